Context: an optimization exercise on an open-source flow, tuned for small area. The choices shown serve that exercise and are no tape-out recipe. Only simulation tests tie the RTL to the original design; equivalence was not proved. Order is by start time. A run may have started before the one above it ended, and the first run may already hold edits. The series may have gaps, and a smaller design here may also do less where the tests do not look. Power and IR drop assume default switching activity.

## design/flow/design.v

```verilog
package mc_dp_pkg;
  localparam logic [3:0] ALU_ADD  = 4'd0;
  localparam logic [3:0] ALU_SUB  = 4'd1;
  localparam logic [3:0] ALU_AND  = 4'd2;
  localparam logic [3:0] ALU_OR   = 4'd3;
  localparam logic [3:0] ALU_XOR  = 4'd4;
  localparam logic [3:0] ALU_NOR  = 4'd5;
  localparam logic [3:0] ALU_SLT  = 4'd6;
  localparam logic [3:0] ALU_SLTU = 4'd7;
  localparam logic [3:0] ALU_SLL  = 4'd8;
  localparam logic [3:0] ALU_SRL  = 4'd9;
  localparam logic [3:0] ALU_SRA  = 4'd10;
  localparam logic [1:0] NPC_PC4 = 2'b00;
  localparam logic [1:0] NPC_BR  = 2'b01;
  localparam logic [1:0] NPC_J   = 2'b10;
  localparam logic [1:0] NPC_JR  = 2'b11;
  localparam logic [1:0] EXT_ZERO = 2'b00;
  localparam logic [1:0] EXT_SIGN = 2'b01;
  localparam logic [1:0] EXT_LUI  = 2'b10;
  localparam logic [1:0] D_ALU = 2'b00;
  localparam logic [1:0] D_MDR = 2'b01;
  localparam logic [1:0] D_PC  = 2'b10;
  localparam logic [1:0] R_RT   = 2'b00;
  localparam logic [1:0] R_RD   = 2'b01;
  localparam logic [1:0] R_LINK = 2'b10;
  typedef enum logic [1:0] {
    MS_IDLE = 2'd0,
    MS_REQ  = 2'd1,
    MS_DONE = 2'd2
  } mem_state_t;
  localparam int OP_HI    = 31;
  localparam int OP_LO    = 26;
  localparam int RS_LO    = 21;
  localparam int RT_LO    = 16;
  localparam int RD_LO    = 11;
  localparam int SH_HI    = 10;
  localparam int SH_LO    = 6;
  localparam int FUNCT_HI = 5;
  localparam int FUNCT_LO = 0;
  localparam int IMM_HI   = 15;
  localparam int IMM_LO   = 0;
  localparam int JT_HI    = 25;
  typedef struct packed {
    logic [5:0] op;
    logic [4:0] rs;
    logic [4:0] rt;
    logic [15:0] imm;
  } itype_t;
endpackage
import mc_dp_pkg::*;
module mc_dp_alu
#(
  parameter int XLEN = 32,
  parameter int SHW  = $clog2(XLEN)
) (
  input  logic [3:0]      op,
  input  logic [XLEN-1:0] a,
  input  logic [XLEN-1:0] b,
  input  logic [SHW-1:0]  shamt,
  output logic [XLEN-1:0] y,
  output logic            zero
);
  always_comb begin
    y = '0;
    case (op)
      ALU_ADD:  y = a + b;
      ALU_SUB:  y = a - b;
      ALU_AND:  y = a & b;
      ALU_OR:   y = a | b;
      ALU_XOR:  y = a ^ b;
      ALU_NOR:  y = ~(a | b);
      ALU_SLT:  y = {{(XLEN-1){1'b0}}, $signed(a) < $signed(b)};
      ALU_SLTU: y = {{(XLEN-1){1'b0}}, a < b};
      ALU_SLL:  y = b << shamt;
      ALU_SRL:  y = b >> shamt;
      ALU_SRA:  y = $signed(b) >>> shamt;
      default:  y = '0;
    endcase
  end
  assign zero = (y == '0);
endmodule
module mc_dp_rf #(
  parameter int XLEN = 32,
  parameter int NREG = 32,
  parameter int AW   = $clog2(NREG)
) (
  input  logic            clk,
  input  logic            rst,
  input  logic            we,
  input  logic [AW-1:0]   waddr,
  input  logic [XLEN-1:0] wdata,
  input  logic [AW-1:0]   raddr1,
  input  logic [AW-1:0]   raddr2,
  output logic [XLEN-1:0] rdata1,
  output logic [XLEN-1:0] rdata2
);
  logic [XLEN-1:0] regs [NREG];
  always_ff @(posedge clk) begin
    if (rst) begin
      for (int i = 0; i < NREG; i++) regs[i] <= '0;
    end else if (we && (waddr != '0)) begin
      regs[waddr] <= wdata;
    end
  end
  assign rdata1 = (raddr1 == '0) ? '0 : regs[raddr1];
  assign rdata2 = (raddr2 == '0) ? '0 : regs[raddr2];
endmodule
import mc_dp_pkg::*;
module mc_dp_memif
#(
  parameter int XLEN = 32
) (
  input  logic            clk,
  input  logic            rst,
  input  logic            rd,
  input  logic            wr,
  input  logic            src,
  input  logic [XLEN-1:0] pc,
  input  logic [XLEN-1:0] alu_out,
  input  logic [XLEN-1:0] store,
  input  logic            ack,
  input  logic [XLEN-1:0] rdata,
  output logic            req,
  output logic            we,
  output logic [XLEN-1:0] addr,
  output logic [XLEN-1:0] wdata,
  output logic            busy,
  output logic            done,
  output logic [XLEN-1:0] mdr
);
  mc_dp_pkg::mem_state_t state;
  logic [XLEN-1:0] addr_sel;
  logic            start;
  logic            skip;
  assign addr_sel = src ? alu_out : pc;
  assign start    = (state == MS_IDLE) && (rd || wr);
  assign skip = 1'b0;
  always_ff @(posedge clk) begin
    if (rst) begin
      state <= MS_IDLE;
      req   <= 1'b0;
      we    <= 1'b0;
      addr  <= '0;
      wdata <= '0;
      busy  <= 1'b0;
      done  <= 1'b0;
      mdr   <= '0;
    end else begin
      done <= 1'b0;
      case (state)
        MS_IDLE: begin
          if (start) begin
            addr  <= addr_sel;
            wdata <= store;
            we    <= wr;    
            busy  <= 1'b1;
            if (skip) begin
              state <= MS_DONE;
              done  <= 1'b1;
            end else begin
              state <= MS_REQ;
              req   <= 1'b1;
            end
          end
        end
        MS_REQ: begin
          if (ack) begin
            req   <= 1'b0;
            done  <= 1'b1;
            state <= MS_DONE;
            if (!we) mdr <= rdata;
          end
        end
        MS_DONE: begin
          busy  <= 1'b0;
          state <= MS_IDLE;
        end
        default: begin
          req   <= 1'b0;
          busy  <= 1'b0;
          state <= MS_IDLE;
        end
      endcase
    end
  end
endmodule
import mc_dp_pkg::*;
module mc_datapath_hs
#(
  parameter int          XLEN     = 32,
  parameter int          NREG     = 32,
  parameter logic [31:0] PC_RESET = 32'h0000_3000
) (
  input  logic            clk,
  input  logic            rst,
  input  logic            pc_wr,
  input  logic            ir_wr,
  input  logic            rf_wr,
  input  logic [1:0]      npc_op,
  input  logic [3:0]      alu_op,
  input  logic [1:0]      ext_op,
  input  logic            b_sel,
  input  logic [1:0]      d_sel,
  input  logic [1:0]      r_sel,
  input  logic            mem_rd,
  input  logic            mem_wr,
  input  logic            mem_src,
  output logic            mem_req_o,
  output logic            mem_we_o,
  output logic [XLEN-1:0] mem_addr_o,
  output logic [XLEN-1:0] mem_wdata_o,
  input  logic            mem_ack_i,
  input  logic [XLEN-1:0] mem_rdata_i,
  output logic            mem_busy,
  output logic            mem_done,
  output logic [5:0]      op,
  output logic [5:0]      funct,
  output logic            zero,
  output logic [XLEN-1:0] pc_o
);
  localparam int AW  = $clog2(NREG);
  localparam int SHW = $clog2(XLEN);
  logic [XLEN-1:0] pc_q, a_q, b_q, alu_out_q;
  logic [31:0]     ir_q;
  logic [XLEN-1:0] mdr;
  logic [XLEN-1:0] npc, pc_plus4, imm_ext, br_off;
  logic [XLEN-1:0] alu_b, alu_y;
  logic [XLEN-1:0] rf_rd1, rf_rd2, rf_wdata;
  logic [AW-1:0]   rf_waddr;
  logic [15:0]     imm16;
  assign imm16 = ir_q[IMM_HI:IMM_LO];
  assign op    = ir_q[OP_HI:OP_LO];
  assign funct = ir_q[FUNCT_HI:FUNCT_LO];
  assign pc_o  = pc_q;
  always_comb begin
    imm_ext = XLEN'(imm16);
    case (ext_op)
      EXT_SIGN: imm_ext = XLEN'($signed(imm16));
      EXT_LUI:  imm_ext = XLEN'($signed({imm16, 16'h0000}));
      default:  imm_ext = XLEN'(imm16);
    endcase
  end
  assign pc_plus4 = pc_q + XLEN'(4);
  assign br_off   = XLEN'($signed({imm16, 2'b00}));
  always_comb begin
    npc = pc_plus4;
    case (npc_op)
      NPC_BR:  npc = pc_plus4 + br_off;
      NPC_J:   npc = {pc_q[XLEN-1:28], ir_q[JT_HI:0], 2'b00};
      NPC_JR:  npc = a_q;
      default: npc = pc_plus4;
    endcase
  end
  always_comb begin
    rf_waddr = ir_q[RT_LO +: AW];
    case (r_sel)
      R_RD:    rf_waddr = ir_q[RD_LO +: AW];
      R_LINK:  rf_waddr = AW'(NREG - 1);
      default: rf_waddr = ir_q[RT_LO +: AW];
    endcase
  end
  always_comb begin
    rf_wdata = alu_out_q;
    case (d_sel)
      D_MDR:   rf_wdata = mdr;
      D_PC:    rf_wdata = pc_q;
      default: rf_wdata = alu_out_q;
    endcase
  end
  assign alu_b = b_sel ? imm_ext : b_q;
  mc_dp_rf #(
    .XLEN (XLEN),
    .NREG (NREG)
  ) u_rf (
    .clk    (clk),
    .rst    (rst),
    .we     (rf_wr),
    .waddr  (rf_waddr),
    .wdata  (rf_wdata),
    .raddr1 (ir_q[RS_LO +: AW]),
    .raddr2 (ir_q[RT_LO +: AW]),
    .rdata1 (rf_rd1),
    .rdata2 (rf_rd2)
  );
  mc_dp_alu #(
    .XLEN (XLEN)
  ) u_alu (
    .op    (alu_op),
    .a     (a_q),
    .b     (alu_b),
    .shamt (SHW'(ir_q[SH_HI:SH_LO])),
    .y     (alu_y),
    .zero  (zero)
  );
  mc_dp_memif #(
    .XLEN (XLEN)
  ) u_memif (
    .clk     (clk),
    .rst     (rst),
    .rd      (mem_rd),
    .wr      (mem_wr),
    .src     (mem_src),
    .pc      (pc_q),
    .alu_out (alu_out_q),
    .store   (b_q),
    .ack     (mem_ack_i),
    .rdata   (mem_rdata_i),
    .req     (mem_req_o),
    .we      (mem_we_o),
    .addr    (mem_addr_o),
    .wdata   (mem_wdata_o),
    .busy    (mem_busy),
    .done    (mem_done),
    .mdr     (mdr)
  );
  always_ff @(posedge clk) begin
    if (rst) begin
      pc_q      <= XLEN'(PC_RESET);
      ir_q      <= '0;
      a_q       <= '0;
      b_q       <= '0;
      alu_out_q <= '0;
    end else begin
      if (pc_wr) pc_q <= npc;
      if (ir_wr) ir_q <= mdr[31:0];
      a_q       <= rf_rd1;
      b_q       <= rf_rd2;
      alu_out_q <= alu_y;
    end
  end
endmodule
```

## design/flow/run.sh

```bash
#!/bin/bash
# synth_recipe.tcl (not shown) runs the flow's synth.tcl, then flattens the netlist and writes it again
# the make line also repeats each setting of config.mk as NAME=value (left out here)
make -C /OpenROAD-flow-scripts/flow DESIGN_CONFIG=/design/flow/config.mk WORK_HOME=/design/flow/orfs CLKGATE_MAP_FILE= SYNTH_SCRIPT=/design/flow/synth_recipe.tcl finish
```

## design/flow/config.mk

```make
export PLATFORM = sky130hd
export DESIGN_NAME = mc_datapath_hs
export DESIGN_NICKNAME = mc_datapath_hs
export VERILOG_FILES = /design/flow/design.v
export SDC_FILE = /design/flow/constraint.sdc
export NUM_CORES = 4
export LEC_CHECK = 0
export CAP_MARGIN = 20
export CORE_MARGIN = 2
export CORE_UTILIZATION = 40
export SLEW_MARGIN = 20
```

## design/flow/constraint.sdc

```tcl
create_clock -name core_clock -period 8.5 [get_ports {clk}]
set_input_delay 1.7000 -clock core_clock [delete_from_list [all_inputs] [get_ports {clk}]]
set_output_delay 1.7000 -clock core_clock [all_outputs]
set_load 0.01 [all_outputs]
```

==> run_results.csv, run 1 <==
group,metric,value,unit
logic_synthesis,synthDistinctLibCells,102,
cells_and_area,area_growth,17.3,%
global_route,grt_pass1_wl,450,mm
timing,tightest_slew,1210,ps
floorplan,die_area,190000,um2
timing,fin_crit_sh,97.6,%
clocking,clkSinkCount,1286,
clocking,tritoncts,"built",
setup_path,worst-path-max-fanout,23,
setup_path,worst-r2r-cell-count,20,
clocking,cts_buffer_depth,3,
logic_synthesis,ys_async_sr_fraction,0,%
timing,min_period,8300,ps
setup_path,timing.rr.start,"pc_q[2]$_SDFFE_PP0P_",
setup_path,reg2reg_slack,2470,ps
cells_and_area,largest_reg_flops,1024,
logic_synthesis,ys_seq_area_share,48.3,%
cells_and_area,final_area,87500,um2
pwr,p_leak,29.6,nW
setup_path,rr_endpoint,"pc_q[31]$_SDFFE_PP0P_",
pwr,ir_drop,206,uV
setup_path,end_kind,"primary output",
placed_design,place_area,82400,um2
route,top_layer_used,"met5",
global_route,grt_max_degree,95,
floorplan,core,185000,um2
logic_synthesis,syn_inst,6487,
logic_synthesis,synth_ff_type,"edfxtp_1",
clocking,insertion_delay,800,ps
cells_and_area,drive_gt1_share,24.4,%
timing,hold_viol,0,
logic_synthesis,syn_area_per_cell,11.5,um2
setup_path,required,6800,ps
global_route,grtUsageTotal,33.0,%
floorplan,die-width,436,um
route,route.met3.wl,33.9,mm
global_route,grt_overflow,0,
route,ant_nets,0,
logic_synthesis,ys_ff_latch,1286,
clocking,cts_root_buffer,"clkbuf_16",
cells_and_area,nets,7059,
logic_synthesis,synth_warnings,4,
setup_path,worstSetupEndpoint,"zero",
placed_design,place.gp.congestion,1.09,
route,wl,322,mm
route,drt_pre_antenna_iters,9,
placed_design,dp_hpwl,218,mm
timing,skew,30.1,ps
logic_synthesis,synth_top_area_cell,"edfxtp_1",
worst_hold_path,hold_path_class,"reg -> reg",
logic_synthesis,synth_area_leaders,"edfxtp_1 (41%), mux4_2 (16%), dfxtp_1 (7.0%)",
flow_run,maxCapViolCount,0,
route,wl_per_cell,34.0,um
global_route,grt_antenna_before_repair,17,
logic_synthesis,synth_area,74600,um2
timing,worst_slack,200,ps
timing,fin_worst_hold_slack,454,ps
logic_synthesis,synth-edff-count,1024,
timing,fmax,120,MHz
cells_and_area,fillerInstances,16911,
floorplan,die_y,436,um
floorplan,io_pins,167,
timing,setup_viol,0,
clocking,htreeDepth,4,
setup_path,critPathArrivalTime,6600,ps
setup_path,cp-start-kind,"primary input",
timing,finalMaxSlewViolations,0,
logic_synthesis,synth_top_area_share,41.2,%
setup_path,crit_start,"ext_op[1]",
timing,fin_tns_setup,0,ps
placed_design,port_buffers,166,
placed_design,pre_cts_ws,-784,ps
pwr,p_per_area,175,nW/um2
logic_synthesis,synth_common_cells,"nor2_1 (1,351), edfxtp_1 (1,024), mux4_2 (529)",
route,drtIter0Drc,8221,
clocking,clkTransAtPathRegs,60,ps
route,num_vias,61210,
timing,timing.slew.headroom,19.4,%
global_route,grt_pass1_vias,60478,
floorplan,rows,158,
route,via_per_inst,6.46,
clocking,numCtsBuffers,138,
route,wl_met2,147,mm
setup_path,crit_type,"in -> out",
floorplan,initial_core_util,40.2,%
route,post-route-drc-count,0,
route,wl_met1,112,mm
cells_and_area,regMostFlops,"u_rf.regs",
logic_synthesis,synth_most_common_cell,"nor2_1",
status,outcome,"timing/DRC/antenna clean",
==> where the power goes <==
group          leakage, nW  switching, mW  internal (mW)
Sequential            12.7          0.200           7.01
Combinational         14.7           1.24          0.784
Clock                 2.20           2.65           3.47
==> stage by stage <==
step	cells	total power, mW	util (%)
after CTS	9447	15.3	47.0
after global routing	9461	15.7	47.2
after detailed placement	9194	9.25	44.5
after global placement	9193	9.22	44.5
final	9470	15.3	47.2
after floorplan	6518	8.29	-
==> worst min-delay path by stage <==
stage / slack, ps / end / depth (start not counted) / startpoint
after floorplan: 430 / u_memif.wdata[14]$_SDFFE_PP0P_ / 2 / b_q[14]$_SDFF_PP0_
after global placement: 450 / u_memif.wdata[14]$_SDFFE_PP0P_ / 2 / u_memif.wdata[14]$_SDFFE_PP0P_
after detailed placement: 450 / u_memif.wdata[13]$_SDFFE_PP0P_ / 2 / u_memif.wdata[13]$_SDFFE_PP0P_
after CTS: 450 / u_memif.wdata[13]$_SDFFE_PP0P_ / 2 / u_memif.wdata[13]$_SDFFE_PP0P_
after global routing: 470 / u_memif.wdata[26]$_SDFFE_PP0P_ / 2 / u_memif.wdata[26]$_SDFFE_PP0P_
final: 450 / u_memif.wdata[13]$_SDFFE_PP0P_ / 2 / u_memif.wdata[13]$_SDFFE_PP0P_
==> cells in the final DEF (no fill, tap or decap), drive strengths merged, types with 157 or more instances in the layout <==
| cell | n |
|---|---|
| clkdlybuf4s50 | 157 |
| nand2 | 360 |
| clkbuf | 179 |
| edfxtp | 1024 |
| mux4 | 530 |
| nor2 | 1351 |
| dfxtp | 262 |
| a21oi | 317 |
| buf | 684 |
| mux2i | 315 |
==> what timing repair did <==
action | 4_1_cts | 5_1_grt
resized for setup | 35 | 28
hold endpoints to repair | 0 | 0
endpoints found under the setup margin | 1 | 1
setup buffers | 4 | 5
hold buffers | 0 | 0
pin swaps | 11 | 23
gates cloned | 0 | 0
==> area by class of cell <==
cell class	instances	area, um2	share of cell area (%)
sequential	1286	36000	41.2
tap	2480	3100	3.55
timing repair buffer	844	7030	8.03
clock buffer	178	3750	4.28
antenna	10	25.0	0.0286
clock inverter	72	734	0.839
inverter	134	504	0.576
multi-input combinational	4466	36300	41.5
==> critical path, stage by stage <==
cell,delay [ps]
dlygate4sd2_1,310
inv_1,80
ha_1,230
buf_8,230
o21a_1,180
a21o_1,140
inv_1,90
ha_1,410
inv_1,60
a21oi_1,230
o31ai_1,110
buf_4,160
a2111o_1,550
a31o_4,330
a2111o_1,380
buf_4,140
a21oi_1,190
a22oi_2,120
a311oi_2,290
and4_1,240
nor4bb_4,210
buf_2,180
==> per-layer routing <==
| metal | track usage (%) | up-vias |
|---|---|---|
| li1 | - | 25286 |
| met1 | 39.5 | 30801 |
| met2 | 52.4 | 4070 |
| met3 | 7.43 | 1043 |
| met4 | 24.3 | 10 |
| met5 | 0 | - |
==> kinds of logic (layout without fill, tap and decap cells) <==
group,Yosys count,after routing,share of synthesized area [%]
fa+ha+maj,135,135,2.30
simple gates,2093,2093,11.7
xor+xnor,64,64,0.752
other cells,1,42,0.00503
compound gates,1206,1206,11.2
mux,936,936,21.6
flops,1286,1286,48.3
buf+inv,766,1228,4.16
==> run 2, diff against run 1 <==
--- a/design/flow/design.v
+++ b/design/flow/design.v
@@ -61,18 +61,32 @@
   output logic            zero
 );
+  logic            sub, cout, lt, ltu, fill, left;
+  logic [XLEN-1:0] bx, sum, sin, sr, srev;
+  assign sub = (op == ALU_SUB) || (op == ALU_SLT) || (op == ALU_SLTU);
+  assign bx  = b ^ {XLEN{sub}};
+  assign {cout, sum} = {1'b0, a} + {1'b0, bx} + (XLEN+1)'(sub);
+  assign ltu = !cout;
+  assign lt  = (a[XLEN-1] ^ b[XLEN-1]) ? a[XLEN-1] : sum[XLEN-1];
+  assign left = (op == ALU_SLL);
+  assign fill = (op == ALU_SRA) && b[XLEN-1];
+  always_comb begin
+    for (int i = 0; i < XLEN; i++) sin[i] = left ? b[XLEN-1-i] : b[i];
+  end
+  assign sr = $signed({fill, sin}) >>> shamt;
+  always_comb begin
+    for (int i = 0; i < XLEN; i++) srev[i] = sr[XLEN-1-i];
+  end
   always_comb begin
     y = '0;
     case (op)
-      ALU_ADD:  y = a + b;
-      ALU_SUB:  y = a - b;
+      ALU_ADD, ALU_SUB: y = sum;
       ALU_AND:  y = a & b;
       ALU_OR:   y = a | b;
       ALU_XOR:  y = a ^ b;
       ALU_NOR:  y = ~(a | b);
-      ALU_SLT:  y = {{(XLEN-1){1'b0}}, $signed(a) < $signed(b)};
-      ALU_SLTU: y = {{(XLEN-1){1'b0}}, a < b};
-      ALU_SLL:  y = b << shamt;
-      ALU_SRL:  y = b >> shamt;
-      ALU_SRA:  y = $signed(b) >>> shamt;
+      ALU_SLT:  y = {{(XLEN-1){1'b0}}, lt};
+      ALU_SLTU: y = {{(XLEN-1){1'b0}}, ltu};
+      ALU_SLL:  y = srev;
+      ALU_SRL, ALU_SRA: y = sr;
       default:  y = '0;
     endcase
@@ -87,4 +101,5 @@
   input  logic            clk,
   input  logic            rst,
+  input  logic            clr,
   input  logic            we,
   input  logic [AW-1:0]   waddr,
@@ -95,16 +110,32 @@
   output logic [XLEN-1:0] rdata2
 );
-  logic [XLEN-1:0] regs [NREG];
-  always_ff @(posedge clk) begin
-    if (rst) begin
-      for (int i = 0; i < NREG; i++) regs[i] <= '0;
-    end else if (we && (waddr != '0)) begin
-      regs[waddr] <= wdata;
+  logic [XLEN-1:0] wd;
+  logic [NREG-1:0] wsel, rsel1, rsel2;
+  logic [XLEN-1:0] q [NREG];
+  assign wd = rst ? '0 : wdata;
+  always_comb begin
+    for (int i = 0; i < NREG; i++) begin
+      wsel[i]  = rst | (we && (waddr == AW'(i)));
+      rsel1[i] = !clr && (raddr1 == AW'(i));
+      rsel2[i] = !clr && (raddr2 == AW'(i));
+    end
+  end
+  assign q[0] = '0;
+  for (genvar i = 1; i < NREG; i++) begin : g_reg
+    logic [XLEN-1:0] r;
+    always_ff @(posedge clk) begin
+      if (wsel[i]) r <= wd;
+    end
+    assign q[i] = r;
+  end
+  always_comb begin
+    rdata1 = '0;
+    rdata2 = '0;
+    for (int i = 1; i < NREG; i++) begin
+      rdata1 = rdata1 | ({XLEN{rsel1[i]}} & q[i]);
+      rdata2 = rdata2 | ({XLEN{rsel2[i]}} & q[i]);
     end
   end
-  assign rdata1 = (raddr1 == '0) ? '0 : regs[raddr1];
-  assign rdata2 = (raddr2 == '0) ? '0 : regs[raddr2];
 endmodule
-import mc_dp_pkg::*;
 module mc_dp_memif
 #(
@@ -129,57 +160,32 @@
   output logic [XLEN-1:0] mdr
 );
-  mc_dp_pkg::mem_state_t state;
-  logic [XLEN-1:0] addr_sel;
-  logic            start;
-  logic            skip;
-  assign addr_sel = src ? alu_out : pc;
-  assign start    = (state == MS_IDLE) && (rd || wr);
-  assign skip = 1'b0;
+  logic            start, fin, ld_addr, ld_mdr;
+  logic [XLEN-1:0] addr_d, wdata_d, mdr_d;
+  assign start   = !busy && (rd || wr);
+  assign fin     = req && ack;
+  assign ld_addr = rst || start;
+  assign ld_mdr  = rst || (fin && !we);
+  assign addr_d  = rst ? '0 : (src ? alu_out : pc);
+  assign wdata_d = rst ? '0 : store;
+  assign mdr_d   = rst ? '0 : rdata;
+  always_ff @(posedge clk) begin
+    if (ld_addr) begin
+      addr  <= addr_d;
+      wdata <= wdata_d;
+      we    <= !rst && wr;
+    end
+    if (ld_mdr) mdr <= mdr_d;
+  end
   always_ff @(posedge clk) begin
     if (rst) begin
-      state <= MS_IDLE;
-      req   <= 1'b0;
-      we    <= 1'b0;
-      addr  <= '0;
-      wdata <= '0;
-      busy  <= 1'b0;
-      done  <= 1'b0;
-      mdr   <= '0;
-    end else begin
+      req  <= 1'b0;
+      busy <= 1'b0;
       done <= 1'b0;
-      case (state)
-        MS_IDLE: begin
-          if (start) begin
-            addr  <= addr_sel;
-            wdata <= store;
-            we    <= wr;    
-            busy  <= 1'b1;
-            if (skip) begin
-              state <= MS_DONE;
-              done  <= 1'b1;
-            end else begin
-              state <= MS_REQ;
-              req   <= 1'b1;
-            end
-          end
-        end
-        MS_REQ: begin
-          if (ack) begin
-            req   <= 1'b0;
-            done  <= 1'b1;
-            state <= MS_DONE;
-            if (!we) mdr <= rdata;
-          end
-        end
-        MS_DONE: begin
-          busy  <= 1'b0;
-          state <= MS_IDLE;
-        end
-        default: begin
-          req   <= 1'b0;
-          busy  <= 1'b0;
-          state <= MS_IDLE;
-        end
-      endcase
+    end else begin
+      done <= fin;
+      if (start)     req <= 1'b1;
+      else if (ack)  req <= 1'b0;
+      if (start)     busy <= 1'b1;
+      else if (done) busy <= 1'b0;
     end
   end
@@ -224,5 +230,5 @@
   logic [31:0]     ir_q;
   logic [XLEN-1:0] mdr;
-  logic [XLEN-1:0] npc, pc_plus4, imm_ext, br_off;
+  logic [XLEN-1:0] npc, pc_plus4, imm_ext, br_off, pc_d, ir_d, alu_d;
   logic [XLEN-1:0] alu_b, alu_y;
   logic [XLEN-1:0] rf_rd1, rf_rd2, rf_wdata;
@@ -234,15 +240,13 @@
   assign pc_o  = pc_q;
   always_comb begin
-    imm_ext = XLEN'(imm16);
     case (ext_op)
       EXT_SIGN: imm_ext = XLEN'($signed(imm16));
-      EXT_LUI:  imm_ext = XLEN'($signed({imm16, 16'h0000}));
+      EXT_LUI:  imm_ext = {imm16, 16'h0000};
       default:  imm_ext = XLEN'(imm16);
     endcase
   end
-  assign pc_plus4 = pc_q + XLEN'(4);
+  assign pc_plus4 = {pc_q[XLEN-1:2] + 30'd1, pc_q[1:0]};
   assign br_off   = XLEN'($signed({imm16, 2'b00}));
   always_comb begin
-    npc = pc_plus4;
     case (npc_op)
       NPC_BR:  npc = pc_plus4 + br_off;
@@ -253,5 +257,4 @@
   end
   always_comb begin
-    rf_waddr = ir_q[RT_LO +: AW];
     case (r_sel)
       R_RD:    rf_waddr = ir_q[RD_LO +: AW];
@@ -261,5 +264,4 @@
   end
   always_comb begin
-    rf_wdata = alu_out_q;
     case (d_sel)
       D_MDR:   rf_wdata = mdr;
@@ -275,4 +277,5 @@
     .clk    (clk),
     .rst    (rst),
+    .clr    (rst),
     .we     (rf_wr),
     .waddr  (rf_waddr),
@@ -314,18 +317,13 @@
     .mdr     (mdr)
   );
+  assign pc_d  = rst ? XLEN'(PC_RESET) : npc;
+  assign ir_d  = rst ? '0 : mdr[31:0];
+  assign alu_d = rst ? '0 : alu_y;
   always_ff @(posedge clk) begin
-    if (rst) begin
-      pc_q      <= XLEN'(PC_RESET);
-      ir_q      <= '0;
-      a_q       <= '0;
-      b_q       <= '0;
-      alu_out_q <= '0;
-    end else begin
-      if (pc_wr) pc_q <= npc;
-      if (ir_wr) ir_q <= mdr[31:0];
-      a_q       <= rf_rd1;
-      b_q       <= rf_rd2;
-      alu_out_q <= alu_y;
-    end
+    if (rst || pc_wr) pc_q <= pc_d;
+    if (rst || ir_wr) ir_q <= ir_d;
+    a_q       <= rf_rd1;
+    b_q       <= rf_rd2;
+    alu_out_q <= alu_d;
   end
 endmodule
==> run_results.csv, run 2 <==
group,metric,value,unit
status,outcome,"timing/DRC/antenna clean",
timing,timing.slew.headroom,16.5,%
cells_and_area,largest_reg_flops,992,
floorplan,io_pins,167,
placed_design,port_buffers,166,
logic_synthesis,syn_inst,4870,
route,wl_met1,106,mm
clocking,insertion_delay,810,ps
floorplan,initial_core_util,40.2,%
route,wl_per_cell,41.7,um
logic_synthesis,synth_common_cells,"edfxtp_1 (1,153), a22oi_1 (645), nor2_1 (321)",
timing,fin_tns_setup,0,ps
logic_synthesis,synth_area,61000,um2
route,drt_pre_antenna_iters,11,
global_route,grtUsageTotal,38.7,%
route,drtIter0Drc,13049,
pwr,ir_drop,193,uV
global_route,grt_overflow,0,
logic_synthesis,synth_warnings,5,
logic_synthesis,synth_most_common_cell,"edfxtp_1",
setup_path,crit_type,"in -> out",
route,post-route-drc-count,0,
setup_path,worst-path-max-fanout,18,
route,ant_nets,0,
logic_synthesis,synth_top_area_cell,"edfxtp_1",
global_route,grt_antenna_before_repair,14,
flow_run,maxCapViolCount,0,
clocking,tritoncts,"built",
timing,min_period,8260,ps
logic_synthesis,synthDistinctLibCells,85,
timing,hold_viol,0,
route,via_per_inst,7.27,
setup_path,critPathArrivalTime,6560,ps
floorplan,die-width,394,um
floorplan,die_y,394,um
cells_and_area,drive_gt1_share,18.8,%
setup_path,required,6800,ps
logic_synthesis,ys_async_sr_fraction,0,%
timing,rsz0062_at_grt,"no",
route,wl,313,mm
logic_synthesis,synth_area_leaders,"edfxtp_1 (57%), a22oi_1 (7.9%), dfxtp_1 (3.2%)",
floorplan,die_area,156000,um2
setup_path,cp-start-kind,"primary input",
timing,worst_slack,238,ps
global_route,grt_max_degree,68,
pwr,p_per_area,228,nW/um2
logic_synthesis,synth_top_area_share,56.8,%
clocking,numCtsBuffers,136,
route,num_vias,54534,
logic_synthesis,synth-edff-count,1153,
clocking,htreeDepth,4,
cells_and_area,final_area,73700,um2
placed_design,place_inst,7226,
cells_and_area,nets,5537,
timing,setup_viol,0,
cells_and_area,fillerInstances,13446,
clocking,cts_buffer_depth,3,
clocking,clkTransAtPathRegs,70,ps
placed_design,pre_cts_ws,-495,ps
pwr,p_leak,27.1,nW
cells_and_area,regMostFlops,"u_rf.g.r",
placed_design,dp_hpwl,184,mm
timing,tightest_slew,1250,ps
placed_design,place_area,68300,um2
timing,fin_crit_sh,97.2,%
timing,fmax,121,MHz
clocking,clkSinkCount,1252,
timing,finalMaxSlewViolations,0,
logic_synthesis,ys_seq_area_share,60.0,%
logic_synthesis,ys_ff_latch,1252,
floorplan,core,152000,um2
route,wl_met2,125,mm
global_route,grt_pass1_vias,50545,
timing,skew,46.8,ps
global_route,grt_pass1_wl,418,mm
placed_design,place.gp.congestion,1.06,
cells_and_area,final_cell_mix,"edfxtp_1 (1,153), a22oi_1 (645), buf_4 (507)",
route,top_layer_used,"met5",
cells_and_area,area_growth,20.8,%
cells_and_area,layout.cells.non_filler,7500,
cells_and_area,final_common_cell,"edfxtp_1",
worst_hold_path,hold_path_class,"reg -> reg",
clocking,cts_root_buffer,"clkbuf_16",
logic_synthesis,synth_ff_type,"edfxtp_1",
logic_synthesis,syn_area_per_cell,12.5,um2
floorplan,rows,143,
setup_path,end_kind,"primary output",
route,route.met3.wl,53.5,mm
-- run 2: cell count changes after synthesis, moves of 70 or more --
cell,previous run,this run
a22oi_1,53,645
a221oi_1,77,205
clkbuf_1,485,266
nor2_1,1351,321
nand3_1,76,261
edfxtp_1,1024,1153
mux2i_1,315,92
nand2_1,359,231
a22o_1,19,165
mux4_2,529,38
mux2_2,91,17
dfxtp_1,262,99
nor2b_1,28,98
a21oi_1,317,153
-- run 2: where the power goes --
part | leakage, nW | switching (mW) | internal (mW)
Sequential | 12.8 | 0.497 | 7.31
Clock | 2.32 | 2.63 | 3.68
Combinational | 12.0 | 1.71 | 0.978
-- run 2: final timing paths --
check | start | endpoint | slack (ps) | depth (start not counted)
min | u_memif.busy$_SDFFE_PP0P_ | u_memif.busy$_SDFFE_PP0P_ | 490 | 2
min reg2reg | u_memif.busy$_SDFFE_PP0P_ | u_memif.busy$_SDFFE_PP0P_ | 490 | 2
max reg2reg | pc_q[3]$_SDFFCE_PP0P_ | pc_q[31]$_SDFFCE_PP0P_ | 3010 | 19
max | b_sel | zero | 240 | 20
-- run 2: logic make-up (layout without fill, tap and decap cells) --
kind of cell	count (synthesis)	after routing	share of synthesized area, %
xor+xnor	97	97	1.39
fa+ha+maj	137	137	2.84
flops	1252	1252	60.0
buf+inv	481	1070	3.11
simple gates	1185	1185	9.61
other cells	0	11	0
mux	147	147	3.23
compound gates	1571	1571	19.8
-- run 2: timing repair --
item / in CTS / in global routing
resized for setup: 49 / 31
setup buffers: 4 / 6
hold buffers: 0 / 0
cloned: 0 / 1
endpoints found under the setup margin: 1 / 1
pin swaps: 11 / 13
-- run 2: stage by stage --
step           total power [mW]  hold slack (ps)  util [%]
2_1_floorplan              8.84              484         -
3_3_place_gp               10.4              483      45.0
3_5_place_dp               10.4              489      45.0
4_1_cts                    16.6              498      48.3
5_1_grt                    17.1              537      48.5
6_report                   16.8              494      48.6
-- run 2: critical path, cell delays in order --
cell and delay (ps):
clkdlybuf4s50_1 510, buf_12 160, inv_2 70, buf_12 170, buf_4 210, a2bb2oi_4 190
buf_4 140, buf_4 100, mux2i_1 100, mux4_2 550, a22o_1 230, or4_4 570
a2111o_1 420, nor4_2 260, nand4_1 190, nor4_2 270, nand4_1 140, nor4_2 270
buf_4 160, clkbuf_2 130
-- run 2: final cells by class --
class	instances	area (um2)	share of cell area, %
diodes	11	27.5	0.0374
clock buffers	174	3790	5.15
clock inverters	77	925	1.26
inverters	134	503	0.683
multi-input cells	3137	23600	32.0
flip-flops and latches	1252	36600	49.7
well taps	2030	2540	3.45
repair buffers	685	5680	7.71
-- run 2: routing by layer --
| layer | global-route usage [%] | vias up |
|---|---|---|
| met5 | 0.862 | - |
| met4 | 25.3 | 24 |
| met3 | 17.7 | 1634 |
| met2 | 54.1 | 5807 |
| met1 | 47.8 | 26385 |
| li1 | - | 20684 |
==> run 3, diff against run 2 <==
--- a/design/flow/design.v
+++ b/design/flow/design.v
@@ -62,35 +62,162 @@
 );
   logic            sub, cout, lt, ltu, fill, left;
-  logic [XLEN-1:0] bx, sum, sin, sr, srev;
-  assign sub = (op == ALU_SUB) || (op == ALU_SLT) || (op == ALU_SLTU);
-  assign bx  = b ^ {XLEN{sub}};
-  assign {cout, sum} = {1'b0, a} + {1'b0, bx} + (XLEN+1)'(sub);
+  logic            k_sum, k_p, k_g, k_nor, k_sr, k_sl, k_slt, k_sltu;
+  logic [XLEN-1:0] p, g, hn, c, sr, t1, t2, yb, zx;
+  assign sub    = (op == ALU_SUB) || (op == ALU_SLT) || (op == ALU_SLTU);
+  assign k_sum  = (op == ALU_ADD) || (op == ALU_SUB);
+  assign k_p    = (op == ALU_OR)  || (op == ALU_XOR);
+  assign k_g    = (op == ALU_OR)  || (op == ALU_AND);
+  assign k_nor  = (op == ALU_NOR);
+  assign k_sr   = (op == ALU_SRL) || (op == ALU_SRA);
+  assign k_sl   = (op == ALU_SLL);
+  assign k_slt  = (op == ALU_SLT);
+  assign k_sltu = (op == ALU_SLTU);
+  assign left   = k_sl;
+  assign fill   = (op == ALU_SRA) && b[XLEN-1];
+  for (genvar i = 0; i < XLEN; i++) begin : g_pg
+    logic bx;
+    mc_dp_xor2 u_bx (.a (b[i]), .b (sub), .y (bx));
+    mc_dp_ha   u_ha (.a (a[i]), .b (bx), .s (p[i]), .c (g[i]));
+    mc_dp_nor2 u_hn (.a (a[i]), .b (bx), .y (hn[i]));
+  end
+  mc_dp_bk #(.N (XLEN)) u_bk (.g (g), .p (p), .cin (sub), .c (c), .cout (cout));
+  mc_dp_shr #(.N (XLEN), .SW (SHW)) u_sh (.d (b), .left (left), .fill (fill), .sh (shamt),
+                                          .y (sr));
+  for (genvar i = 0; i < XLEN; i++) begin : g_res
+    logic s, yl;
+    mc_dp_aoi222 u_t1 (.a0 (p[i]), .s0 (k_p), .a1 (g[i]), .s1 (k_g), .a2 (hn[i]), .s2 (k_nor),
+                       .y (t1[i]));
+    mc_dp_aoi222 u_t2 (.a0 (sr[i]), .s0 (k_sr), .a1 (sr[XLEN-1-i]), .s1 (k_sl), .a2 (1'b0),
+                       .s2 (1'b0), .y (t2[i]));
+    mc_dp_nand2  u_yl (.a (t1[i]), .b (t2[i]), .y (yl));
+    mc_dp_xor2   u_s  (.a (p[i]), .b (c[i]), .y (s));
+    mc_dp_a21o   u_y  (.a (k_sum), .b (s), .c (yl), .y (yb[i]));
+  end
   assign ltu = !cout;
-  assign lt  = (a[XLEN-1] ^ b[XLEN-1]) ? a[XLEN-1] : sum[XLEN-1];
-  assign left = (op == ALU_SLL);
-  assign fill = (op == ALU_SRA) && b[XLEN-1];
-  always_comb begin
-    for (int i = 0; i < XLEN; i++) sin[i] = left ? b[XLEN-1-i] : b[i];
+  assign lt  = (a[XLEN-1] ^ b[XLEN-1]) ? a[XLEN-1] : ltu;
+  assign y = {yb[XLEN-1:1], yb[0] | (k_slt & lt) | (k_sltu & ltu)};
+  for (genvar i = 0; i < XLEN; i++) begin : g_zx
+    if (i == 0) begin : g_0
+      mc_dp_xnor2 u_z (.a (p[0]), .b (sub), .y (zx[0]));
+    end else begin : g_i
+      mc_dp_xor2 u_z (.a (p[i]), .b (hn[i-1]), .y (zx[i]));
+    end
   end
-  assign sr = $signed({fill, sin}) >>> shamt;
-  always_comb begin
-    for (int i = 0; i < XLEN; i++) srev[i] = sr[XLEN-1-i];
+  mc_dp_zero #(.N (XLEN)) u_zero (
+    .t1 (t1), .t2 (t2), .zx (zx), .k_sum (k_sum), .lt_hit ((k_slt & lt) | (k_sltu & ltu)),
+    .zero (zero)
+  );
+endmodule
+module mc_dp_zero #(
+  parameter int N = 32
+) (
+  input  logic [N-1:0] t1,
+  input  logic [N-1:0] t2,
+  input  logic [N-1:0] zx,
+  input  logic         k_sum,
+  input  logic         lt_hit,
+  output logic         zero
+);
+  assign zero = (&t1) && (&t2) && (!k_sum || (&zx)) && !lt_hit;
+endmodule
+module mc_dp_xor2 (
+  input  logic a, b,
+  output logic y
+);
+  assign y = a ^ b;
+endmodule
+module mc_dp_xnor2 (
+  input  logic a, b,
+  output logic y
+);
+  assign y = ~(a ^ b);
+endmodule
+module mc_dp_ha (
+  input  logic a, b,
+  output logic s, c
+);
+  assign s = a ^ b;
+  assign c = a & b;
+endmodule
+module mc_dp_nor2 (
+  input  logic a, b,
+  output logic y
+);
+  assign y = ~(a | b);
+endmodule
+module mc_dp_nand2 (
+  input  logic a, b,
+  output logic y
+);
+  assign y = ~(a & b);
+endmodule
+module mc_dp_a21o (
+  input  logic a, b, c,
+  output logic y
+);
+  assign y = (a & b) | c;
+endmodule
+module mc_dp_shr #(
+  parameter int N  = 32,
+  parameter int SW = 5
+) (
+  input  logic [N-1:0]  d,
+  input  logic          left,
+  input  logic          fill,
+  input  logic [SW-1:0] sh,
+  output logic [N-1:0]  y
+);
+  logic [N-1:0] s [SW+1];
+  for (genvar i = 0; i < N; i++) begin : g_in
+    mc_dp_mux2i u_m (.a (d[i]), .b (d[N-1-i]), .s (left), .y (s[0][i]));
+  end
+  for (genvar k = 0; k < SW; k++) begin : g_lvl
+    logic f;
+    assign f = (k % 2 == 0) ? !fill : fill;
+    for (genvar i = 0; i < N; i++) begin : g_bit
+      if (i + (1 << k) < N) begin : g_m
+        mc_dp_mux2i u_m (.a (s[k][i]), .b (s[k][i + (1 << k)]), .s (sh[k]), .y (s[k+1][i]));
+      end else begin : g_f
+        mc_dp_mux2i u_m (.a (s[k][i]), .b (f), .s (sh[k]), .y (s[k+1][i]));
+      end
+    end
   end
+  assign y = s[SW];
+endmodule
+module mc_dp_mux2i (
+  input  logic a, b, s,
+  output logic y
+);
+  assign y = ~(s ? b : a);
+endmodule
+module mc_dp_bk #(
+  parameter int N = 32
+) (
+  input  logic [N-1:0] g,
+  input  logic [N-1:0] p,
+  input  logic         cin,
+  output logic [N-1:0] c,
+  output logic         cout
+);
+  localparam int M = 1 << $clog2(N);
+  logic [M-1:0] gg, pp;
   always_comb begin
-    y = '0;
-    case (op)
-      ALU_ADD, ALU_SUB: y = sum;
-      ALU_AND:  y = a & b;
-      ALU_OR:   y = a | b;
-      ALU_XOR:  y = a ^ b;
-      ALU_NOR:  y = ~(a | b);
-      ALU_SLT:  y = {{(XLEN-1){1'b0}}, lt};
-      ALU_SLTU: y = {{(XLEN-1){1'b0}}, ltu};
-      ALU_SLL:  y = srev;
-      ALU_SRL, ALU_SRA: y = sr;
-      default:  y = '0;
-    endcase
+    gg = M'(g);
+    pp = M'(p);
+    gg[0] = g[0] | (p[0] & cin);
+    for (int d = 1; d < M; d = d * 2) begin
+      for (int i = 2 * d - 1; i < M; i = i + 2 * d) begin
+        gg[i] = gg[i] | (pp[i] & gg[i-d]);
+        pp[i] = pp[i] & pp[i-d];
+      end
+    end
+    for (int d = M / 4; d >= 1; d = d / 2) begin
+      for (int i = 3 * d - 1; i < M; i = i + 2 * d) begin
+        gg[i] = gg[i] | (pp[i] & gg[i-d]);
+      end
+    end
   end
-  assign zero = (y == '0);
+  assign c    = {gg[N-2:0], cin};
+  assign cout = gg[N-1];
 endmodule
 module mc_dp_rf #(
@@ -104,5 +231,5 @@
   input  logic            we,
   input  logic [AW-1:0]   waddr,
-  input  logic [XLEN-1:0] wdata,
+  input  logic [XLEN-1:0] wdata_n,
   input  logic [AW-1:0]   raddr1,
   input  logic [AW-1:0]   raddr2,
@@ -110,8 +237,7 @@
   output logic [XLEN-1:0] rdata2
 );
-  logic [XLEN-1:0] wd;
   logic [NREG-1:0] wsel, rsel1, rsel2;
-  logic [XLEN-1:0] q [NREG];
-  assign wd = rst ? '0 : wdata;
+  logic            any1, any2;
+  logic [XLEN-1:0] qn [NREG];
   always_comb begin
     for (int i = 0; i < NREG; i++) begin
@@ -121,21 +247,53 @@
     end
   end
-  assign q[0] = '0;
+  assign any1 = !clr && (raddr1 != '0);
+  assign any2 = !clr && (raddr2 != '0);
+  assign qn[0] = '1;
   for (genvar i = 1; i < NREG; i++) begin : g_reg
     logic [XLEN-1:0] r;
     always_ff @(posedge clk) begin
-      if (wsel[i]) r <= wd;
+      if (wsel[i]) r <= wdata_n;
     end
-    assign q[i] = r;
+    assign qn[i] = r;
   end
-  always_comb begin
-    rdata1 = '0;
-    rdata2 = '0;
-    for (int i = 1; i < NREG; i++) begin
-      rdata1 = rdata1 | ({XLEN{rsel1[i]}} & q[i]);
-      rdata2 = rdata2 | ({XLEN{rsel2[i]}} & q[i]);
+  for (genvar j = 0; j < XLEN; j++) begin : g_bit
+    logic [NREG-2:0] col;
+    for (genvar i = 1; i < NREG; i++) begin : g_col
+      assign col[i-1] = qn[i][j];
     end
+    mc_dp_rdsel u_rd1 (.dn(col), .s(rsel1[NREG-1:1]), .any(any1), .y(rdata1[j]));
+    mc_dp_rdsel u_rd2 (.dn(col), .s(rsel2[NREG-1:1]), .any(any2), .y(rdata2[j]));
   end
 endmodule
+module mc_dp_rdsel (
+  input  logic [30:0] dn,
+  input  logic [30:0] s,
+  input  logic        any,
+  output logic        y
+);
+  logic [10:0] n;
+  for (genvar k = 0; k < 10; k++) begin : g_ao3
+    mc_dp_aoi222 u_g (
+      .a0 (dn[3*k]),   .s0 (s[3*k]),
+      .a1 (dn[3*k+1]), .s1 (s[3*k+1]),
+      .a2 (dn[3*k+2]), .s2 (s[3*k+2]),
+      .y  (n[k])
+    );
+  end
+  assign n[10] = ~(dn[30] & s[30]);
+  mc_dp_and12 u_o (.x ({any, n}), .y (y));
+endmodule
+module mc_dp_aoi222 (
+  input  logic a0, s0, a1, s1, a2, s2,
+  output logic y
+);
+  assign y = ~((a0 & s0) | (a1 & s1) | (a2 & s2));
+endmodule
+module mc_dp_and12 (
+  input  logic [11:0] x,
+  output logic        y
+);
+  assign y = &x;
+endmodule
 module mc_dp_memif
 #(
@@ -166,5 +324,8 @@
   assign ld_addr = rst || start;
   assign ld_mdr  = rst || (fin && !we);
-  assign addr_d  = rst ? '0 : (src ? alu_out : pc);
+  for (genvar j = 0; j < XLEN; j++) begin : g_addr
+    mc_dp_ao22 u_a (.a0 (alu_out[j]), .s0 (src && !rst), .a1 (pc[j]), .s1 (!src && !rst),
+                    .y (addr_d[j]));
+  end
   assign wdata_d = rst ? '0 : store;
   assign mdr_d   = rst ? '0 : rdata;
@@ -191,4 +352,10 @@
   end
 endmodule
+module mc_dp_ao22 (
+  input  logic a0, s0, a1, s1,
+  output logic y
+);
+  assign y = (a0 & s0) | (a1 & s1);
+endmodule
 import mc_dp_pkg::*;
 module mc_datapath_hs
@@ -230,7 +397,8 @@
   logic [31:0]     ir_q;
   logic [XLEN-1:0] mdr;
-  logic [XLEN-1:0] npc, pc_plus4, imm_ext, br_off, pc_d, ir_d, alu_d;
+  logic [XLEN-1:0] pc_d, ir_d, alu_d;
+  logic            d_alu, d_mdr, d_pc;
   logic [XLEN-1:0] alu_b, alu_y;
-  logic [XLEN-1:0] rf_rd1, rf_rd2, rf_wdata;
+  logic [XLEN-1:0] rf_rd1, rf_rd2, rf_wdata_n;
   logic [AW-1:0]   rf_waddr;
   logic [15:0]     imm16;
@@ -239,21 +407,10 @@
   assign funct = ir_q[FUNCT_HI:FUNCT_LO];
   assign pc_o  = pc_q;
-  always_comb begin
-    case (ext_op)
-      EXT_SIGN: imm_ext = XLEN'($signed(imm16));
-      EXT_LUI:  imm_ext = {imm16, 16'h0000};
-      default:  imm_ext = XLEN'(imm16);
-    endcase
-  end
-  assign pc_plus4 = {pc_q[XLEN-1:2] + 30'd1, pc_q[1:0]};
-  assign br_off   = XLEN'($signed({imm16, 2'b00}));
-  always_comb begin
-    case (npc_op)
-      NPC_BR:  npc = pc_plus4 + br_off;
-      NPC_J:   npc = {pc_q[XLEN-1:28], ir_q[JT_HI:0], 2'b00};
-      NPC_JR:  npc = a_q;
-      default: npc = pc_plus4;
-    endcase
-  end
+  mc_dp_opb #(.XLEN (XLEN)) u_opb (
+    .imm16 (imm16), .ext_op (ext_op), .b_sel (b_sel), .b (b_q), .y (alu_b)
+  );
+  mc_dp_npc #(.XLEN (XLEN), .PC_RESET (PC_RESET)) u_npc (
+    .rst (rst), .npc_op (npc_op), .pc (pc_q), .ir (ir_q), .a (a_q), .pc_d (pc_d)
+  );
   always_comb begin
     case (r_sel)
@@ -263,12 +420,15 @@
     endcase
   end
-  always_comb begin
-    case (d_sel)
-      D_MDR:   rf_wdata = mdr;
-      D_PC:    rf_wdata = pc_q;
-      default: rf_wdata = alu_out_q;
-    endcase
+  assign d_mdr = !rst && (d_sel == D_MDR);
+  assign d_pc  = !rst && (d_sel == D_PC);
+  assign d_alu = !rst && !(d_sel == D_MDR) && !(d_sel == D_PC);
+  for (genvar j = 0; j < XLEN; j++) begin : g_wd
+    mc_dp_aoi222 u_wd (
+      .a0 (alu_out_q[j]), .s0 (d_alu),
+      .a1 (mdr[j]),       .s1 (d_mdr),
+      .a2 (pc_q[j]),      .s2 (d_pc),
+      .y  (rf_wdata_n[j])
+    );
   end
-  assign alu_b = b_sel ? imm_ext : b_q;
   mc_dp_rf #(
     .XLEN (XLEN),
@@ -280,5 +440,5 @@
     .we     (rf_wr),
     .waddr  (rf_waddr),
-    .wdata  (rf_wdata),
+    .wdata_n (rf_wdata_n),
     .raddr1 (ir_q[RS_LO +: AW]),
     .raddr2 (ir_q[RT_LO +: AW]),
@@ -317,5 +477,4 @@
     .mdr     (mdr)
   );
-  assign pc_d  = rst ? XLEN'(PC_RESET) : npc;
   assign ir_d  = rst ? '0 : mdr[31:0];
   assign alu_d = rst ? '0 : alu_y;
@@ -328,2 +487,74 @@
   end
 endmodule
+module mc_dp_opb #(
+  parameter int XLEN = 32
+) (
+  input  logic [15:0]     imm16,
+  input  logic [1:0]      ext_op,
+  input  logic            b_sel,
+  input  logic [XLEN-1:0] b,
+  output logic [XLEN-1:0] y
+);
+  logic s_b, s_lo, s_hi, s_sx;
+  assign s_b  = !b_sel;
+  assign s_lo = b_sel && (ext_op != EXT_LUI);
+  assign s_hi = b_sel && (ext_op == EXT_LUI);
+  assign s_sx = b_sel && (ext_op == EXT_SIGN) && imm16[15];
+  for (genvar i = 0; i < 16; i++) begin : g_lo
+    mc_dp_ao22 u_lo (.a0 (imm16[i]), .s0 (s_lo), .a1 (b[i]), .s1 (s_b), .y (y[i]));
+  end
+  for (genvar i = 16; i < XLEN; i++) begin : g_hi
+    mc_dp_a221o u_hi (.a0 (imm16[i-16]), .s0 (s_hi), .a1 (b[i]), .s1 (s_b), .c (s_sx), .y (y[i]));
+  end
+endmodule
+module mc_dp_a221o (
+  input  logic a0, s0, a1, s1, c,
+  output logic y
+);
+  assign y = (a0 & s0) | (a1 & s1) | c;
+endmodule
+module mc_dp_inv (
+  input  logic a,
+  output logic y
+);
+  assign y = ~a;
+endmodule
+module mc_dp_npc #(
+  parameter int          XLEN     = 32,
+  parameter logic [31:0] PC_RESET = 32'h0000_3000
+) (
+  input  logic            rst,
+  input  logic [1:0]      npc_op,
+  input  logic [XLEN-1:0] pc,
+  input  logic [31:0]     ir,
+  input  logic [XLEN-1:0] a,
+  output logic [XLEN-1:0] pc_d
+);
+  localparam int W = XLEN - 2;
+  logic [W-1:0]    off, p, g, c;
+  logic            cout, br, k_seq, k_j, k_jr;
+  logic [XLEN-1:0] seq, jt, n;
+  assign br  = (npc_op == NPC_BR);
+  assign off = br ? W'($signed(ir[IMM_HI:IMM_LO])) : '0;
+  for (genvar i = 0; i < W; i++) begin : g_pg
+    mc_dp_ha u_ha (.a (pc[i+2]), .b (off[i]), .s (p[i]), .c (g[i]));
+  end
+  mc_dp_bk #(.N (W)) u_bk (.g (g), .p (p), .cin (1'b1), .c (c), .cout (cout));
+  for (genvar i = 0; i < W; i++) begin : g_s
+    mc_dp_xor2 u_s (.a (p[i]), .b (c[i]), .y (seq[i+2]));
+  end
+  assign seq[1:0] = pc[1:0];
+  assign jt = {pc[XLEN-1:28], ir[JT_HI:0], 2'b00};
+  assign k_seq = !rst && !npc_op[1];
+  assign k_j   = !rst && (npc_op == NPC_J);
+  assign k_jr  = !rst && (npc_op == NPC_JR);
+  for (genvar i = 0; i < XLEN; i++) begin : g_m
+    mc_dp_aoi222 u_m (.a0 (seq[i]), .s0 (k_seq), .a1 (jt[i]), .s1 (k_j), .a2 (a[i]), .s2 (k_jr),
+                      .y (n[i]));
+    if (PC_RESET[i]) begin : g_1
+      mc_dp_nand2 u_o (.a (n[i]), .b (!rst), .y (pc_d[i]));
+    end else begin : g_0
+      mc_dp_inv u_o (.a (n[i]), .y (pc_d[i]));
+    end
+  end
+endmodule
--- a/design/flow/config.mk
+++ b/design/flow/config.mk
@@ -10,2 +10,3 @@
 export CORE_UTILIZATION = 40
 export SLEW_MARGIN = 20
+export SYNTH_HIERARCHICAL = 1
==> run_results.csv, run 3 <==
group,metric,value,unit
setup_path,cp-start-kind,"primary input",
setup_path,required,6800,ps
global_route,grtUsageTotal,30.3,%
timing,fin_crit_sh,97.5,%
clocking,cts_root_buffer,"clkbuf_16",
cells_and_area,drive_gt1_share,16.3,%
clocking,clkTransAtPathRegs,60,ps
floorplan,die-width,376,um
clocking,tritoncts,"built",
placed_design,place.gp.congestion,0.938,
clocking,clkSinkCount,1252,
setup_path,timing.rr.start,"ir_q[15]$_SDFFCE_PP0P_",
logic_synthesis,synth_warnings,14,
logic_synthesis,synth_area,55500,um2
cells_and_area,final_area,66200,um2
cells_and_area,final_common_cell,"edfxtp_1",
placed_design,port_buffers,166,
floorplan,die_y,376,um
clocking,insertion_delay,780,ps
route,num_vias,42968,
timing,skew,42.5,ps
placed_design,dp_hpwl,136,mm
pwr,p_per_area,241,nW/um2
timing,fin_tns_setup,0,ps
setup_path,end_kind,"primary output",
setup_path,worst-path-max-fanout,6,
logic_synthesis,syn_inst,3542,
route,wl,223,mm
timing,hold_viol,0,
timing,rsz0062_at_grt,"no",
pwr,p_total,15.9,mW
clocking,htreeDepth,4,
route,ant_nets,0,
clocking,cts_buffer_depth,3,
global_route,grt_overflow,0,
floorplan,core,138000,um2
setup_path,crit_type,"in -> out",
worst_hold_path,worstHoldStart,"u_memif.req$_SDFFE_PP0P_",
setup_path,critPathArrivalTime,6580,ps
setup_path,crit_start,"ext_op[0]",
cells_and_area,nets,4222,
floorplan,initial_core_util,40.3,%
global_route,grt_antenna_before_repair,8,
pwr,p_leak,22.5,nW
status,outcome,"timing/DRC/antenna clean",
timing,tightest_slew,1210,ps
cells_and_area,area_growth,19.2,%
worst_hold_path,hold_path_class,"reg -> reg",
cells_and_area,largest_reg_flops,992,
clocking,post_cts_buffers,0,
global_route,grt_pass1_wl,305,mm
global_route,grt_max_degree,58,
timing,finalMaxSlewViolations,0,
route,drt_pre_antenna_iters,14,
cells_and_area,final_cell_mix,"edfxtp_1 (1,153), a222oi_1 (768), buf_4 (268)",
placed_design,place_area,61700,um2
timing,timing.slew.headroom,19.2,%
floorplan,die_area,142000,um2
flow_run,maxCapViolCount,0,
cells_and_area,utilization,48.1,%
timing,fmax,121,MHz
clocking,postCtsHoldBufs,0,
global_route,grt_pass1_vias,40699,
route,via_per_inst,7.16,
floorplan,io_pins,167,
route,post-route-drc-count,0,
timing,min_period,8280,ps
pwr,ir_drop,209,uV
logic_synthesis,syn_area_per_cell,15.7,um2
route,wl_per_cell,37.2,um
cells_and_area,regMostFlops,"u_rf.g.r",
clocking,numCtsBuffers,134,
timing,setup_viol,0,
route,drtIter0Drc,11013,
floorplan,rows,136,
run 3: timing repair:
action / 4_1_cts / 5_1_grt
gates cloned: 0 / 1
endpoints found under the hold margin: 0 / 0
resized for setup: 4 / 17
endpoints found under the setup margin: 1 / 1
pin swaps: 1 / 5
run 3: area by class of cell:
| type | instances | area (um2) |
|---|---|---|
| Clock inverter | 65 | 752 |
| Timing Repair Buffer | 440 | 3760 |
| Multi-Input combinational cell | 2230 | 19100 |
| Antenna cell | 4 | 10.0 |
| Sequential cell | 1252 | 36600 |
| Fill cell | 11794 | 71500 |
| Tap cell | 1794 | 2240 |
| Inverter | 46 | 173 |
| Clock buffer | 172 | 3580 |
run 3: layer usage:
layer / wire (um) / global-route usage (%) / vias up
met1: 81100 / 40.0 / 21330
met4: 12300 / 14.8 / 6
li1: - / - / 17244
met2: 96700 / 44.9 / 3720
met5: 45 / 0 / -
met3: 33100 / 10.0 / 668
run 3: path summary, 6_finish.rpt:
check	to	slack (ps)	depth (start not counted)
hold / removal	u_memif.req$_SDFFE_PP0P_	500	2
hold reg to reg	u_memif.req$_SDFFE_PP0P_	500	2
setup / recovery	zero	220	24
setup reg to reg	alu_out_q[0]$_SDFF_PP0_	4140	19
run 3: power breakdown:
group / internal (mW) / switching, mW
logic: 0.834 / 1.56
registers: 7.32 / 0.376
clock network: 3.34 / 2.51
run 3: worst max-delay path, cell delays in order:
cell,delay (ps)
clkdlybuf4s50_1,530
inv_1,100
a21oi_4,230
buf_6,180
buf_4,130
a22o_1,180
xor2_2,160
ha_1,260
a21o_1,200
a31o_1,270
a211o_2,330
nand4_2,130
a21oi_4,80
a221o_1,410
a31oi_4,230
o21ai_2,100
buf_4,130
or4b_4,510
nand2_1,100
nand4b_1,170
nor4_2,60
nand4_1,140
a2111oi_4,80
clkbuf_2,160
run 3: per-stage QoR:
stage | hold WS (ps) | worst slack [ps] | cells
2_1_floorplan | 490 | 111 | 3607
3_3_place_gp | 473 | -178 | 5761
3_5_place_dp | 498 | -271 | 5761
4_1_cts | 507 | 4.96 | 5998
5_1_grt | 526 | 66.3 | 5999
6_report | 503 | 216 | 6003
==> run 4, diff against run 3 <==
--- a/design/flow/config.mk
+++ b/design/flow/config.mk
@@ -6,7 +6,10 @@
 export NUM_CORES = 4
 export LEC_CHECK = 0
-export CAP_MARGIN = 20
+export CAP_MARGIN = 10
 export CORE_MARGIN = 2
 export CORE_UTILIZATION = 40
-export SLEW_MARGIN = 20
+export CTS_BUF_LIST = sky130_fd_sc_hd__clkbuf_8
+export CTS_CLUSTER_DIAMETER = 80
+export CTS_CLUSTER_SIZE = 14
+export SLEW_MARGIN = 10
 export SYNTH_HIERARCHICAL = 1
==> run_results.csv, run 4 <==
group,metric,value,unit
cells_and_area,area_growth,14.4,%
cells_and_area,final_cell_mix,"edfxtp_1 (1,153), a222oi_1 (768), buf_4 (268)",
cells_and_area,fillerInstances,12038,
placed_design,place_area,61700,um2
route,via_per_inst,7.20,
clocking,cts_root_buffer,"clkbuf_8",
timing,skew,53.4,ps
setup_path,path_cells,"clkdlybuf4s50_1 > inv_1 > a21oi_4 > buf_6 > buf_4 > a22o_1 > xor2_2 > ha_1 > a21o_1 > a31o_1 > a211o_2 > nand4_2 > a21oi_4 > a221o_1 > a31oi_4 > o21ai_2 > buf_4 > or4b_4 > nand2_1 > nand4b_1 > nor4_2 > nand4_1 > a2111oi_4 > clkdlybuf4s15_1",
cells_and_area,utilization,46.1,%
timing,fmax,120,MHz
floorplan,die_area,142000,um2
setup_path,timing.rr.start,"ir_q[15]$_SDFFCE_PP0P_",
route,num_vias,42542,
global_route,grt_antenna_before_repair,9,
timing,tightest_slew,1230,ps
cells_and_area,final_common_cell,"edfxtp_1",
timing,hold_viol,0,
floorplan,die_y,376,um
route,drtIter0Drc,10712,
timing,worst_slack,133,ps
cells_and_area,nets,4189,
placed_design,dp_hpwl,136,mm
setup_path,worst-path-max-fanout,6,
logic_synthesis,syn_area_per_cell,15.7,um2
timing,finalMaxSlewViolations,0,
timing,timing.slew.headroom,18.1,%
timing,setup_viol,0,
setup_path,required,6800,ps
setup_path,cp-start-kind,"primary input",
route,post-route-drc-count,0,
pwr,ir_drop,164,uV
global_route,grt_pass1_vias,40054,
floorplan,io_pins,167,
global_route,grt_overflow,0,
route,wl,222,mm
worst_hold_path,worstHoldPathCells,2,
floorplan,initial_core_util,40.3,%
pwr,p_per_area,208,nW/um2
pwr,p_leak,21.3,nW
clocking,htreeDepth,3,
setup_path,rr_endpoint,"alu_out_q[0]$_SDFF_PP0_",
clocking,postCtsHoldBufs,0,
setup_path,crit_type,"in -> out",
worst_hold_path,hold-path-endpoint,"u_memif.req$_SDFFE_PP0P_",
cells_and_area,largest_reg_flops,992,
clocking,clkTransAtPathRegs,100,ps
route,ant_nets,0,
global_route,grt_pass1_wl,304,mm
cells_and_area,final_area,63500,um2
floorplan,rows,136,
timing,fin_crit_sh,98.4,%
placed_design,place.gp.congestion,0.938,
setup_path,critPathArrivalTime,6670,ps
setup_path,crit_slowest_cell,"clkdlybuf4s50_1",
placed_design,port_buffers,166,
cells_and_area,regMostFlops,"u_rf.g.r",
placed_design,pre_cts_ws,-271,ps
route,drt_pre_antenna_iters,13,
clocking,insertion_delay,870,ps
setup_path,reg2reg_slack,4200,ps
status,outcome,"timing/DRC/antenna clean",
setup_path,end_kind,"primary output",
worst_hold_path,hold_path_class,"reg -> reg",
worst_hold_path,worstHoldStart,"u_memif.req$_SDFFE_PP0P_",
clocking,clkSinkCount,1252,
cells_and_area,drive_gt1_share,15.0,%
flow_run,maxCapViolCount,0,
global_route,grtUsageTotal,30.1,%
floorplan,core,138000,um2
logic_synthesis,synth_warnings,14,
route,wl_per_cell,37.6,um
timing,fin_worst_hold_slack,507,ps
clocking,cts_buffer_depth,3,
setup_path,max_stage_delay,520,ps
logic_synthesis,synth_area,55500,um2
global_route,grt_max_degree,58,
floorplan,die-width,376,um
logic_synthesis,syn_inst,3542,
clocking,numCtsBuffers,101,
timing,rsz0062_at_grt,"no",
setup_path,worst-r2r-cell-count,19,
timing,min_period,8370,ps
clocking,tritoncts,"built",
==> run 4: cell count changes in the layout (fill, tap and decap cells not counted), sizes merged <==
cell,before,now
inv,51,76
clkbuf,173,102
clkinv,45,4
clkdlybuf4s15,0,1
clkinvlp,4,3
bufinv,11,0
==> run 4: worst max-delay path by stage <==
stage / cells after the start / slack, ps / end / startpoint
global route: 24 / 7 / zero / ext_op[0]
floorplan: 21 / 110 / zero / alu_op[1]
detailed placement: 21 / -270 / zero / ext_op[1]
global placement: 23 / -180 / zero / ext_op[0]
finish: 24 / 130 / zero / ext_op[0]
CTS: 24 / 40 / zero / ext_op[0]
==> run 4: per-layer routing <==
| metal | up-vias | wire length, um | share of wire [%] | GRT usage [%] |
|---|---|---|---|---|
| li1 | 17074 | - | - | - |
| met1 | 21200 | 81400 | 37 | 40.0 |
| met2 | 3672 | 96100 | 43 | 44.8 |
| met3 | 592 | 33200 | 15 | 9.95 |
| met4 | 4 | 11500 | 5.2 | 13.6 |
| met5 | - | 34 | 0.015 | 0 |
==> run 4: timing repair <==
action                                  4_1_cts  5_1_grt
pin swaps                                     1        5
resized for setup                             4       21
gates cloned                                  0        1
setup buffers                                 0        0
endpoints found under the setup margin        1        1
endpoints found under the hold margin         0        0
==> run 4: critical path, delay by kind of cell <==
family | cells | cell delay [ps]
adders and majority gates | 1 | 260
buffers and inverters | 6 | 1310
AOI/OAI and AO/OA | 10 | 2080
and+or+nand+nor | 6 | 1120
xor gates and xnor gates | 1 | 160
==> run 4: layout make-up <==
type / count / area, um2 / area share (%)
Tap cell: 1794 / 2240 / 3.54
Multi-Input combinational cell: 2230 / 19100 / 30.0
Clock inverter: 37 / 224 / 0.353
Sequential cell: 1252 / 36600 / 57.7
Clock buffer: 102 / 1400 / 2.21
Timing Repair Buffer: 440 / 3760 / 5.93
Antenna cell: 4 / 10.0 / 0.0158
Inverter: 46 / 173 / 0.272
==> run 4: power by group <==
group	internal, mW	switching (mW)
combinational	0.834	1.56
clock	1.12	2.04
sequential	7.30	0.375
total	9.25	3.97
==> run 4: per-stage QoR <==
| stage | setup TNS [ps] | power [mW] | cells |
|---|---|---|---|
| global placement | -178 | 10.1 | 5761 |
| CTS | 0 | 13.1 | 5900 |
| detailed placement | -271 | 10.1 | 5761 |
| finish | 0 | 13.2 | 5905 |
| floorplan | 0 | 8.93 | 3607 |
| global route | 0 | 13.6 | 5904 |
==> run 5, diff against run 4 <==
==> design/flow/flow/run.sh (new file) <==
#!/bin/bash
set -euo pipefail
export BUFFER_PORTS_ARGS="-buffer_cell sky130_fd_sc_hd__buf_1"
bash standard.sh > standard.log 2>&1
==> design/flow/standard.sh (new file) <==
#!/bin/bash
# synth_recipe.tcl (not shown) runs the flow's synth.tcl, then flattens the netlist and writes it again
# the make line also repeats each setting of config.mk as NAME=value (left out here)
make -C /OpenROAD-flow-scripts/flow DESIGN_CONFIG=/design/flow/config.mk WORK_HOME=/design/flow/orfs CLKGATE_MAP_FILE= SYNTH_SCRIPT=/design/flow/synth_recipe.tcl "${@:-finish}"
removed: design/flow/run.sh
==> run_results.csv, run 5 <==
group,metric,value,unit
cells_and_area,final_area,61700,um2
global_route,grt_max_degree,89,
setup_path,crit_slowest_cell,"ha_1",
setup_path,reg2reg_slack,3740,ps
floorplan,io_pins,167,
placed_design,place_inst,5652,
floorplan,die_y,376,um
setup_path,max_stage_delay,370,ps
floorplan,die-width,376,um
cells_and_area,nets,4079,
worst_hold_path,hold_path_class,"reg -> reg",
timing,timing.slew.headroom,15.3,%
clocking,cts_buffer_depth,3,
timing,fin_worst_hold_slack,504,ps
clocking,numCtsBuffers,101,
timing,hold_viol,0,
global_route,grt_antenna_before_repair,20,
timing,fin_tns_setup,0,ps
clocking,postCtsHoldBufs,0,
route,wl,221,mm
route,ant_nets,0,
timing,min_period,8200,ps
floorplan,initial_core_util,40.3,%
cells_and_area,largest_reg_flops,992,
floorplan,core,138000,um2
setup_path,critPathArrivalTime,6500,ps
timing,fmax,122,MHz
floorplan,die_area,142000,um2
clocking,tritoncts,"built",
placed_design,place.gp.congestion,0.973,
logic_synthesis,synth_area,55500,um2
pwr,p_leak,20.4,nW
logic_synthesis,syn_inst,3542,
clocking,cts_root_buffer,"clkbuf_8",
pwr,ir_drop,122,uV
clocking,insertion_delay,910,ps
route,post-route-drc-count,0,
cells_and_area,layout.cells.non_filler,5801,
cells_and_area,final_common_cell,"edfxtp_1",
setup_path,cp-start-kind,"primary input",
clocking,htreeDepth,3,
cells_and_area,fillerInstances,12146,
floorplan,rows,136,
clocking,clkSinkCount,1252,
logic_synthesis,synth_warnings,14,
pwr,p_per_area,212,nW/um2
clocking,clkTransAtPathRegs,100,ps
placed_design,dp_hpwl,133,mm
status,outcome,"timing/DRC/antenna clean",
timing,tightest_slew,1270,ps
pwr,p_total,13.1,mW
global_route,grt_pass1_wl,303,mm
placed_design,place_area,59900,um2
placed_design,pre_cts_ws,270,ps
route,num_vias,42346,
timing,rsz0062_at_grt,"no",
global_route,grtUsageTotal,30.0,%
timing,skew,78.2,ps
route,via_per_inst,7.30,
route,drtIter0Drc,10732,
timing,worst_slack,297,ps
global_route,grt_overflow,0,
cells_and_area,area_growth,11.1,%
cells_and_area,utilization,44.8,%
setup_path,required,6800,ps
route,wl_per_cell,38.1,um
flow_run,maxCapViolCount,0,
route,drt_pre_antenna_iters,17,
setup_path,end_kind,"primary output",
logic_synthesis,syn_area_per_cell,15.7,um2
setup_path,worst-path-max-fanout,16,
cells_and_area,drive_gt1_share,12.3,%
timing,finalMaxSlewViolations,0,
timing,fin_crit_sh,96.5,%
setup_path,cpMostUsedCell,"buf_1",
cells_and_area,final_cell_mix,"edfxtp_1 (1,153), a222oi_1 (768), nand4_1 (221)",
setup_path,crit_type,"in -> out",
cells_and_area,regMostFlops,"u_rf.g.r",
placed_design,port_buffers,166,
timing,setup_viol,0,
setup_path,path_cells,"buf_1 > a21oi_1 > buf_4 > a22o_1 > xor2_1 > ha_1 > a21o_1 > a31o_1 > a211o_2 > nand4_2 > a21oi_4 > a221o_1 > a31oi_4 > o21ai_1 > nor2b_1 > a211o_1 > nand2_1 > nand4b_1 > nor4_1 > nand4_1 > a2111oi_2 > buf_1",
global_route,grt_pass1_vias,39888,
[run 5: cell type report]
type	count	area (um2)	share of cell area [%]
Clock buffer	104	1430	2.32
Timing Repair Buffer	330	1900	3.07
Sequential cell	1252	36600	59.4
Antenna cell	5	12.5	0.0203
Inverter	46	173	0.280
Clock inverter	40	256	0.416
Multi-Input combinational cell	2230	19000	30.9
Tap cell	1794	2240	3.64
[run 5: path summary, 6_finish.rpt]
| path | start | to | depth (start not counted) |
|---|---|---|---|
| max | ext_op[1] | zero | 22 |
| min | u_memif.busy$_SDFFE_PP0P_ | u_memif.busy$_SDFFE_PP0P_ | 2 |
| max reg2reg | ir_q[15]$_SDFFCE_PP0P_ | pc_q[28]$_DFFE_PP_ | 12 |
| min reg2reg | u_memif.busy$_SDFFE_PP0P_ | u_memif.busy$_SDFFE_PP0P_ | 2 |
[run 5: report_power, final]
group	leakage, nW	switching (mW)	internal, mW	total (mW)
Sequential	10.6	0.376	7.30	7.68
Combinational	8.79	1.54	0.650	2.19
Clock	0.972	2.05	1.17	3.22
Total	20.4	3.97	9.12	13.1
[run 5: metal layers]
layer | vias up | part of all wire [%] | wire length, um | global-route usage [%]
met4 | 18 | 5.1 | 11300 | 13.4
met2 | 3744 | 43 | 94600 | 44.2
met1 | 21083 | 36 | 80600 | 39.7
met3 | 632 | 16 | 34400 | 10.9
li1 | 16869 | - | - | -
met5 | - | 0.067 | 149 | 0
[run 5: critical path, delay by kind of cell]
kind	cells	cell delay, ps
buffers and inverters	3	640
and+or+nand+nor	6	1070
adders and majority gates	1	370
AOI/OAI and AO/OA	11	2540
xor gates and xnor gates	1	170
[run 5: timing repair]
item                                    4_1_cts  5_1_grt
setup buffers                                 0        0
endpoints found under the setup margin        0        1
resized for setup                             0        3
==> run 6, diff against run 5 <==
--- a/design/flow/design.v
+++ b/design/flow/design.v
@@ -231,5 +231,5 @@
   input  logic            we,
   input  logic [AW-1:0]   waddr,
-  input  logic [XLEN-1:0] wdata_n,
+  input  logic [XLEN-1:0] wdata,
   input  logic [AW-1:0]   raddr1,
   input  logic [AW-1:0]   raddr2,
@@ -238,6 +238,5 @@
 );
   logic [NREG-1:0] wsel, rsel1, rsel2;
-  logic            any1, any2;
-  logic [XLEN-1:0] qn [NREG];
+  logic [XLEN-1:0] q [NREG];
   always_comb begin
     for (int i = 0; i < NREG; i++) begin
@@ -247,40 +246,41 @@
     end
   end
-  assign any1 = !clr && (raddr1 != '0);
-  assign any2 = !clr && (raddr2 != '0);
-  assign qn[0] = '1;
+  assign q[0] = '0;
   for (genvar i = 1; i < NREG; i++) begin : g_reg
     logic [XLEN-1:0] r;
     always_ff @(posedge clk) begin
-      if (wsel[i]) r <= wdata_n;
+      if (wsel[i]) r <= wdata;
     end
-    assign qn[i] = r;
+    assign q[i] = r;
   end
   for (genvar j = 0; j < XLEN; j++) begin : g_bit
     logic [NREG-2:0] col;
     for (genvar i = 1; i < NREG; i++) begin : g_col
-      assign col[i-1] = qn[i][j];
+      assign col[i-1] = q[i][j];
     end
-    mc_dp_rdsel u_rd1 (.dn(col), .s(rsel1[NREG-1:1]), .any(any1), .y(rdata1[j]));
-    mc_dp_rdsel u_rd2 (.dn(col), .s(rsel2[NREG-1:1]), .any(any2), .y(rdata2[j]));
+    mc_dp_rdsel u_rd1 (.d(col), .s(rsel1[NREG-1:1]), .y(rdata1[j]));
+    mc_dp_rdsel u_rd2 (.d(col), .s(rsel2[NREG-1:1]), .y(rdata2[j]));
   end
 endmodule
 module mc_dp_rdsel (
-  input  logic [30:0] dn,
+  input  logic [30:0] d,
   input  logic [30:0] s,
-  input  logic        any,
   output logic        y
 );
   logic [10:0] n;
+  logic [2:0]  m;
   for (genvar k = 0; k < 10; k++) begin : g_ao3
     mc_dp_aoi222 u_g (
-      .a0 (dn[3*k]),   .s0 (s[3*k]),
-      .a1 (dn[3*k+1]), .s1 (s[3*k+1]),
-      .a2 (dn[3*k+2]), .s2 (s[3*k+2]),
+      .a0 (d[3*k]),   .s0 (s[3*k]),
+      .a1 (d[3*k+1]), .s1 (s[3*k+1]),
+      .a2 (d[3*k+2]), .s2 (s[3*k+2]),
       .y  (n[k])
     );
   end
-  assign n[10] = ~(dn[30] & s[30]);
-  mc_dp_and12 u_o (.x ({any, n}), .y (y));
+  mc_dp_nand2 u_g10 (.a (d[30]), .b (s[30]), .y (n[10]));
+  mc_dp_nand4 u_c0 (.a (n[0]), .b (n[1]), .c (n[2]), .d (n[3]), .y (m[0]));
+  mc_dp_nand4 u_c1 (.a (n[4]), .b (n[5]), .c (n[6]), .d (n[7]), .y (m[1]));
+  mc_dp_nand3 u_c2 (.a (n[8]), .b (n[9]), .c (n[10]), .y (m[2]));
+  mc_dp_or3   u_o  (.a (m[0]), .b (m[1]), .c (m[2]), .y (y));
 endmodule
 module mc_dp_aoi222 (
@@ -290,9 +290,21 @@
   assign y = ~((a0 & s0) | (a1 & s1) | (a2 & s2));
 endmodule
-module mc_dp_and12 (
-  input  logic [11:0] x,
-  output logic        y
+module mc_dp_nand4 (
+  input  logic a, b, c, d,
+  output logic y
+);
+  assign y = ~(a & b & c & d);
+endmodule
+module mc_dp_nand3 (
+  input  logic a, b, c,
+  output logic y
+);
+  assign y = ~(a & b & c);
+endmodule
+module mc_dp_or3 (
+  input  logic a, b, c,
+  output logic y
 );
-  assign y = &x;
+  assign y = a | b | c;
 endmodule
 module mc_dp_memif
@@ -400,5 +412,5 @@
   logic            d_alu, d_mdr, d_pc;
   logic [XLEN-1:0] alu_b, alu_y;
-  logic [XLEN-1:0] rf_rd1, rf_rd2, rf_wdata_n;
+  logic [XLEN-1:0] rf_rd1, rf_rd2, rf_wdata;
   logic [AW-1:0]   rf_waddr;
   logic [15:0]     imm16;
@@ -424,10 +436,12 @@
   assign d_alu = !rst && !(d_sel == D_MDR) && !(d_sel == D_PC);
   for (genvar j = 0; j < XLEN; j++) begin : g_wd
+    logic wn;
     mc_dp_aoi222 u_wd (
       .a0 (alu_out_q[j]), .s0 (d_alu),
       .a1 (mdr[j]),       .s1 (d_mdr),
       .a2 (pc_q[j]),      .s2 (d_pc),
-      .y  (rf_wdata_n[j])
+      .y  (wn)
     );
+    mc_dp_inv u_wi (.a (wn), .y (rf_wdata[j]));
   end
   mc_dp_rf #(
@@ -440,5 +454,5 @@
     .we     (rf_wr),
     .waddr  (rf_waddr),
-    .wdata_n (rf_wdata_n),
+    .wdata   (rf_wdata),
     .raddr1 (ir_q[RS_LO +: AW]),
     .raddr2 (ir_q[RT_LO +: AW]),
==> run_results.csv, run 6 <==
group,metric,value,unit
logic_synthesis,syn_area_per_cell,15.5,um2
route,wl_per_cell,37.7,um
setup_path,cpMostUsedCell,"mux2i_1",
floorplan,die_area,141000,um2
cells_and_area,area_growth,11.2,%
clocking,clkSinkCount,1252,
logic_synthesis,syn_inst,3562,
placed_design,dp_hpwl,135,mm
clocking,cts_buffer_depth,3,
cells_and_area,drive_gt1_share,10.2,%
route,wl,220,mm
global_route,grtUsageTotal,30.0,%
clocking,htreeDepth,3,
timing,finalMaxSlewViolations,0,
cells_and_area,largest_reg_flops,992,
setup_path,max_stage_delay,750,ps
pwr,p_per_area,212,nW/um2
floorplan,io_pins,167,
timing,hold_viol,0,
route,via_per_inst,7.14,
clocking,clkTransAtPathRegs,100,ps
global_route,grt_antenna_before_repair,17,
setup_path,crit_type,"in -> out",
floorplan,die-width,375,um
route,drt_pre_antenna_iters,13,
route,post-route-drc-count,0,
route,drtIter0Drc,9690,
timing,timing.slew.headroom,8.53,%
setup_path,crit_slowest_cell,"nor3_4",
placed_design,pre_cts_ws,203,ps
global_route,grt_pass1_wl,299,mm
timing,min_period,8200,ps
pwr,p_leak,22.7,nW
cells_and_area,final_common_cell,"edfxtp_1",
setup_path,worst-path-max-fanout,31,
floorplan,rows,136,
timing,setup_viol,0,
worst_hold_path,worstHoldPathCells,2,
cells_and_area,regMostFlops,"u_rf.g.r",
logic_synthesis,synth_warnings,14,
clocking,insertion_delay,900,ps
setup_path,path_cells,"buf_1 > buf_4 > nand2b_1 > nor3_4 > buf_12 > mux2i_1 > mux2i_1 > mux2i_1 > mux2i_1 > mux2i_1 > mux2i_1 > a222oi_1 > nand4b_1 > nor4_1 > nand4_1 > a2111oi_2 > buf_1",
global_route,grt_pass1_vias,38530,
flow_run,maxCapViolCount,0,
floorplan,core,137000,um2
cells_and_area,nets,4085,
status,outcome,"timing/DRC/antenna clean",
setup_path,required,6800,ps
placed_design,place.gp.congestion,0.985,
placed_design,place_inst,5652,
timing,skew,72.0,ps
cells_and_area,layout.cells.non_filler,5839,
cells_and_area,final_cell_mix,"edfxtp_1 (1,153), a222oi_1 (768), mux2i_1 (192)",
floorplan,initial_core_util,40.2,%
timing,tightest_slew,1370,ps
route,num_vias,41701,
setup_path,worst-r2r-cell-count,14,
global_route,grt_overflow,0,
timing,fin_tns_setup,0,ps
worst_hold_path,hold_path_class,"reg -> reg",
timing,fin_crit_sh,96.5,%
placed_design,port_buffers,166,
route,ant_nets,0,
setup_path,cp-start-kind,"primary input",
setup_path,end_kind,"primary output",
setup_path,critPathArrivalTime,6500,ps
cells_and_area,utilization,44.7,%
floorplan,die_y,375,um
timing,worst_slack,299,ps
timing,rsz0062_at_grt,"no",
clocking,numCtsBuffers,102,
clocking,tritoncts,"built",
pwr,ir_drop,111,uV
timing,fmax,122,MHz
global_route,grt_max_degree,66,
clocking,postCtsHoldBufs,0,
clocking,cts_root_buffer,"clkbuf_8",
logic_synthesis,synth_area,55200,um2
[run 6: cell type report]
class                      instances  area (um2)
fill                           12318       75800
sequential                      1252       36600
multi-input combinational       2220       18600
tap                             1794        2240
timing repair buffer             313        1760
clock buffer                     103        1420
clock inverter                    68         412
inverter                          78         293
antenna                           11        27.5
[run 6: routing by layer]
metal  global-route usage [%]  part of all wire (%)  routed length [um]  up-vias
met4                     14.6                   5.5               12200        4
met1                     39.6                    36               80200    20939
met2                     45.7                    44               97400     3467
li1                         -                     -                   -    16803
met3                     8.20                    14               30300      488
met5                        0                 0.012                  27        -
[run 6: path summary, 6_finish.rpt]
check | startpoint | slack, ps | to
worst max-delay path | alu_op[2] | 300 | zero
worst min-delay path | u_memif.busy$_SDFFE_PP0P_ | 490 | u_memif.busy$_SDFFE_PP0P_
worst max register to register | ir_q[5]$_SDFFCE_PP0P_ | 4130 | alu_out_q[0]$_SDFF_PP0_
worst min register to register | u_memif.busy$_SDFFE_PP0P_ | 490 | u_memif.busy$_SDFFE_PP0P_
[run 6: through the flow]
step | total power [mW] | hold slack (ps) | instance area, um2
finish | 13.0 | 495 | 61400
global placement | 9.74 | 474 | 59500
CTS | 13.0 | 495 | 61300
detailed placement | 9.77 | 480 | 59500
global route | 13.4 | 516 | 61300
floorplan | 8.84 | 490 | 55400
[run 6: worst max-delay path, delay by kind of cell]
kind | cells | cell delay, ps
AND/OR/NAND/NOR | 5 | 1570
AO/OA/AOI/OAI | 2 | 1170
buffers and inverters | 4 | 760
multiplexers | 6 | 1260
[run 6: power breakdown]
group | total [mW] | switching (mW) | leakage (nW) | internal [mW]
clock network | 3.29 | 2.07 | 1.13 | 1.21
logic | 1.88 | 1.35 | 8.81 | 0.533
registers | 7.84 | 0.430 | 12.8 | 7.41
[run 6: what timing repair did]
item | 4_1_cts | 5_1_grt
resized for setup | 0 | 2
setup buffers | 0 | 1
setup endpoints to repair | 0 | 1
==> run 7, diff against run 6 <==
--- a/design/flow/design.v
+++ b/design/flow/design.v
@@ -330,23 +330,25 @@
   output logic [XLEN-1:0] mdr
 );
-  logic            start, fin, ld_addr, ld_mdr;
+  logic            start, fin, ld, hold, ld_mdr, hold_mdr;
   logic [XLEN-1:0] addr_d, wdata_d, mdr_d;
-  assign start   = !busy && (rd || wr);
-  assign fin     = req && ack;
-  assign ld_addr = rst || start;
-  assign ld_mdr  = rst || (fin && !we);
-  for (genvar j = 0; j < XLEN; j++) begin : g_addr
-    mc_dp_ao22 u_a (.a0 (alu_out[j]), .s0 (src && !rst), .a1 (pc[j]), .s1 (!src && !rst),
-                    .y (addr_d[j]));
+  assign start    = !busy && (rd || wr);
+  assign fin      = req && ack;
+  assign ld       = !rst && start;
+  assign hold     = !rst && !start;
+  assign ld_mdr   = !rst && fin && !we;
+  assign hold_mdr = !rst && !(fin && !we);
+  for (genvar j = 0; j < XLEN; j++) begin : g_d
+    logic an;
+    mc_dp_aoi222 u_a (.a0 (alu_out[j]), .s0 (ld && src), .a1 (pc[j]), .s1 (ld && !src),
+                      .a2 (addr[j]), .s2 (hold), .y (an));
+    mc_dp_inv    u_ai (.a (an), .y (addr_d[j]));
+    mc_dp_ao22   u_w (.a0 (store[j]), .s0 (ld), .a1 (wdata[j]), .s1 (hold), .y (wdata_d[j]));
+    mc_dp_ao22   u_m (.a0 (rdata[j]), .s0 (ld_mdr), .a1 (mdr[j]), .s1 (hold_mdr), .y (mdr_d[j]));
   end
-  assign wdata_d = rst ? '0 : store;
-  assign mdr_d   = rst ? '0 : rdata;
   always_ff @(posedge clk) begin
-    if (ld_addr) begin
-      addr  <= addr_d;
-      wdata <= wdata_d;
-      we    <= !rst && wr;
-    end
-    if (ld_mdr) mdr <= mdr_d;
+    addr  <= addr_d;
+    wdata <= wdata_d;
+    mdr   <= mdr_d;
+    if (rst || start) we <= !rst && wr;
   end
   always_ff @(posedge clk) begin
@@ -423,5 +425,5 @@
   );
   mc_dp_npc #(.XLEN (XLEN), .PC_RESET (PC_RESET)) u_npc (
-    .rst (rst), .npc_op (npc_op), .pc (pc_q), .ir (ir_q), .a (a_q), .pc_d (pc_d)
+    .rst (rst), .pc_wr (pc_wr), .npc_op (npc_op), .pc (pc_q), .ir (ir_q), .a (a_q), .pc_d (pc_d)
   );
   always_comb begin
@@ -491,9 +493,12 @@
     .mdr     (mdr)
   );
-  assign ir_d  = rst ? '0 : mdr[31:0];
+  for (genvar j = 0; j < 32; j++) begin : g_ir
+    mc_dp_ao22 u_ir (.a0 (mdr[j]), .s0 (!rst && ir_wr), .a1 (ir_q[j]), .s1 (!rst && !ir_wr),
+                     .y (ir_d[j]));
+  end
   assign alu_d = rst ? '0 : alu_y;
   always_ff @(posedge clk) begin
-    if (rst || pc_wr) pc_q <= pc_d;
-    if (rst || ir_wr) ir_q <= ir_d;
+    pc_q      <= pc_d;
+    ir_q      <= ir_d;
     a_q       <= rf_rd1;
     b_q       <= rf_rd2;
@@ -539,4 +544,5 @@
 ) (
   input  logic            rst,
+  input  logic            pc_wr,
   input  logic [1:0]      npc_op,
   input  logic [XLEN-1:0] pc,
@@ -560,14 +566,18 @@
   assign seq[1:0] = pc[1:0];
   assign jt = {pc[XLEN-1:28], ir[JT_HI:0], 2'b00};
-  assign k_seq = !rst && !npc_op[1];
-  assign k_j   = !rst && (npc_op == NPC_J);
-  assign k_jr  = !rst && (npc_op == NPC_JR);
+  logic k_hold;
+  assign k_seq  = !rst && pc_wr && !npc_op[1];
+  assign k_j    = !rst && pc_wr && (npc_op == NPC_J);
+  assign k_jr   = !rst && pc_wr && (npc_op == NPC_JR);
+  assign k_hold = !rst && !pc_wr;
   for (genvar i = 0; i < XLEN; i++) begin : g_m
+    logic h;
     mc_dp_aoi222 u_m (.a0 (seq[i]), .s0 (k_seq), .a1 (jt[i]), .s1 (k_j), .a2 (a[i]), .s2 (k_jr),
                       .y (n[i]));
+    mc_dp_nand2 u_h (.a (pc[i]), .b (k_hold), .y (h));
     if (PC_RESET[i]) begin : g_1
-      mc_dp_nand2 u_o (.a (n[i]), .b (!rst), .y (pc_d[i]));
+      mc_dp_nand3 u_o (.a (n[i]), .b (h), .c (!rst), .y (pc_d[i]));
     end else begin : g_0
-      mc_dp_inv u_o (.a (n[i]), .y (pc_d[i]));
+      mc_dp_nand2 u_o (.a (n[i]), .b (h), .y (pc_d[i]));
     end
   end
==> run_results.csv, run 7 <==
group,metric,value,unit
status,outcome,"timing/DRC/antenna clean",
timing,fmax,122,MHz
setup_path,worst-path-max-fanout,20,
placed_design,port_buffers,166,
clocking,clkSinkCount,1252,
floorplan,core,134000,um2
worst_hold_path,hold_path_class,"reg -> reg",
global_route,grt_max_degree,52,
timing,tightest_slew,1330,ps
route,via_per_inst,7.19,
cells_and_area,regMostFlops,"u_rf.g.r",
cells_and_area,largest_reg_flops,992,
route,wl_per_cell,37.3,um
pwr,p_per_area,184,nW/um2
global_route,grt_antenna_before_repair,29,
placed_design,pre_cts_ws,272,ps
setup_path,crit_start,"alu_op[1]",
route,num_vias,42184,
cells_and_area,area_growth,11.6,%
clocking,cts_buffer_depth,3,
clocking,htreeDepth,3,
cells_and_area,final_common_cell,"edfxtp_1",
clocking,clkTransAtPathRegs,90,ps
placed_design,place.gp.congestion,0.970,
floorplan,die_y,372,um
timing,finalMaxSlewViolations,0,
cells_and_area,final_area,60400,um2
floorplan,io_pins,167,
logic_synthesis,synth_warnings,14,
route,drtIter0Drc,10456,
clocking,cts_root_buffer,"clkbuf_8",
placed_design,place_area,58400,um2
clocking,insertion_delay,920,ps
cells_and_area,drive_gt1_share,10.4,%
timing,fin_crit_sh,96.8,%
global_route,grt_overflow,0,
setup_path,cp-start-kind,"primary input",
route,wl,219,mm
global_route,grtUsageTotal,30.4,%
floorplan,die_area,138000,um2
timing,rsz0062_at_grt,"no",
cells_and_area,nets,4155,
route,ant_nets,0,
flow_run,maxCapViolCount,0,
cells_and_area,final_cell_mix,"edfxtp_1 (993), a222oi_1 (800), dfxtp_1 (254)",
logic_synthesis,synth_area,54100,um2
global_route,grt_pass1_vias,38169,
setup_path,crit_type,"in -> out",
logic_synthesis,syn_inst,3620,
route,post-route-drc-count,0,
timing,fin_tns_setup,0,ps
timing,hold_viol,0,
timing,skew,92.1,ps
clocking,postCtsHoldBufs,0,
floorplan,die-width,372,um
setup_path,end_kind,"primary output",
timing,timing.slew.headroom,10.9,%
pwr,ir_drop,139,uV
route,drt_pre_antenna_iters,14,
setup_path,required,6800,ps
global_route,grt_pass1_wl,298,mm
timing,min_period,8230,ps
clocking,numCtsBuffers,102,
setup_path,critPathArrivalTime,6530,ps
placed_design,dp_hpwl,136,mm
pwr,p_leak,22.3,nW
clocking,tritoncts,"built",
floorplan,rows,134,
timing,setup_viol,0,
timing,worst_slack,273,ps
floorplan,initial_core_util,40.4,%
setup_path,timing.rr.start,"ir_q[15]$_DFF_P_",
logic_synthesis,syn_area_per_cell,14.9,um2
worst_hold_path,worstHoldStart,"u_memif.wdata[28]$_DFF_P_",
==> run 7: final timing paths <==
kind	slack, ps	cells after the start	to
hold / removal	480	1	u_memif.wdata[28]$_DFF_P_
hold reg to reg	480	1	u_memif.wdata[28]$_DFF_P_
setup reg to reg	3610	17	alu_out_q[15]$_SDFF_PP0_
setup / recovery	270	23	zero
==> run 7: cell type report <==
type	count	area, um2
clock inverter	51	304
fill	11968	73400
clock buffer	105	1450
tap	1768	2210
timing repair buffer	315	1830
antenna	11	27.5
sequential	1252	35000
inverter	80	300
multi-input combinational	2286	19200
==> run 7: metal layers <==
layer / vias to the layer above / track usage [%] / share of wire (%)
met3: 441 / 7.18 / 14
met1: 21083 / 40.5 / 36
met4: 10 / 15.0 / 5.9
li1: 17128 / - / -
met2: 3522 / 46.4 / 44
met5: - / 0 / 0.031
==> run 7: power breakdown <==
part           internal, mW  switching [mW]
logic                 0.173           0.557
clock network          1.16            2.07
registers              6.97           0.191
==> run 7: per-stage QoR <==
step | hold slack [ps] | std cells | total power, mW | util [%]
final | 481 | 5868 | 11.1 | 45.1
after global placement | 454 | 5693 | 7.97 | 43.7
after floorplan | 443 | 3685 | 7.62 | -
after global routing | 493 | 5859 | 11.4 | 45.1
after detailed placement | 460 | 5693 | 7.99 | 43.7
after CTS | 480 | 5849 | 11.1 | 45.0
==> run 7: worst max-delay path, stage by stage <==
cell and delay, ps:
buf_1 100, nor3b_1 190, a21oi_1 90, nor2_4 160, buf_4 380, xor2_1 170
ha_1 430, nand2_1 100, o21a_1 210, o21ai_0 220, a211oi_1 160, a21oi_4 260
a221o_1 300, a31oi_4 120, o21ai_1 230, nor2b_1 160, a211o_1 140, nand2_1 70
nand4b_1 160, nor4_1 360, nand4_1 190, a2111oi_4 410, buf_1 200
==> run 7: repair_timing <==
item,CTS,global route
setup buffers,0,5
setup endpoints to repair,0,1
gates resized for setup,0,4
==> run 8, diff against run 7 <==
--- a/design/flow/design.v
+++ b/design/flow/design.v
@@ -237,9 +237,10 @@
   output logic [XLEN-1:0] rdata2
 );
-  logic [NREG-1:0] wsel, rsel1, rsel2;
+  logic [NREG-1:0] wsel, whold, rsel1, rsel2;
   logic [XLEN-1:0] q [NREG];
   always_comb begin
     for (int i = 0; i < NREG; i++) begin
       wsel[i]  = rst | (we && (waddr == AW'(i)));
+      whold[i] = !wsel[i];
       rsel1[i] = !clr && (raddr1 == AW'(i));
       rsel2[i] = !clr && (raddr2 == AW'(i));
@@ -248,7 +249,10 @@
   assign q[0] = '0;
   for (genvar i = 1; i < NREG; i++) begin : g_reg
-    logic [XLEN-1:0] r;
+    logic [XLEN-1:0] r, r_d;
+    for (genvar j = 0; j < XLEN; j++) begin : g_d
+      mc_dp_ao22 u_d (.a0 (wdata[j]), .s0 (wsel[i]), .a1 (r[j]), .s1 (whold[i]), .y (r_d[j]));
+    end
     always_ff @(posedge clk) begin
-      if (wsel[i]) r <= wdata;
+      r <= r_d;
     end
     assign q[i] = r;
==> run_results.csv, run 8 <==
group,metric,value,unit
timing,finalMaxSlewViolations,0,
global_route,grt_overflow,0,
worst_hold_path,hold-path-endpoint,"u_memif.wdata[22]$_DFF_P_",
floorplan,io_pins,167,
cells_and_area,final_common_cell,"dfxtp_1",
setup_path,crit_type,"in -> out",
logic_synthesis,syn_area_per_cell,11.4,um2
status,outcome,"timing/DRC/antenna clean",
placed_design,port_buffers,166,
clocking,clkSinkCount,1252,
cells_and_area,regMostFlops,"u_rf.g.r",
route,num_vias,52641,
global_route,grt_pass1_vias,47431,
pwr,ir_drop,105,uV
pwr,p_per_area,179,nW/um2
global_route,grt_pass1_wl,369,mm
clocking,clkTransAtPathRegs,90,ps
cells_and_area,area_growth,13.6,%
setup_path,reg2reg_slack,3970,ps
flow_run,maxCapViolCount,0,
route,post-route-drc-count,0,
timing,skew,51.5,ps
floorplan,die_y,368,um
timing,fin_tns_setup,0,ps
setup_path,timing.rr.start,"ir_q[15]$_DFF_P_",
clocking,insertion_delay,900,ps
setup_path,worst-r2r-cell-count,17,
floorplan,initial_core_util,40.3,%
clocking,numCtsBuffers,103,
route,drt_pre_antenna_iters,17,
clocking,cts_buffer_depth,3,
timing,hold_viol,0,
global_route,grt_max_degree,65,
floorplan,core,132000,um2
route,wl_per_cell,38.7,um
cells_and_area,drive_gt1_share,10.8,%
route,drtIter0Drc,13409,
placed_design,dp_hpwl,169,mm
timing,fin_crit_sh,97.9,%
global_route,grtUsageTotal,37.4,%
global_route,grt_antenna_before_repair,12,
timing,tightest_slew,1380,ps
floorplan,rows,133,
worst_hold_path,worstHoldPathCells,1,
route,ant_nets,0,
setup_path,required,6800,ps
timing,timing.slew.headroom,7.54,%
placed_design,place.gp.congestion,1.01,
clocking,tritoncts,"built",
cells_and_area,final_cell_mix,"dfxtp_1 (1,246), a22o_1 (1,101), a222oi_1 (800)",
setup_path,critPathArrivalTime,6630,ps
route,via_per_inst,7.56,
floorplan,die-width,368,um
logic_synthesis,syn_inst,4656,
cells_and_area,largest_reg_flops,992,
clocking,cts_root_buffer,"clkbuf_8",
setup_path,cp-start-kind,"primary input",
logic_synthesis,synth_area,53100,um2
worst_hold_path,hold_path_class,"reg -> reg",
pwr,p_leak,23.6,nW
clocking,htreeDepth,3,
cells_and_area,nets,5289,
timing,min_period,8330,ps
timing,setup_viol,0,
route,wl,269,mm
timing,fin_worst_hold_slack,480,ps
clocking,postCtsHoldBufs,0,
logic_synthesis,synth_warnings,14,
setup_path,rr_endpoint,"alu_out_q[0]$_SDFF_PP0_",
timing,fmax,120,MHz
setup_path,end_kind,"primary output",
floorplan,die_area,136000,um2
worst_hold_path,worstHoldStart,"u_memif.wdata[22]$_DFF_P_",
setup_path,worst-path-max-fanout,16,
-- run 8: how the worst max path moves through the flow --
stage / depth (start not counted) / slack [ps] / end / startpoint
3_3_place_gp: 22 / 130 / zero / ext_op[0]
6_report: 24 / 170 / zero / ext_op[0]
5_1_grt: 24 / -90 / zero / ext_op[0]
3_5_place_dp: 18 / 120 / zero / alu_op[2]
4_1_cts: 24 / 110 / zero / ext_op[0]
2_1_floorplan: 21 / 110 / zero / alu_op[1]
-- run 8: critical path, cell delays in order --
cell and delay, ps:
buf_1 140, inv_1 70, a21oi_1 140, buf_4 240
a22o_1 220, xor2_1 310, ha_2 280, and4_1 200
and2_1 120, a211o_2 180, nand4_2 130, a21oi_2 250
a221o_1 280, a31oi_4 130, o21ai_4 250, nor2b_1 160
a211o_1 150, nand2_1 140, nand4b_1 280, nor4_2 310
nand4_1 190, a2111oi_4 370, buf_4 210, buf_1 160
-- run 8: metrics by stage --
stage	utilization (%)	area (um2)	instances	setup slack, ps	power [mW]
after floorplan	-	53300	4721	111	6.98
after global placement	44.3	58400	6810	129	7.47
after detailed placement	44.3	58400	6810	117	7.48
after CTS	45.6	60000	6935	114	10.7
after global routing	45.8	60300	6947	-92.9	11.0
final	45.8	60300	6962	175	10.8
-- run 8: per-layer routing --
| layer | track usage [%] | up-vias | part of all wire (%) |
|---|---|---|---|
| met5 | 0 | - | 0.033 |
| met4 | 23.8 | 10 | 7.4 |
| met3 | 10.3 | 767 | 13 |
| met2 | 55.0 | 4514 | 42 |
| met1 | 48.0 | 25903 | 37 |
| li1 | - | 21447 | - |
-- run 8: timing repair --
| item | in CTS | in global routing |
|---|---|---|
| setup endpoints to repair | 0 | 1 |
| setup buffers | 0 | 10 |
| resized for setup | 0 | 15 |
-- run 8: area by class of cell --
type                            count  area [um2]
Sequential cell                  1252       25100
Tap cell                         1755        2200
Clock inverter                     14         155
Multi-Input combinational cell   3306       28300
Fill cell                       12297       71300
Timing Repair Buffer              428        2650
Antenna cell                       16        40.0
Inverter                           80         300
Clock buffer                      111        1530
-- run 8: report_power, final --
part	switching, mW	internal, mW	total [mW]
Clock	2.11	1.24	3.35
Sequential	0.210	6.11	6.32
Combinational	0.754	0.353	1.11

-- afterwards: timing with drivers on the ports --
The flow's constraints put no driver on any port. The routed layouts listed below were extracted and timed again, unchanged, in two steps.
Step 1 (the two cells are an assumption about what drives the block):
set clk [get_ports {clk}]
set_driving_cell -lib_cell sky130_fd_sc_hd__clkbuf_16 $clk
set_driving_cell -lib_cell sky130_fd_sc_hd__buf_2 [delete_from_list [all_inputs] $clk]
Step 2 moves the port delays by t, midway between the first and last clock arrival at a register: inputs arrive t later, outputs are due t later. That takes back most of the time a late clock gives input paths.
Slacks: ideal ports / drivers / drivers and shift; pairs: ideal ports / drivers.
| run | t, ns | slack for setup (ns) | worst register clock-pin slew, ns |
|---|---|---|---|
| run 1 | 0.857 | 0.200 / 0.173 / 0.173 | 0.07 / 0.07 |
| run 2 | 0.871 | 0.238 / 0.213 / 0.213 | 0.07 / 0.07 |
| run 3 | 0.833 | 0.216 / 0.188 / 0.188 | 0.08 / 0.08 |
| run 4 | 0.919 | 0.133 / 0.106 / 0.106 | 0.10 / 0.10 |
| run 5 | 0.942 | 0.297 / 0.269 / 0.269 | 0.11 / 0.11 |
| run 6 | 0.933 | 0.299 / 0.276 / 0.276 | 0.11 / 0.11 |
| run 7 | 0.945 | 0.273 / 0.249 / 0.249 | 0.11 / 0.11 |
| run 8 | 0.949 | 0.175 / 0.146 / 0.146 | 0.10 / 0.10 |
After both steps setup and hold are still met in every run listed. For run 8, which loses most, drivers alone change the setup slack by -0.029 ns; drivers and shift together by -0.029 ns.
